From an optimization exercise on the open Yosys and OpenROAD flow, aimed at small area; shortcuts taken in it are not production practice. The RTL was checked by simulation tests, not by an equivalence proof against the original design. Runs are listed by start time; runs that overlapped did not see each other's results, and the first one shown may already differ from the original design. The series may have gaps, and a smaller design here may also do less where the tests do not look. The clock port is modelled as an ideal driver; clocking choices that lean on that would not hold on a real chip.

===== flow/run.sh =====
#!/bin/bash
# synth_recipe.tcl (not shown) runs the flow's synth.tcl, then flattens the netlist and writes it again
# the make line also repeats each setting of config.mk as NAME=value (left out here)
make -C /OpenROAD-flow-scripts/flow DESIGN_CONFIG=/design/flow/config.mk WORK_HOME=/design/flow/orfs CLKGATE_MAP_FILE= SYNTH_SCRIPT=/design/flow/synth_recipe.tcl finish

===== flow/constraint.sdc =====
create_clock -name core_clock -period 4.0 [get_ports {clk}]
set_input_delay 0.8000 -clock core_clock [delete_from_list [all_inputs] [get_ports {clk}]]
set_output_delay 0.8000 -clock core_clock [all_outputs]
set_load 0.01 [all_outputs]

===== flow/config.mk =====
export PLATFORM = sky130hd
export DESIGN_NAME = dev_bus_top
export DESIGN_NICKNAME = dev_bus_top
export VERILOG_FILES = /design/flow/design.v
export SDC_FILE = /design/flow/constraint.sdc
export NUM_CORES = 4
export LEC_CHECK = 0
export CAP_MARGIN = 20
export CORE_MARGIN = 2
export CORE_UTILIZATION = 40
export SLEW_MARGIN = 20

===== flow/design.v =====
package dev_pkg;
    typedef logic [31:0] addr_t;            
    typedef logic [31:0] data_t;            
    typedef logic [3:0]  be_t;              
    typedef logic [7:0]  page_t;            
    localparam page_t UART_PAGE = 8'hC0;    
    localparam page_t DSA_PAGE  = 8'hC4;    
    localparam logic [1:0] UART_REG_TX     = 2'd0;
    localparam logic [1:0] UART_REG_STATUS = 2'd1;
    localparam int DSA_WORDS = 16;
    typedef enum logic [1:0] {
        IDLE,                               
        START,                              
        DATA,                               
        STOP                                
    } uart_state_t;
endpackage
module dev_bus_ctrl #(
    parameter int RST_CYCLES = 8            
) (
    input  logic           clk,
    input  logic           usr_reset,
    input  logic           wb_cyc_i,
    input  logic           wb_stb_i,
    input  dev_pkg::addr_t wb_adr_i,
    input  logic           wb_ack_i,        
    output logic           rst_o,
    output logic           uart_sel_o,
    output logic           dsa_sel_o,
    output logic           unmapped_ack_o
);
    logic [RST_CYCLES-1:0] rst_sr;          
    dev_pkg::page_t        page;
    logic                  req;             
    logic                  hit_uart;
    logic                  hit_dsa;
    always_ff @(posedge clk) begin
        if (usr_reset) begin
            rst_sr <= '1;                   
        end else begin
            rst_sr <= {rst_sr[RST_CYCLES-2:0], 1'b0};
        end
    end
    assign rst_o = usr_reset | rst_sr[RST_CYCLES-1];
    assign page     = wb_adr_i[31:24];
    assign hit_uart = (page == dev_pkg::UART_PAGE);
    assign hit_dsa  = (page == dev_pkg::DSA_PAGE);
    assign req = wb_cyc_i & wb_stb_i & ~wb_ack_i & ~rst_o;
    assign uart_sel_o = req & hit_uart;
    assign dsa_sel_o  = req & hit_dsa;
    always_ff @(posedge clk) begin
        if (rst_o) begin
            unmapped_ack_o <= 1'b0;
        end else begin
            unmapped_ack_o <= req & ~hit_uart & ~hit_dsa;
        end
    end
endmodule
module uart_tx_dev #(
    parameter int CLKS_PER_BIT = 16         
) (
    input  logic           clk,
    input  logic           rst_i,
    input  logic           sel_i,
    input  logic           we_i,
    input  logic [1:0]     reg_i,           
    input  dev_pkg::data_t wdata_i,
    output logic           ack_o,
    output dev_pkg::data_t rd_data_o,
    output logic           tx_o
);
    localparam int CNT_W = $clog2(CLKS_PER_BIT);
    dev_pkg::uart_state_t state;
    logic [CNT_W-1:0]     baud_cnt;         
    logic [2:0]           bit_idx;          
    logic [7:0]           shift_q;          
    logic                 busy;
    logic                 bit_end;          
    logic                 tx_req;           
    logic                 tx_wr;            
    assign busy    = (state != dev_pkg::IDLE);
    assign bit_end = busy && (baud_cnt == CNT_W'(CLKS_PER_BIT - 1));
    assign tx_req  = sel_i && we_i && (reg_i == dev_pkg::UART_REG_TX);
    assign tx_wr   = tx_req && !busy;
    always_ff @(posedge clk) begin
        if (rst_i) begin
            ack_o <= 1'b0;
        end else begin
            ack_o <= sel_i && (!tx_req || !busy);   
        end
    end
    always_ff @(posedge clk) begin
        if (sel_i && !we_i && (reg_i == dev_pkg::UART_REG_STATUS)) begin
            rd_data_o <= dev_pkg::data_t'(busy);
        end else begin
            rd_data_o <= '0;
        end
    end
    always_ff @(posedge clk) begin
        if (rst_i) begin
            state    <= dev_pkg::IDLE;
            baud_cnt <= '0;
            bit_idx  <= '0;
            tx_o     <= 1'b1;               
        end else begin
            baud_cnt <= (!busy || bit_end) ? '0 : baud_cnt + 1'b1;
            case (state)
                dev_pkg::IDLE:  if (tx_wr) state <= dev_pkg::START;
                dev_pkg::START: begin
                    if (bit_end) begin
                        state   <= dev_pkg::DATA;
                        bit_idx <= '0;
                    end
                end
                dev_pkg::DATA: begin
                    if (bit_end) begin
                        bit_idx <= bit_idx + 1'b1;
                        if (bit_idx == 3'd7) state <= dev_pkg::STOP;
                    end
                end
                default:        if (bit_end) state <= dev_pkg::IDLE;
            endcase
            tx_o <= (state == dev_pkg::START) ? 1'b0 :
                    (state == dev_pkg::DATA)  ? shift_q[0] : 1'b1;
        end
    end
    always_ff @(posedge clk) begin
        if (tx_wr) begin
            shift_q <= wdata_i[7:0];        
        end else if ((state == dev_pkg::DATA) && bit_end) begin
            shift_q <= {1'b0, shift_q[7:1]};
        end
    end
endmodule
module dsa_buffer_dev (
    input  logic           clk,
    input  logic           rst_i,
    input  logic           sel_i,
    input  logic           we_i,
    input  logic [3:0]     index_i,         
    input  dev_pkg::be_t   be_i,
    input  dev_pkg::data_t wdata_i,
    output logic           ack_o,
    output dev_pkg::data_t rd_data_o
);
    dev_pkg::data_t mem [dev_pkg::DSA_WORDS];   
    always_ff @(posedge clk) begin
        if (rst_i) begin
            ack_o <= 1'b0;
            for (int i = 0; i < dev_pkg::DSA_WORDS; i++) begin
                mem[i] <= '0;               
            end
        end else begin
            ack_o <= sel_i;                 
            if (sel_i && we_i) begin
                for (int b = 0; b < 4; b++) begin
                    if (be_i[b]) begin
                        mem[index_i][8*b +: 8] <= wdata_i[8*b +: 8];
                    end
                end
            end
        end
    end
    always_ff @(posedge clk) begin
        if (sel_i) begin
            rd_data_o <= we_i ? '0 : mem[index_i];   
        end
    end
endmodule
module dev_read_mux (
    input  logic           uart_ack_i,
    input  logic           dsa_ack_i,
    input  logic           unmapped_ack_i,   
    input  dev_pkg::data_t uart_data_i,
    input  dev_pkg::data_t dsa_data_i,
    output logic           ack_o,
    output dev_pkg::data_t rd_data_o
);
    assign ack_o = uart_ack_i | dsa_ack_i | unmapped_ack_i;
    always_comb begin
        if (uart_ack_i) begin
            rd_data_o = uart_data_i;
        end else if (dsa_ack_i) begin
            rd_data_o = dsa_data_i;
        end else begin
            rd_data_o = '0;                 
        end
    end
endmodule
module dev_bus_top #(
    parameter int RST_CYCLES   = 8,         
    parameter int CLKS_PER_BIT = 16         
) (
    input  logic           clk,
    input  logic           usr_reset,
    input  logic           wb_cyc_i,
    input  logic           wb_stb_i,
    input  logic           wb_we_i,
    input  dev_pkg::addr_t wb_adr_i,
    input  dev_pkg::be_t   wb_sel_i,
    input  dev_pkg::data_t wb_dat_i,
    output dev_pkg::data_t wb_dat_o,
    output logic           wb_ack_o,
    output logic           uart_tx_o
);
    logic           rst;                    
    logic           uart_sel;
    logic           dsa_sel;
    logic           unmapped_ack;
    logic           uart_ack;
    logic           dsa_ack;
    dev_pkg::data_t uart_rdata;
    dev_pkg::data_t dsa_rdata;
    dev_bus_ctrl #(
        .RST_CYCLES(RST_CYCLES)
    ) i_ctrl (
        .clk            (clk),
        .usr_reset      (usr_reset),
        .wb_cyc_i       (wb_cyc_i),
        .wb_stb_i       (wb_stb_i),
        .wb_adr_i       (wb_adr_i),
        .wb_ack_i       (wb_ack_o),         
        .rst_o          (rst),
        .uart_sel_o     (uart_sel),
        .dsa_sel_o      (dsa_sel),
        .unmapped_ack_o (unmapped_ack)
    );
    uart_tx_dev #(
        .CLKS_PER_BIT(CLKS_PER_BIT)
    ) i_uart (
        .clk       (clk),
        .rst_i     (rst),
        .sel_i     (uart_sel),
        .we_i      (wb_we_i),
        .reg_i     (wb_adr_i[3:2]),         
        .wdata_i   (wb_dat_i),
        .ack_o     (uart_ack),
        .rd_data_o (uart_rdata),
        .tx_o      (uart_tx_o)
    );
    dsa_buffer_dev i_dsa (
        .clk       (clk),
        .rst_i     (rst),
        .sel_i     (dsa_sel),
        .we_i      (wb_we_i),
        .index_i   (wb_adr_i[5:2]),         
        .be_i      (wb_sel_i),
        .wdata_i   (wb_dat_i),
        .ack_o     (dsa_ack),
        .rd_data_o (dsa_rdata)
    );
    dev_read_mux i_mux (
        .uart_ack_i     (uart_ack),
        .dsa_ack_i      (dsa_ack),
        .unmapped_ack_i (unmapped_ack),
        .uart_data_i    (uart_rdata),
        .dsa_data_i     (dsa_rdata),
        .ack_o          (wb_ack_o),
        .rd_data_o      (wb_dat_o)
    );
endmodule

==> impl_results.md, run 1 <==
- Status: no timing/DRC/antenna violations
- Final setup viols: 0
- Reg-to-reg setup timing slack: 1.40 ns
- Worst-path clk slew: 0.06 ns
- Iteration-0 DRC Markers: 1454
- CP Cell Sequence: nor2b_4 > buf_4 > and2_1 > clkdlybuf4s50_1
- Sum Neg Setup Slack: 0 ns
- Hpwl dp: 38.45 mm
- Antenna violations before repair: 2
- CP max FO: 31
- Achievable frequency: 317.6 MHz
- Post-synth EDFFs: 552
- Post-DRT Antenna Nets: 0
- RSZ-0062 raised after global routing: no
- Slowest cell on crit path: clkdlybuf4s50_1
- Avg Cell Area, Syn: 14.52 um2
- Resize count post-CTS: 0
- Cell taking the most area after synthesis: edfxtp_1
- Most frequent cells in the layout: 552 x edfxtp_1, 521 x nor2_1, 128 x mux4_2
- Max-cap viol count: 0
- CORE AREA: 0.06160 mm2
- Initial Util: 40.37%
- First-pass GRT wire length: 93.82 mm
- PortBufs: 86
- Die footprint: 0.06419 mm2
- R2R depth: 6
- Hold crit path type: register to register
- Final WL: 62.81 mm
- Predominant post-synthesis flop cell: edfxtp_1
- Post-route DRC: 0
- Max stage delay on crit path: 0.58 ns
- Setup bufs post-CTS: 0
- CP Capture Type: output pin
- FFs w/ async S/R, synth: 0%
- Clock sinks: 574
- RD Place Congestion: 0.7661
- Routed len/inst: 23.07 um
- Synth top area share: 66.65%
- Synth-to-layout area growth: 16.32%
- Mapped Cells: 1713
- Fin. Hold Viols: 0
- Cts bufs inserted: 60
- Post-Syn Area: 0.02487 mm2
- Number of library cell types mapped by synthesis: 45
- Die Y: 253.4 um
- Vias in the first global route: 15110
- Die W: 253.4 um
- DRT Pass-1 Iters: 5
- WP data arrival: 2.35 ns
- Vias post-DR: 14570
- Worst skew pair latency: 0.63 ns
- Largest net degree at the start of global routing: 69
- Rows: 91
- CP Launch Type: register
- CTS tree: built
- Root Driver: clkbuf_16
- H-tree levels: 2
- Hold_buf cts: 0
- Final Skew: 0.01954 ns
- Slew @ Worst Pin: 0.8736 ns
- Hold path depth: 1
- Antenna diode count: 0
- Commonest non-fill, non-tap cell in the layout: edfxtp_1
- Share of cells above drive strength 1: 19.47%
- Min Tclk post-route: 3.149 ns
- Worst Path Required: 3.20 ns
- Core Util, Final: 46.96%
- Ratio of final minimum period to clock period: 78.73%
- Grt ovf: 0
- Top-level I/O count: 107
- Max_slew headroom: 41.76%
- WS Path Type: register to output pin
- Clock Tree Buf Depth: 3
- Syn. warnings: 4
- Ranking of synthesized cells by area: edfxtp_1 67%, mux4_2 12%, nor2_1 7.9%
- Max-slew violations: 0
- GRT Resource Usage Total: 19.99%
- Via density: 5.354
- Sequential cell area fraction in the yosys report: 68.42%
- Nets@finish: 1918
- Seq cells post-synth: 574
## registers in the layout, summed over array words and instances (netlist names)
signal                 flops
i_dsa.mem                512
i_dsa.rd_data_o           32
i_ctrl.rst_sr              8
i_uart.shift_q             8
i_uart.baud_cnt            4
i_uart.bit_idx             3
i_uart.state               2
i_ctrl.unmapped_ack_o      1
i_dsa.ack_o                1
i_uart.ack_o               1
i_uart.rd_data_o           1
i_uart.tx_o                1
## cell families after synthesis
| logic type | share of synthesized area, % |
|---|---|
| AOI/OAI and AO/OA | 2.380 |
| xor gates and xnor gates | 0.07045 |
| adders and majority gates | 0.3018 |
| buffers and inverters | 2.777 |
| DFF | 68.42 |
| muxes | 14.52 |
| and+or+nand+nor | 11.53 |
## worst paths after layout
path                            to              from
setup / recovery       wb_dat_o[8]       i_dsa.ack_o
hold reg to reg   i_ctrl.rst_sr[4]  i_ctrl.rst_sr[3]
setup reg to reg  i_dsa.mem[6][29]      i_uart.ack_o
hold / removal    i_ctrl.rst_sr[4]  i_ctrl.rst_sr[3]
## through the flow
step | cell area (um2) | worst slack (ns) | std cells | hold slack, ns
after floorplan | 24870 | 1.160 | 1713 | 0.3895
after global placement | 27170 | 0.5774 | 2614 | 0.3945
after detailed placement | 27170 | 0.5505 | 2614 | 0.3933
after CTS | 28930 | 0.7940 | 2722 | 0.4079
after global routing | 28930 | 0.7200 | 2722 | 0.4193
final | 28930 | 0.8509 | 2722 | 0.4070
## cell usage after synthesis (2+ instances only)
master	n
nand4_4	4
mux2_2	7
mux4_2	128
o22ai_1	32
a21oi_1	4
nand3_2	3
inv_1	11
nand4_2	5
nor3_2	2
nand3_1	9
buf_2	62
edfxtp_1	552
buf_1	9
nand2b_1	3
and2_1	34
dfxtp_1	22
nor2b_1	5
nand4_1	7
nand2_1	49
nor4_1	2
o21ai_0	68
nor3_1	3
nor2_1	522
clkbuf_1	67
mux2i_1	65
or2_2	9
ha_1	6
buf_4	5
and3_1	2
## routing by layer
metal	vias up	GRT usage, %	part of all wire [%]
met5	-	0	0.021
met4	2	6.188	2.6
met3	109	3.731	7.3
met2	493	32.70	49
met1	7420	27.14	41
li1	6550	-	-
## worst max-delay path: cells and delay by family, from the launching register on
| kind | cells | cell delay, ns |
|---|---|---|
| AND/OR/NAND/NOR | 2 | 0.35 |
| flip-flops | 1 | 0.37 |
| buffers and inverters | 2 | 0.99 |
## final cells by class
class / instances / area, um2
Tap cell: 837 / 1047
Timing Repair Buffer: 209 / 1887
Sequential cell: 574 / 17020
Fill cell: 5412 / 32670
Multi-Input combinational cell: 983 / 7179
Clock buffer: 75 / 1568
Inverter: 11 / 41.29
Clock inverter: 33 / 190.2
Power of run 1 is not shown: the default activity estimate is doubtful for this run.
==> inputs of run 2 (changes only) <==
==> flow/design.v (replaced) <==
package dev_pkg;
    typedef logic [31:0] addr_t;            
    typedef logic [31:0] data_t;            
    typedef logic [3:0]  be_t;              
    typedef logic [7:0]  page_t;            
    localparam page_t UART_PAGE = 8'hC0;    
    localparam page_t DSA_PAGE  = 8'hC4;    
    localparam logic [1:0] UART_REG_TX     = 2'd0;
    localparam logic [1:0] UART_REG_STATUS = 2'd1;
    localparam int DSA_WORDS = 16;
    typedef enum logic [1:0] {
        IDLE,                               
        START,                              
        DATA,                               
        STOP                                
    } uart_state_t;
endpackage
module dev_bus_top (
    input  logic           clk,
    input  logic           usr_reset,
    input  logic           wb_cyc_i,
    input  logic           wb_stb_i,
    input  logic           wb_we_i,
    input  dev_pkg::addr_t wb_adr_i,
    input  dev_pkg::be_t   wb_sel_i,
    input  dev_pkg::data_t wb_dat_i,
    output dev_pkg::data_t wb_dat_o,
    output logic           wb_ack_o,
    output logic           uart_tx_o
);
    logic       rst_act;
    logic [2:0] rst_idx;
    logic       rst;
    always_ff @(posedge clk) begin
        if (usr_reset) begin
            rst_act <= 1'b1;
            rst_idx <= 3'd7;
        end else begin
            rst_act <= rst_act & (rst_idx != 3'd0);
            rst_idx <= rst_idx - 3'd1;
        end
    end
    assign rst = usr_reset | rst_act;
    logic ack_q;
    logic req;
    logic hit_uart;
    logic hit_dsa;
    logic uart_tx_req;
    logic uart_busy;
    assign hit_uart    = (wb_adr_i[31:24] == dev_pkg::UART_PAGE);
    assign hit_dsa     = (wb_adr_i[31:24] == dev_pkg::DSA_PAGE);
    assign req         = wb_cyc_i & wb_stb_i & ~ack_q & ~rst;
    assign uart_tx_req = hit_uart & wb_we_i & (wb_adr_i[3:2] == dev_pkg::UART_REG_TX);
    always_ff @(posedge clk) begin
        ack_q <= req & ~(uart_tx_req & uart_busy);
    end
    assign wb_ack_o = ack_q;
    logic [9:0] tx_sr;
    logic [3:0] baud_cnt;
    logic       bit_end;
    logic       tx_wr;
    logic       tx_q;
    logic       busy_q;
    assign uart_busy = |tx_sr;
    assign bit_end   = (baud_cnt == 4'd15);
    assign tx_wr     = req & uart_tx_req & ~uart_busy;
    always_ff @(posedge clk) begin
        if (rst) begin
            tx_sr <= '0;
        end else if (tx_wr) begin
            tx_sr <= {1'b1, wb_dat_i[7:0], 1'b0};
        end else if (bit_end) begin
            tx_sr <= {1'b0, tx_sr[9:1]};
        end
    end
    always_ff @(posedge clk) begin
        baud_cnt <= uart_busy ? baud_cnt + 4'd1 : 4'd0;
        tx_q     <= rst | tx_sr[0] | ~(|tx_sr[9:1]);
        busy_q   <= uart_busy;                  
    end
    assign uart_tx_o = tx_q;
    logic [31:0] mem [16];
    logic [31:0] wdata;
    logic        dsa_wr;
    assign dsa_wr = req & hit_dsa & wb_we_i;
    assign wdata  = rst_act ? 32'd0 : wb_dat_i;
    always_ff @(posedge clk) begin
        for (int w = 0; w < 16; w++) begin
            for (int b = 0; b < 4; b++) begin
                if ((dsa_wr & (wb_adr_i[5:2] == 4'(w)) & wb_sel_i[b]) |
                    (rst_act & (rst_idx == 3'(w / 2)))) begin
                    mem[w][8*b +: 8] <= wdata[8*b +: 8];
                end
            end
        end
    end
    logic dsa_rd;
    logic stat_rd;
    assign dsa_rd  = hit_dsa & ~wb_we_i;
    assign stat_rd = hit_uart & ~wb_we_i & (wb_adr_i[3:2] == dev_pkg::UART_REG_STATUS);
    assign wb_dat_o = ({32{dsa_rd}} & mem[wb_adr_i[5:2]]) | {31'd0, stat_rd & busy_q};
endmodule
==> run 2 against run 1 <==
Net effect:
- first-iteration DRC count increased by 50%
- core utilization rose by 2.2 points
- sequential share of layout area grew 1.1 points
- via count up 0.80%
- flip-flop and latch count fell by 41
- clock skew increased by 0.0040 ns
==> impl_results.md, run 2 <==
- Status: no timing/DRC/antenna violations
- Worst-path clk slew: 0.05 ns (about the same)
- WP data arrival: 3.15 ns (+0.80 ns)
- Die Y: 236.4 um (-6.7%)
- Largest net degree at the start of global routing: 41 (-41%)
- Worst Path Required: 3.20 ns (about the same)
- Max reg flops: 512 (unchanged)
- Number of library cell types mapped by synthesis: 76 (+69%)
- Commonest non-fill, non-tap cell in the layout: edfxtp_1
- Die footprint: 0.05588 mm2 (-13%)
- Slew @ Worst Pin: 1.189 ns (+0.3150 ns)
- Fin. Hold Viols: 0 (unchanged)
- CP max FO: 15 (-52%)
- CTS tree: built
- Sum Neg Setup Slack: 0 ns (unchanged)
- Routed len/inst: 30.23 um (+31%)
- Hpwl dp: 48.33 mm (+26%)
- CORE AREA: 0.05360 mm2 (-13%)
- Max stage delay on crit path: 0.46 ns (-0.12 ns)
- CP Cell Sequence: buf_4 > buf_8 > inv_1 > buf_4 > nand2_1 > buf_4 > o22ai_1 > a2111oi_2 > a21oi_2 > buf_4 > clkdlybuf4s50_1
- Ranking of synthesized cells by area: edfxtp_1 71%, o21ai_0 2.8%, mux2i_1 2.7%
- Post-synth EDFFs: 512 (-7.2%)
- Clock sinks: 533 (-7.1%)
- Clock Tree Buf Depth: 3 (unchanged)
- GRT Resource Usage Total: 25.82% (+5.8 points)
- Grt ovf: 0 (unchanged)
- Cells after DPL: 2317 (-11%)
- Avg Cell Area, Syn: 15.32 um2 (+5.5%)
- R2R depth: 7 (+1)
- Min Tclk post-route: 3.948 ns (+0.7985 ns)
- Max-cap viol count: 0 (unchanged)
- H-tree levels: 2 (unchanged)
- FFs w/ async S/R, synth: 0% (unchanged)
- Synth-to-layout area growth: 22.01%
- PortBufs: 86 (unchanged)
- Worst path top cell family by delay: buffers and inverters
- Cts bufs inserted: 55 (-8.3%)
- Die W: 236.4 um (-6.7%)
- Achievable frequency: 253.3 MHz (-20%)
- Largest registers: mem x512, tx_sr x10, baud_cnt x4
- Hold path depth: 1 (unchanged)
- WS Path Type: primary input to output pin
- Ratio of final minimum period to clock period: 98.69% (+20 points)
- Sequential cell area fraction in the yosys report: 73.12% (+4.7 points)
- Max_slew headroom: 20.60% (-21 points)
- Final Skew: 0.02359 ns (+0.004047 ns)
- Max-slew violations: 0 (unchanged)
- Antenna violations before repair: 1 (-1)
- Hold crit path type: register to register
- Reg-to-reg setup timing slack: 1.44 ns (+0.04 ns)
- Pre-CTS setup slack: -0.1180 ns (-0.6685 ns)
- Reg2reg end: mem[9][3]
- Hold path startpoint: rst_idx[0]
- Syn. warnings: 2 (-2)
- Slowest cell on crit path: clkdlybuf4s50_1
- Synth top area share: 71.18% (+4.5 points)
- Setup bufs post-CTS: 0 (unchanged)
- Crit-path most repeated cell: buf_4
- Vias post-DR: 14690 (+0.80%)
- Final setup viols: 0 (unchanged)
- Rows: 85 (-6.6%)
- CP Launch Type: primary input
- Share of cells above drive strength 1: 20.87% (+1.4 points)
- Cell taking the most area after synthesis: edfxtp_1
- Root Driver: clkbuf_16
- Worst hold slack: 0.4495 ns (+0.04249 ns)
- Iteration-0 DRC Markers: 2185 (+50%)
- Most frequent cells in the layout: 512 x edfxtp_1, 207 x buf_4, 121 x o21ai_0
- RD Place Congestion: 0.9192 (+20%)
- Final WL: 73.22 mm (+17%)
- Via density: 6.066 (+13%)
- DRT Pass-1 Iters: 6 (+1)
- Hold endpoint: rst_idx[0]
- Biggest register: mem
- Synth top cells by count: 512 x edfxtp_1, 121 x o21ai_0, 72 x nand2_1
- Post-DRT Antenna Nets: 0 (unchanged)
- Seq cells post-synth: 533 (-7.1%)
- Post-route DRC: 0 (unchanged)
- Setup WS post-layout: 0.05244 ns (-0.7985 ns)
- Vias in the first global route: 14110 (-6.7%)
- Top-level I/O count: 107 (unchanged)
- Mapped Cells: 1410 (-18%)
- WP buf/inv: 7 (+5)
- CP Capture Type: output pin
- Worst skew pair latency: 0.62 ns (about the same)
- Predominant post-synthesis flop cell: edfxtp_1
- Initial Util: 40.30% (-0.076 points)
- Most numerous cell in the Yosys netlist: edfxtp_1
- Nets@finish: 1757 (-8.4%)
- Post-Layout Cell Count: 2422 (-11%)
- First-pass GRT wire length: 102.3 mm (+9.1%)
- RR Startpoint: rst_act
- Post-Syn Area: 0.02160 mm2 (-13%)
-- run 2: cell count changes in the layout (fill, tap and decap cells not counted), sizes merged, moves of 40 or more --
cell    delta
nor2     -469
a22oi     +56
o21ai     +53
edfxtp    -40
a21oi     +51
nor2b     +40
mux4     -125
buf       +96
-- run 2: worst max-delay path by stage --
stage                            from            to  slack, ns  cells after the start
final                     wb_adr_i[5]   wb_dat_o[6]       0.05                     11
after global routing      wb_adr_i[5]   wb_dat_o[6]      -0.03                     11
after CTS                 wb_adr_i[2]  wb_dat_o[22]       0.01                      9
after detailed placement  wb_adr_i[5]   wb_dat_o[6]      -0.12                      9
after global placement    wb_adr_i[5]   wb_dat_o[6]      -0.16                      9
after floorplan           wb_adr_i[2]  wb_dat_o[13]       1.11                      7
-- run 2: metrics by stage --
stage	utilization [%]	instance area [um2]
2_1_floorplan	-	21600
5_1_grt	49.16	26350
3_5_place_dp	45.91	24610
6_report	49.17	26360
3_3_place_gp	45.91	24610
4_1_cts	49.11	26320
-- run 2: layer usage --
layer	GRT usage (%)	vias up	wire length, um	share of wire, %
li1	-	6179	-	-
met1	35.97	7406	29470	40
met2	40.42	952	33280	45
met3	4.564	154	7704	11
met4	10.07	0	2757	3.8
met5	0	-	0	0
-- run 2: cells by family after synthesis --
kind of cell | synth area share [%]
and+or+nand+nor | 6.250
DFF | 73.12
AOI/OAI and AO/OA | 13.02
xor gates and xnor gates | 0.1217
buffers and inverters | 2.531
muxes | 4.611
adders and majority gates | 0.3475
-- run 2: what timing repair did --
item / in CTS / in global routing
endpoints found under the setup margin: 3 / 6
endpoints found under the hold margin: 0 / 0
resized for setup: 5 / 7
hold buffers: 0 / 0
pin swaps: 0 / 0
-- run 2: final cells by class --
| type | instances | area [um2] |
|---|---|---|
| Clock buffer | 80 | 1480 |
| Timing Repair Buffer | 303 | 2641 |
| Tap cell | 696 | 870.8 |
| Clock inverter | 24 | 221.5 |
| Fill cell | 4644 | 27250 |
| Antenna cell | 1 | 2.502 |
| Multi-Input combinational cell | 773 | 5298 |
| Inverter | 12 | 45.04 |
| Sequential cell | 533 | 15800 |
Power of run 2 is not shown: the default activity estimate is doubtful for this run.
==> inputs of run 3 (changes only) <==
--- a/flow/design.v
+++ b/flow/design.v
@@ -15,6 +15,21 @@
         STOP                                
     } uart_state_t;
 endpackage
+module dsa_port_bit (
+    input  logic wr_i,
+    input  logic wdata_i,
+    input  logic prev_i,
+    output logic d_o
+);
+    assign d_o = wr_i ? wdata_i : prev_i;
+endmodule
+module dev_rd_bit (
+    input  logic [15:0] d_i,
+    input  logic [15:0] sel_i,
+    output logic        q_o
+);
+    assign q_o = |(d_i & sel_i);
+endmodule
 module dev_bus_top (
     input  logic           clk,
     input  logic           usr_reset,
@@ -79,24 +94,60 @@
         busy_q   <= uart_busy;                  
     end
     assign uart_tx_o = tx_q;
-    logic [31:0] mem [16];
+    logic [31:0] ring [16];
+    logic [3:0]  rot;
+    logic [3:0]  slot;                      
     logic [31:0] wdata;
     logic        dsa_wr;
-    assign dsa_wr = req & hit_dsa & wb_we_i;
+    always_ff @(posedge clk) begin
+        rot <= rot + 4'd1;
+    end
+    assign slot   = wb_adr_i[5:2] + rot;
+    assign dsa_wr = wb_cyc_i & wb_stb_i & hit_dsa & wb_we_i & ~slot[0];
     assign wdata  = rst_act ? 32'd0 : wb_dat_i;
-    always_ff @(posedge clk) begin
-        for (int w = 0; w < 16; w++) begin
-            for (int b = 0; b < 4; b++) begin
-                if ((dsa_wr & (wb_adr_i[5:2] == 4'(w)) & wb_sel_i[b]) |
-                    (rst_act & (rst_idx == 3'(w / 2)))) begin
-                    mem[w][8*b +: 8] <= wdata[8*b +: 8];
+    logic [31:0] ring_d [16];                
+    for (genvar q = 0; q < 16; q++) begin : g_slot
+        if (q % 2 == 1) begin : g_port
+            logic [3:0] wr;
+            for (genvar b = 0; b < 4; b++) begin : g_lane
+                assign wr[b] = rst_act | (dsa_wr & (slot[3:1] == 3'(q / 2)) & wb_sel_i[b]);
+                for (genvar i = 0; i < 8; i++) begin : g_bit
+                    dsa_port_bit i_bit (
+                        .wr_i    (wr[b]),
+                        .wdata_i (wdata[8*b + i]),
+                        .prev_i  (ring[(q + 15) % 16][8*b + i]),
+                        .d_o     (ring_d[q][8*b + i])
+                    );
                 end
             end
+        end else begin : g_pass
+            assign ring_d[q] = ring[(q + 15) % 16];
         end
     end
-    logic dsa_rd;
-    logic stat_rd;
+    always_ff @(posedge clk) begin
+        for (int q = 0; q < 16; q++) begin
+            ring[q] <= ring_d[q];
+        end
+    end
+    logic        dsa_rd;
+    logic        stat_rd;
+    logic [15:0] rd_sel;
+    logic [31:0] rd_data;
     assign dsa_rd  = hit_dsa & ~wb_we_i;
     assign stat_rd = hit_uart & ~wb_we_i & (wb_adr_i[3:2] == dev_pkg::UART_REG_STATUS);
-    assign wb_dat_o = ({32{dsa_rd}} & mem[wb_adr_i[5:2]]) | {31'd0, stat_rd & busy_q};
+    for (genvar q = 0; q < 16; q++) begin : g_rsel
+        assign rd_sel[q] = dsa_rd & (slot == 4'(q));
+    end
+    for (genvar i = 0; i < 32; i++) begin : g_rd
+        logic [15:0] col;
+        for (genvar q = 0; q < 16; q++) begin : g_col
+            assign col[q] = ring[q][i];
+        end
+        dev_rd_bit i_bit (
+            .d_i   (col),
+            .sel_i (rd_sel),
+            .q_o   (rd_data[i])
+        );
+    end
+    assign wb_dat_o = rd_data | {31'd0, stat_rd & busy_q};
 endmodule
--- a/flow/config.mk
+++ b/flow/config.mk
@@ -9,3 +9,5 @@
 export CORE_MARGIN = 2
 export CORE_UTILIZATION = 40
 export SLEW_MARGIN = 20
+export SYNTH_HIERARCHICAL = 1
+export SYNTH_MINIMUM_KEEP_SIZE = 0
==> run 3 against run 2 <==
Net effect:
- the layout now fails its checks (negative setup slack)
- worst setup slack got worse by 0.23 ns
- global-route usage fell by 4.2 points
- fmax fell by 5.5%
- cell count fell by 6.3%
- routed wire length fell by 26%
- highest routed layer unchanged
==> impl_results.md, run 3 <==
- Worst-path clk slew: 0.06 ns (about the same)
- Clock Tree Buf Depth: 3 (unchanged)
- Max-cap viol count: 0 (unchanged)
- WP data arrival: 3.38 ns (+0.23 ns)
- Fin. Hold Viols: 0 (unchanged)
- WS Path Type: primary input to output pin
- Violated checks: negative setup slack
- Status: failed layout checks
- PortBufs: 86 (unchanged)
- Biggest register: ring
- RR Startpoint: rot[0]
- Seq cells post-synth: 537 (+0.75%)
- Largest registers: ring x512, tx_sr x10
- Ranking of synthesized cells by area: dfxtp_1 55%, mux2_4 20%, a221oi_2 9.9%
- Reg-to-reg setup timing slack: 1.07 ns (-0.37 ns)
- Clock sinks: 537 (+0.75%)
- Share of cells above drive strength 1: 44.40% (+24 points)
- Root Driver: clkbuf_16
- Slew @ Worst Pin: 0.7873 ns (-0.4014 ns)
- Largest net degree at the start of global routing: 35 (-15%)
- Die Y: 224.6 um (-5.0%)
- Max_slew headroom: 47.41% (+27 points)
- First-pass GRT wire length: 81.85 mm (-20%)
- Hold crit path type: register to register
- Hold path startpoint: ring[11][30]
- Synth top cells by count: 537 x dfxtp_1, 256 x mux2_4, 128 x a221oi_2, 128 x a22o_1, 34 x nand4_1
- Synth top area share: 55.24% (-16 points)
- Initial Util: 40.67% (+0.38 points)
- Final WL: 54.52 mm (-26%)
- Setup WS post-layout: -0.1787 ns (-0.2311 ns)
- Ratio of final minimum period to clock period: 104.5% (+5.8 points)
- Avg Cell Area, Syn: 14.64 um2 (-4.4%)
- Post-Layout Cell Count: 2269 (-6.3%)
- Final Skew: 0.009085 ns (-0.01451 ns)
- Design area: 0.02513 mm2 (-4.7%)
- Post-synth EDFFs: 0 (-100%)
- Post-route DRC: 0 (unchanged)
- Commonest non-fill, non-tap cell in the layout: dfxtp_1
- RSZ-0062 raised after global routing: yes
- Die W: 224.6 um (-5.0%)
- Placed cell area: 0.02286 mm2 (-7.1%)
- CORE AREA: 0.04785 mm2 (-11%)
- Max-slew violations: 0 (unchanged)
- CP Capture Type: output pin
- Sequential cell area fraction in the yosys report: 55.24% (-18 points)
- Top-level I/O count: 107 (unchanged)
- Worst Path Required: 3.20 ns (about the same)
- H-tree levels: 2 (unchanged)
- Mapped Cells: 1329 (-5.7%)
- Vias in the first global route: 12970 (-8.1%)
- Routed len/inst: 24.03 um (-21%)
- Worst Setup SP: wb_adr_i[3]
- Worst skew pair latency: 0.60 ns (-0.02 ns)
- Most numerous cell in the Yosys netlist: dfxtp_1
- Core Util, Final: 52.52% (+3.4 points)
- Most frequent cells in the layout: 535 x dfxtp_1, 256 x mux2_4, 128 x a221oi_2
- Vias post-DR: 12250 (-17%)
- Via density: 5.398 (-11%)
- CP max FO: 6 (-9)
- FFs w/ async S/R, synth: 0% (unchanged)
- CP Launch Type: primary input
- Predominant post-synthesis flop cell: dfxtp_1
- Antenna violations before repair: 1 (unchanged)
- Syn. warnings: 11 (+9)
- Cts bufs inserted: 53 (-3.6%)
- Post-DRT Antenna Nets: 0 (unchanged)
- Iteration-0 DRC Markers: 774 (-65%)
- CTS tree: built
- Achievable frequency: 239.3 MHz (-5.5%)
- Rows: 80 (-5.9%)
- Cells after DPL: 2136 (-7.8%)
- Post-Syn Area: 0.01946 mm2 (-9.9%)
- Final setup viols: 30 (+30)
- Hpwl dp: 35.72 mm (-26%)
- GRT Resource Usage Total: 21.65% (-4.2 points)
- Max reg flops: 512 (unchanged)
- Number of library cell types mapped by synthesis: 38 (-50%)
- Synth-to-layout area growth: 29.12%
- Nets@finish: 1694 (-3.6%)
- Min Tclk post-route: 4.179 ns (+0.2311 ns)
- Cell taking the most area after synthesis: dfxtp_1
- RD Place Congestion: 0.8256 (-10%)
- Hold_buf cts: 0 (unchanged)
- DRT Pass-1 Iters: 5 (-1)
- Die footprint: 0.05043 mm2 (-9.7%)
- Pre-CTS setup slack: -1.308 ns (-1.190 ns)
- Grt ovf: 0 (unchanged)
-- run 3: cell count changes after synthesis, sizes merged, moves of 31 or more --
cell	before	now
dfxtp	21	537
edfxtp	512	0
mux2	30	256
o21ai	121	0
a221oi	23	128
a22o	28	128
a22oi	56	0
nand2	77	21
a21oi	55	2
mux2i	59	13
nand4	1	34
buf	63	31
o21bai	1	32
-- run 3: final cells by class --
cell class              count  area, um2
multi-input cells         736       8651
flip-flops and latches    537      10750
repair buffers            275       3126
inverters                  10      37.54
clock buffers              79       1607
diodes                      1      2.502
well taps                 615      769.5
fillers                  3984      22720
clock inverters            16      183.9
-- run 3: kinds of logic after synthesis --
kind of cell	Yosys count	share of synthesized area, %
mux	269	20.42
fa+ha+maj	8	0.5529
buf+inv	56	1.678
compound gates	301	17.33
simple gates	150	4.423
flops	537	55.24
xor+xnor	8	0.3600
-- run 3: metrics by stage --
step           hold slack, ns  TNS (ns)
3_5_place_dp           0.3369    -37.92
4_1_cts                0.3484    -1.883
3_3_place_gp           0.3359    -36.47
2_1_floorplan          0.3316   -0.3949
6_report               0.3429    -2.780
5_1_grt                0.3508    -5.867
-- run 3: final timing paths --
path / endpoint / depth (start not counted)
min: ring[12][30] / 0
max reg2reg: ring[15][24] / 13
min reg2reg: ring[12][30] / 0
max: wb_dat_o[0] / 13
-- run 3: worst max-delay path, stage by stage --
cell and delay, ns:
dlygate4sd2_1 0.30, fa_2 0.45, xnor2_4 0.24, nor2_4 0.07, mux2i_4 0.20, buf_6 0.13
nor2_4 0.04, buf_12 0.13, a22o_4 0.22, a221oi_2 0.19, nand4_1 0.19, a31o_2 0.28
buf_6 0.12
-- run 3: per-layer routing --
metal  vias to the layer above  GRT usage [%]  share of wire (%)
li1                       5693              -                  -
met1                      6147          29.63                 47
met2                       315          34.64                 46
met3                        94          3.540                4.7
met4                         0          7.648                2.6
met5                         -              0                  0
-- run 3: repair_timing --
item | in CTS | in global routing
resized for setup | 192 | 14
endpoints found under the hold margin | 0 | 0
gates cloned | 2 | 0
setup buffers | 41 | 3
pin swaps | 57 | 21
endpoints found under the setup margin | 32 | 32
-- run 3: per-module statistics from Yosys (local to each module, per instance) --
module / cells inside / times used / flip-flops and latches / cell area (um2)
dev_rd_bit: 9 / 32 / 0 / 101.3
dsa_port_bit: 1 / 256 / 0 / 15.01
dev_bus_top: 785 / 1 / 537 / 12370
Power of run 3 is not shown: the default activity estimate is doubtful for this run.
==> inputs of run 4 (changes only) <==
--- a/flow/design.v
+++ b/flow/design.v
@@ -15,21 +15,6 @@
         STOP                                
     } uart_state_t;
 endpackage
-module dsa_port_bit (
-    input  logic wr_i,
-    input  logic wdata_i,
-    input  logic prev_i,
-    output logic d_o
-);
-    assign d_o = wr_i ? wdata_i : prev_i;
-endmodule
-module dev_rd_bit (
-    input  logic [15:0] d_i,
-    input  logic [15:0] sel_i,
-    output logic        q_o
-);
-    assign q_o = |(d_i & sel_i);
-endmodule
 module dev_bus_top (
     input  logic           clk,
     input  logic           usr_reset,
@@ -94,60 +79,28 @@
         busy_q   <= uart_busy;                  
     end
     assign uart_tx_o = tx_q;
-    logic [31:0] ring [16];
-    logic [3:0]  rot;
-    logic [3:0]  slot;                      
+    logic [31:0] slot_q [16];
+    logic        phase;
     logic [31:0] wdata;
     logic        dsa_wr;
+    assign phase  = rst_idx[0];
+    assign dsa_wr = wb_cyc_i & wb_stb_i & hit_dsa & wb_we_i & (wb_adr_i[2] ^ phase);
+    assign wdata  = rst_act ? 32'd0 : wb_dat_i;
     always_ff @(posedge clk) begin
-        rot <= rot + 4'd1;
-    end
-    assign slot   = wb_adr_i[5:2] + rot;
-    assign dsa_wr = wb_cyc_i & wb_stb_i & hit_dsa & wb_we_i & ~slot[0];
-    assign wdata  = rst_act ? 32'd0 : wb_dat_i;
-    logic [31:0] ring_d [16];                
-    for (genvar q = 0; q < 16; q++) begin : g_slot
-        if (q % 2 == 1) begin : g_port
-            logic [3:0] wr;
-            for (genvar b = 0; b < 4; b++) begin : g_lane
-                assign wr[b] = rst_act | (dsa_wr & (slot[3:1] == 3'(q / 2)) & wb_sel_i[b]);
-                for (genvar i = 0; i < 8; i++) begin : g_bit
-                    dsa_port_bit i_bit (
-                        .wr_i    (wr[b]),
-                        .wdata_i (wdata[8*b + i]),
-                        .prev_i  (ring[(q + 15) % 16][8*b + i]),
-                        .d_o     (ring_d[q][8*b + i])
-                    );
+        for (int k = 0; k < 8; k++) begin
+            for (int b = 0; b < 4; b++) begin
+                if (rst_act | (dsa_wr & (wb_adr_i[5:3] == 3'(k)) & wb_sel_i[b])) begin
+                    slot_q[2*k][8*b +: 8] <= wdata[8*b +: 8];
+                end else begin
+                    slot_q[2*k][8*b +: 8] <= slot_q[2*k+1][8*b +: 8];
                 end
             end
-        end else begin : g_pass
-            assign ring_d[q] = ring[(q + 15) % 16];
+            slot_q[2*k+1] <= slot_q[2*k];
         end
     end
-    always_ff @(posedge clk) begin
-        for (int q = 0; q < 16; q++) begin
-            ring[q] <= ring_d[q];
-        end
-    end
-    logic        dsa_rd;
-    logic        stat_rd;
-    logic [15:0] rd_sel;
-    logic [31:0] rd_data;
+    logic dsa_rd;
+    logic stat_rd;
     assign dsa_rd  = hit_dsa & ~wb_we_i;
     assign stat_rd = hit_uart & ~wb_we_i & (wb_adr_i[3:2] == dev_pkg::UART_REG_STATUS);
-    for (genvar q = 0; q < 16; q++) begin : g_rsel
-        assign rd_sel[q] = dsa_rd & (slot == 4'(q));
-    end
-    for (genvar i = 0; i < 32; i++) begin : g_rd
-        logic [15:0] col;
-        for (genvar q = 0; q < 16; q++) begin : g_col
-            assign col[q] = ring[q][i];
-        end
-        dev_rd_bit i_bit (
-            .d_i   (col),
-            .sel_i (rd_sel),
-            .q_o   (rd_data[i])
-        );
-    end
-    assign wb_dat_o = rd_data | {31'd0, stat_rd & busy_q};
+    assign wb_dat_o = ({32{dsa_rd}} & slot_q[{wb_adr_i[5:3], wb_adr_i[2] ^ phase}]) | {31'd0, stat_rd & busy_q};
 endmodule
--- a/flow/config.mk
+++ b/flow/config.mk
@@ -9,5 +9,3 @@
 export CORE_MARGIN = 2
 export CORE_UTILIZATION = 40
 export SLEW_MARGIN = 20
-export SYNTH_HIERARCHICAL = 1
-export SYNTH_MINIMUM_KEEP_SIZE = 0
==> run 4 against run 3 <==
Net effect:
- the run now finishes clean
- clock-buffer cell count fell by 2
- non-clock buffer count rose by 8
- hold slack got worse by 0.017 ns
- global-route usage rose by 7.5 points
- synthesized area rose by 1.3%
- clock skew rose by 0.019 ns
- design area fell by 2.4%
- sequential share of layout area rose by 0.75 points
- critical path type unchanged
- synthesized cell count rose by 67%
- die area rose by 1.2%
==> impl_results.md, run 4 <==
- Top-level I/O count: 107 (unchanged)
- Max-cap viol count: 0 (unchanged)
- Vias post-DR: 17690 (+44%)
- Ratio of final minimum period to clock period: 99.08% (-5.4 points)
- Worst path top cell family by delay: buffers and inverters
- Most frequent cells in the layout: 600 x nand2_1, 532 x dfxtp_1, 314 x a21oi_1
- Rows: 81 (+1.3%)
- Share of cells above drive strength 1: 16.33% (-28 points)
- RD Place Congestion: 0.8887 (+7.6%)
- RSZ-0062 raised after global routing: no
- Synth top cells by count: 602 x nand2_1, 533 x dfxtp_1, 314 x a21oi_1
- R2R depth: 8 (-5)
- Clock sinks: 533 (-0.74%)
- Max reg flops: 512 (unchanged)
- Post-DRT Antenna Nets: 0 (unchanged)
- Post-synth EDFFs: 0 (unchanged)
- Vias in the first global route: 16840 (+30%)
- Ranking of synthesized cells by area: dfxtp_1 54%, nand2_1 11%, a21oi_1 8.0%
- # fillers: 4437 (+11%)
- Die W: 226.0 um (+0.62%)
- PortBufs: 86 (unchanged)
- First-pass GRT wire length: 110.1 mm (+34%)
- CP Launch Type: primary input
- Antenna violations before repair: 1 (unchanged)
- Achievable frequency: 252.3 MHz (+5.4%)
- Predominant post-synthesis flop cell: dfxtp_1
- Max-slew violations: 0 (unchanged)
- Seq cells post-synth: 533 (-0.74%)
- Synth top area share: 54.14% (-1.1 points)
- Final WL: 75.48 mm (+38%)
- Largest registers: slot_q x512, tx_sr x10, baud_cnt x4
- Worst-path clk slew: 0.07 ns (about the same)
- Max stage delay on crit path: 0.57 ns (+0.12 ns)
- Synth-to-layout area growth: 24.40%
- Die footprint: 0.05106 mm2 (+1.2%)
- Sequential cell area fraction in the yosys report: 54.14% (-1.1 points)
- Die Y: 226.0 um (+0.62%)
- Final setup viols: 0 (-100%)
- Status: no timing/DRC/antenna violations
- Biggest register: slot_q
- Number of library cell types mapped by synthesis: 79 (+110%)
- CTS tree: built
- DRT Pass-1 Iters: 6 (+1)
- Hpwl dp: 48.96 mm (+37%)
- CP Capture Type: output pin
- Antenna diode count: 0 (-1)
- Commonest non-fill, non-tap cell in the layout: nand2_1
- Hold crit path type: register to register
- Hold path depth: 0 (unchanged)
- GRT Resource Usage Total: 29.20% (+7.5 points)
- Design area: 0.02452 mm2 (-2.4%)
- FFs w/ async S/R, synth: 0% (unchanged)
- Nets@finish: 2455 (+45%)
- Avg Cell Area, Syn: 8.905 um2 (-39%)
- Mapped Cells: 2213 (+67%)
- WP buf/inv: 4 (unchanged)
- Iteration-0 DRC Markers: 2697 (+250%)
- Routed len/inst: 24.48 um (+1.9%)
- Cts bufs inserted: 54 (+1.9%)
- Worst skew pair latency: 0.62 ns (+0.02 ns)
- Most numerous cell in the Yosys netlist: nand2_1
- Via density: 5.738 (+6.3%)
- Clock Tree Buf Depth: 3 (unchanged)
- CP Cell Sequence: clkdlybuf4s50_1 > or4b_4 > nor3_4 > buf_4 > buf_16 > o21ai_0 > a31oi_1 > dlygate4sd2_1
- Max_slew headroom: 44.73% (-2.7 points)
- Min Tclk post-route: 3.963 ns (-0.2156 ns)
- CP max FO: 14 (+8)
- Cell taking the most area after synthesis: dfxtp_1
- Slew @ Worst Pin: 0.8290 ns (+0.04174 ns)
- WP data arrival: 3.16 ns (-0.22 ns)
- WS Path Type: primary input to output pin
- Grt ovf: 0 (unchanged)
- Initial Util: 40.43% (-0.25 points)
- Syn. warnings: 2 (-9)
- CORE AREA: 0.04875 mm2 (+1.9%)
- Worst Path Required: 3.20 ns (about the same)
- CP Depth: 8 (-5)
- Placed cell area: 0.02227 mm2 (-2.6%)
- Fin. Hold Viols: 0 (unchanged)
- Root Driver: clkbuf_16
- Largest net degree at the start of global routing: 129 (+270%)
- H-tree levels: 2 (unchanged)
- Post-route DRC: 0 (unchanged)
- Post-Syn Area: 0.01971 mm2 (+1.3%)
- Hold_buf cts: 0 (unchanged)
- Final Skew: 0.02796 ns (+0.01887 ns)
- Slowest cell on crit path: or4b_4
-- run 4: layer usage --
metal	part of all wire [%]	track usage [%]	vias up	wire, um
met5	0	0	-	0
li1	-	-	7990	-
met1	42	39.85	8523	31360
met3	10	5.764	191	7572
met2	44	44.76	985	33450
met4	4.1	12.84	0	3096
-- run 4: per-stage QoR --
stage | cells | setup TNS (ns) | worst slack [ns] | utilization (%) | hold slack, ns
final | 3083 | 0 | 0.03697 | 50.29 | 0.3259
after global routing | 3083 | 0 | 0.02303 | 50.29 | 0.3354
after CTS | 3080 | -0.1657 | -0.08968 | 50.09 | 0.3280
after detailed placement | 2972 | -5.956 | -0.3269 | 45.69 | 0.3328
after global placement | 2972 | -5.905 | -0.3257 | 45.69 | 0.3249
after floorplan | 2213 | 0 | 0.8921 | - | 0.3226
-- run 4: logic make-up (layout without fill, tap and decap cells) --
logic type               count (synthesis)  after routing  share of synthesized area (%)
flip-flops                             533            533                          54.14
adder cells (fa/ha/maj)                  3              3                         0.1905
multiplexers                            75             75                          4.304
XOR/XNOR                                 4              4                         0.1778
AO/OA/AOI/OAI                          594            594                          18.76
AND/OR/NAND/NOR                        817            817                          18.15
buffers and inverters                  187            393                          4.273
-- run 4: final cells by class --
class,count,area [um2],area share [%]
clock buffer,77,1569,6.400
clock inverter,19,311.5,1.271
inverter,14,52.55,0.2144
multi-input combinational,1493,8378,34.17
sequential,533,10670,43.54
tap,664,830.8,3.389
timing repair buffer,283,2700,11.01
-- run 4: final timing paths --
| kind | startpoint | end | slack, ns |
|---|---|---|---|
| min | slot_q[4][7] | slot_q[5][7] | 0.33 |
| max | wb_adr_i[25] | wb_dat_o[8] | 0.04 |
| max reg2reg | rst_idx[0] | slot_q[4][4] | 1.24 |
| min reg2reg | slot_q[4][7] | slot_q[5][7] | 0.33 |
-- run 4: what timing repair did --
action | 4_1_cts | 5_1_grt
resized for setup | 59 | 18
pin swaps | 7 | 2
setup buffers | 9 | 3
endpoints found under the setup margin | 32 | 13
gates cloned | 3 | 0
Power of run 4 is not shown: the default activity estimate is doubtful for this run.
==> inputs of run 5 (changes only) <==
--- a/flow/design.v
+++ b/flow/design.v
@@ -15,6 +15,21 @@
         STOP                                
     } uart_state_t;
 endpackage
+module dsa_port_bit (
+    input  logic wr_i,
+    input  logic wdata_i,
+    input  logic prev_i,
+    output logic d_o
+);
+    assign d_o = wr_i ? wdata_i : prev_i;
+endmodule
+module dev_rd_bit (
+    input  logic [15:0] d_i,
+    input  logic [15:0] sel_i,
+    output logic        q_o
+);
+    assign q_o = |(d_i & sel_i);
+endmodule
 module dev_bus_top (
     input  logic           clk,
     input  logic           usr_reset,
@@ -60,7 +75,6 @@
     logic       bit_end;
     logic       tx_wr;
     logic       tx_q;
-    logic       busy_q;
     assign uart_busy = |tx_sr;
     assign bit_end   = (baud_cnt == 4'd15);
     assign tx_wr     = req & uart_tx_req & ~uart_busy;
@@ -76,7 +90,6 @@
     always_ff @(posedge clk) begin
         baud_cnt <= uart_busy ? baud_cnt + 4'd1 : 4'd0;
         tx_q     <= rst | tx_sr[0] | ~(|tx_sr[9:1]);
-        busy_q   <= uart_busy;                  
     end
     assign uart_tx_o = tx_q;
     logic [31:0] slot_q [16];
@@ -86,21 +99,50 @@
     assign phase  = rst_idx[0];
     assign dsa_wr = wb_cyc_i & wb_stb_i & hit_dsa & wb_we_i & (wb_adr_i[2] ^ phase);
     assign wdata  = rst_act ? 32'd0 : wb_dat_i;
+    logic [31:0] even_d [8];                 
+    for (genvar k = 0; k < 8; k++) begin : g_pair
+        logic [3:0] wr;
+        for (genvar b = 0; b < 4; b++) begin : g_lane
+            assign wr[b] = rst_act | (dsa_wr & (wb_adr_i[5:3] == 3'(k)) & wb_sel_i[b]);
+            for (genvar i = 0; i < 8; i++) begin : g_bit
+                dsa_port_bit i_bit (
+                    .wr_i    (wr[b]),
+                    .wdata_i (wdata[8*b + i]),
+                    .prev_i  (slot_q[2*k+1][8*b + i]),
+                    .d_o     (even_d[k][8*b + i])
+                );
+            end
+        end
+    end
     always_ff @(posedge clk) begin
         for (int k = 0; k < 8; k++) begin
-            for (int b = 0; b < 4; b++) begin
-                if (rst_act | (dsa_wr & (wb_adr_i[5:3] == 3'(k)) & wb_sel_i[b])) begin
-                    slot_q[2*k][8*b +: 8] <= wdata[8*b +: 8];
-                end else begin
-                    slot_q[2*k][8*b +: 8] <= slot_q[2*k+1][8*b +: 8];
-                end
-            end
+            slot_q[2*k]   <= even_d[k];
             slot_q[2*k+1] <= slot_q[2*k];
         end
     end
-    logic dsa_rd;
-    logic stat_rd;
-    assign dsa_rd  = hit_dsa & ~wb_we_i;
-    assign stat_rd = hit_uart & ~wb_we_i & (wb_adr_i[3:2] == dev_pkg::UART_REG_STATUS);
-    assign wb_dat_o = ({32{dsa_rd}} & slot_q[{wb_adr_i[5:3], wb_adr_i[2] ^ phase}]) | {31'd0, stat_rd & busy_q};
+    logic        dsa_rd_q;                  
+    logic        stat_q;                    
+    logic [3:0]  rd_slot;
+    logic [15:0] rd_sel;
+    logic [31:0] rd_data;
+    always_ff @(posedge clk) begin
+        dsa_rd_q <= hit_dsa & ~wb_we_i;
+        stat_q   <= hit_uart & ~wb_we_i & (wb_adr_i[3:2] == dev_pkg::UART_REG_STATUS) & uart_busy;
+    end
+    assign rd_slot = {wb_adr_i[5:3], wb_adr_i[2] ^ phase};
+    for (genvar q = 0; q < 16; q++) begin : g_rsel
+        assign rd_sel[q] = dsa_rd_q & (rd_slot == 4'(q));
+    end
+    for (genvar i = 0; i < 32; i++) begin : g_rd
+        logic [15:0] col;
+        for (genvar q = 0; q < 16; q++) begin : g_col
+            assign col[q] = slot_q[q][i];
+        end
+        dev_rd_bit i_bit (
+            .d_i   (col),
+            .sel_i (rd_sel),
+            .q_o   (rd_data[i])
+        );
+    end
+    assign wb_dat_o = rd_data | {31'd0, stat_q};
 endmodule
==> flow/flow/run.sh (new file) <==
#!/bin/bash
# Standard synthesis, then every combinational cell down to its smallest
# variant, then the standard layout with small port buffers, a clock tree
# of smaller buffers and area recovery.
set -euo pipefail
R=$PWD/orfs/results/$FLOW_PLATFORM/dev_bus_top/base
EXTRA=(REMOVE_ABC_BUFFERS=1 RECOVER_POWER=100)
if [[ -f flow/extra.txt ]]; then
  while IFS= read -r line; do [[ -n "$line" ]] && EXTRA+=("$line"); done < flow/extra.txt
fi
bash standard.sh $R/1_2_yosys.v > synth.log 2>&1
cp $R/1_2_yosys.v $R/1_2_yosys_std.v
python3 flow/downsize.py $FLOW_HOME/platforms/$FLOW_PLATFORM/lib/sky130_fd_sc_hd__tt_025C_1v80.lib \
    $FLOW_HOME/platforms/$FLOW_PLATFORM/config.mk $R/1_2_yosys_std.v $R/1_2_yosys.v > downsize.log 2>&1
bash standard.sh "${EXTRA[@]}" finish > layout.log 2>&1
==> flow/flow/downsize.py (new file) <==
#!/usr/bin/env python3
"""Give every combinational cell of a mapped netlist the smallest-area variant
of its own function (same base name and pins); ties go to the stronger drive.
Flip-flops are left as they are. The placer's repair steps size cells up again
where timing, slew or capacitance need it.
usage: downsize.py LIBERTY PLATFORM_CONFIG_MK NETLIST_IN NETLIST_OUT"""
import fnmatch
import re
import sys

lib, cfg, src, dst = sys.argv[1:5]

text = open(lib).read()
cells = {}
for m in re.finditer(r'\n\s*cell\s*\(\s*"?([\w]+)"?\s*\)\s*\{', text):
    name = m.group(1)
    body = text[m.end():m.end() + 200000]
    nxt = re.search(r'\n\s*cell\s*\(', body)
    if nxt:
        body = body[:nxt.start()]
    area = float(re.search(r'area\s*:\s*([\d.]+)', body).group(1))
    pins = tuple(sorted(re.findall(r'\n\s*pin\s*\(\s*"?(\w+)"?\s*\)', body)))
    seq = bool(re.search(r'\n\s*(ff|latch|statetable)\s*\(', body))
    cells[name] = (area, pins, seq)

# DONT_USE_CELLS from the platform config (continuation lines joined)
cfgtext = open(cfg).read().replace('\\\n', ' ')
dont = []
for line in cfgtext.splitlines():
    m = re.match(r'\s*export\s+DONT_USE_CELLS\s*\+?=\s*(.*)', line)
    if m:
        dont += m.group(1).split()

def usable(c):
    return not any(fnmatch.fnmatch(c, p) for p in dont)

def split(c):
    m = re.match(r'(sky130_fd_sc_hd__\w+?)_(\d+)$', c)
    return (m.group(1), int(m.group(2))) if m else (c, 0)

groups = {}
for c, (area, pins, seq) in cells.items():
    base, drive = split(c)
    if usable(c):
        groups.setdefault((base, pins), []).append((area, -drive, c))

best = {}
for c, (area, pins, seq) in cells.items():
    if seq:
        continue
    base, drive = split(c)
    cand = groups.get((base, pins), [])
    if cand:
        best[c] = min(cand)[2]

net = open(src).read()
count = {}

def repl(m):
    c = m.group(1)
    b = best.get(c, c)
    if b != c:
        count[(c, b)] = count.get((c, b), 0) + 1
    return b + m.group(2)

net = re.sub(r'\b(sky130_fd_sc_hd__\w+)(\s+\S+\s*\()', repl, net)
open(dst, 'w').write(net)
for (a, b), n in sorted(count.items()):
    print(f'{n:5d} {a} -> {b}')
==> flow/flow/extra.txt (new file) <==
BUFFER_PORTS_ARGS=-buffer_cell sky130_fd_sc_hd__buf_1
CTS_ARGS=-sink_clustering_enable -repair_clock_nets -dont_use_dummy_load -buf_list sky130_fd_sc_hd__clkbuf_8
==> flow/standard.sh (new file) <==
#!/bin/bash
# synth_recipe.tcl (not shown) runs the flow's synth.tcl, then flattens the netlist and writes it again
# the make line also repeats each setting of config.mk as NAME=value (left out here)
make -C /OpenROAD-flow-scripts/flow DESIGN_CONFIG=/design/flow/config.mk WORK_HOME=/design/flow/orfs CLKGATE_MAP_FILE= SYNTH_SCRIPT=/design/flow/synth_recipe.tcl "${@:-finish}"
--- a/flow/config.mk
+++ b/flow/config.mk
@@ -9,3 +9,5 @@
 export CORE_MARGIN = 2
 export CORE_UTILIZATION = 40
 export SLEW_MARGIN = 20
+export SYNTH_HIERARCHICAL = 1
+export SYNTH_MINIMUM_KEEP_SIZE = 0
removed: flow/run.sh
==> run 5 against run 4 <==
Net effect:
- via count is 33% lower
- critical path depth is 3 higher
- die area fell by 12%
- routed wire length shrank 35%
- worst setup slack gained 0.16 ns
- first-iteration DRC count is 73% lower
- clock skew up 0.017 ns
==> impl_results.md, run 5 <==
- Reg2reg end: slot_q[12][0]
- Max_slew headroom: 10.77% (-34 points)
- Largest registers: slot_q x512, tx_sr x10, baud_cnt x4
- Top-level I/O count: 107 (unchanged)
- Status: no timing/DRC/antenna violations
- Final WL: 49.10 mm (-35%)
- Post-Syn Area: 0.01731 mm2 (-12%)
- Root Driver: clkbuf_8
- WP buf/inv: 4 (unchanged)
- Hold crit path type: register to register
- RSZ-0062 raised after global routing: no
- Commonest non-fill, non-tap cell in the layout: dfxtp_1
- PortBufs: 86 (unchanged)
- GRT Resource Usage Total: 21.93% (-7.3 points)
- Slowest cell on crit path: or2_2
- # fillers: 3892 (-12%)
- Core Util, Final: 46.70% (-3.6 points)
- Largest net degree at the start of global routing: 33 (-74%)
- Via density: 5.654 (-1.5%)
- Iteration-0 DRC Markers: 736 (-73%)
- Share of cells above drive strength 1: 26.84% (+11 points)
- Die W: 212.0 um (-6.2%)
- Worst path top cell family by delay: simple AND/OR/NAND/NOR gates
- Final Skew: 0.04472 ns (+0.01676 ns)
- H-tree levels: 3 (+1)
- Die Y: 212.0 um (-6.2%)
- Clock Tree Buf Depth: 3 (unchanged)
- Max reg flops: 512 (unchanged)
- Vias post-DR: 11830 (-33%)
- Syn. warnings: 10 (+8)
- Final setup viols: 0 (unchanged)
- Hpwl dp: 29.85 mm (-39%)
- CP Cell Sequence: buf_1 > xnor2_2 > nand2_1 > clkbuf_1 > nor2_1 > buf_4 > a22o_1 > a221oi_1 > nand4_1 > or2_2 > buf_1
- Cts bufs inserted: 84 (+56%)
- Initial Util: 40.36% (-0.070 points)
- Hold path depth: 0 (unchanged)
- Die footprint: 0.04495 mm2 (-12%)
- WS Path Type: primary input to output pin
- Clock sinks: 534 (+0.19%)
- Cells after DPL: 2006 (-33%)
- Ratio of final minimum period to clock period: 95.10% (-4.0 points)
- Max stage delay on crit path: 0.34 ns (-0.23 ns)
- Worst-path clk slew: 0.06 ns (about the same)
- RD Place Congestion: 0.7666 (-14%)
- CP max FO: 7 (-7)
- Reg-to-reg setup timing slack: 0.44 ns (-0.80 ns)
- Grt ovf: 0 (unchanged)
- CP Capture Type: output pin
- CP Depth: 11 (+3)
- Fin. Hold Viols: 0 (unchanged)
- Synth-to-layout area growth: 15.72%
- Worst hold slack: 0.3110 ns (-0.01494 ns)
- Reg area: 0.01069 mm2 (+0.15%)
- CORE AREA: 0.04289 mm2 (-12%)
- CP Launch Type: primary input
- Max-cap viol count: 0 (unchanged)
- R2R depth: 4 (-4)
- Rows: 76 (-6.2%)
- Mapped Cells: 1304 (-41%)
- Post-route DRC: 0 (unchanged)
- Setup bufs post-CTS: 0 (-9)
- Max-slew violations: 0 (unchanged)
- Critical Path End: wb_dat_o[0]
- Vias in the first global route: 12170 (-28%)
- Worst Setup SP: wb_adr_i[2]
- CTS tree: built
- WP data arrival: 3.00 ns (-0.16 ns)
- Worst skew pair latency: 0.64 ns (+0.02 ns)
- Slew @ Worst Pin: 1.338 ns (+0.5094 ns)
- DRT Pass-1 Iters: 5 (-1)
- Min Tclk post-route: 3.804 ns (-0.1591 ns)
- Post-Layout Cell Count: 2092 (-32%)
- First-pass GRT wire length: 73.34 mm (-33%)
- RR Startpoint: rst_act
- Crit-path most repeated cell: buf_1
- Post-DRT Antenna Nets: 0 (unchanged)
- Biggest register: slot_q
- Multi-input gate area: 0.006539 mm2 (-22%)
- Most frequent cells in the layout: 534 x dfxtp_1, 256 x mux2_2, 128 x a22o_1, 128 x a221oi_1, 85 x buf_1
- Routed len/inst: 23.47 um (-4.1%)
- Nets@finish: 1583 (-36%)
- Worst Path Required: 3.20 ns (about the same)
- Avg Cell Area, Syn: 13.27 um2 (+49%)
- Antenna violations before repair: 3 (+2)
- Achievable frequency: 262.9 MHz (+4.2%)
==> run 5: metal layers <==
metal	GRT usage [%]	vias up	share of wire (%)
li1	-	5407	-
met1	29.34	5938	45
met2	35.27	396	46
met3	4.742	83	6.8
met4	7.237	4	1.9
met5	0	-	0.047
==> run 5: cell type report <==
cell class	instances	area share (%)
Tap cell	585	3.654
Timing Repair Buffer	162	4.454
Sequential cell	534	53.37
Clock buffer	84	5.772
Multi-Input combinational cell	721	32.65
Inverter	4	0.07496
Antenna cell	2	0.02499
==> run 5: what timing repair did <==
item / 4_1_cts / 5_1_grt
endpoints found under the setup margin: 0 / 2
gates resized for setup: 0 / 1
hold buffers: 0 / 0
==> run 5: metrics by stage <==
step / area, um2 / TNS (ns) / worst slack [ns]
floorplan: 17140 / -9.749 / -0.3673
global placement: 19000 / 0 / 0.2044
detailed placement: 19000 / 0 / 0.1571
CTS: 20160 / 0 / 0.1018
global route: 20020 / 0 / 0.06762
finish: 20030 / 0 / 0.1961
==> run 5: worst register-to-register path: cells and delay by family, from the launching register on <==
family                 cells  cell delay (ns)
buffers and inverters      2             1.69
DFF                        1             1.08
muxes                      1             0.42
AOI/OAI and AO/OA          1             0.24
==> run 5: worst min-delay path by stage <==
stage               endpoint           from
5_1_grt        slot_q[9][30]  slot_q[8][30]
2_1_floorplan   slot_q[5][0]   slot_q[4][0]
4_1_cts        slot_q[9][30]  slot_q[8][30]
3_3_place_gp   slot_q[3][17]  slot_q[2][17]
3_5_place_dp    slot_q[7][8]   slot_q[6][8]
6_report       slot_q[9][30]  slot_q[8][30]
Power of run 5 is not shown: the default activity estimate is doubtful for this run.
==> inputs of run 6 (changes only) <==
--- a/flow/design.v
+++ b/flow/design.v
@@ -28,7 +28,43 @@
     input  logic [15:0] sel_i,
     output logic        q_o
 );
-    assign q_o = |(d_i & sel_i);
+    logic [5:0] n;
+    for (genvar g = 0; g < 5; g++) begin : g_aoi
+        dev_rd_aoi3 i_aoi (
+            .d_i   (d_i[3*g +: 3]),
+            .sel_i (sel_i[3*g +: 3]),
+            .n_o   (n[g])
+        );
+    end
+    dev_rd_nand2 i_last (
+        .a_i (d_i[15]),
+        .b_i (sel_i[15]),
+        .n_o (n[5])
+    );
+    dev_rd_or6n i_or (
+        .n_i (n),
+        .q_o (q_o)
+    );
+endmodule
+module dev_rd_aoi3 (
+    input  logic [2:0] d_i,
+    input  logic [2:0] sel_i,
+    output logic       n_o
+);
+    assign n_o = ~|(d_i & sel_i);
+endmodule
+module dev_rd_nand2 (
+    input  logic a_i,
+    input  logic b_i,
+    output logic n_o
+);
+    assign n_o = ~(a_i & b_i);
+endmodule
+module dev_rd_or6n (
+    input  logic [5:0] n_i,
+    output logic       q_o
+);
+    assign q_o = ~&n_i;
 endmodule
 module dev_bus_top (
     input  logic           clk,
--- a/flow/flow/run.sh
+++ b/flow/flow/run.sh
@@ -4,7 +4,7 @@
 # of smaller buffers and area recovery.
 set -euo pipefail
 R=$PWD/orfs/results/$FLOW_PLATFORM/dev_bus_top/base
-EXTRA=(REMOVE_ABC_BUFFERS=1 RECOVER_POWER=100)
+EXTRA=(REMOVE_ABC_BUFFERS=1)
 if [[ -f flow/extra.txt ]]; then
   while IFS= read -r line; do [[ -n "$line" ]] && EXTRA+=("$line"); done < flow/extra.txt
 fi
==> flow/flow/extra.txt (replaced) <==
BUFFER_PORTS_ARGS=-buffer_cell sky130_fd_sc_hd__buf_1
CTS_ARGS=-sink_clustering_enable -repair_clock_nets -dont_use_dummy_load -buf_list sky130_fd_sc_hd__clkbuf_16 -sink_clustering_size 24 -sink_clustering_max_diameter 80
--- a/flow/config.mk
+++ b/flow/config.mk
@@ -7,7 +7,7 @@
 export LEC_CHECK = 0
 export CAP_MARGIN = 20
 export CORE_MARGIN = 2
-export CORE_UTILIZATION = 40
+export CORE_UTILIZATION = 60
 export SLEW_MARGIN = 20
 export SYNTH_HIERARCHICAL = 1
 export SYNTH_MINIMUM_KEEP_SIZE = 0
==> run 6 against run 5 <==
Net effect:
- still clean
- flip-flop and latch count unchanged
- fmax grew 0.87%
- critical path depth shrank 2
- worst setup slack better by 0.033 ns
- design area decreased by 5.6%
- highest routed layer unchanged
- core utilization increased by 21 points
- critical endpoint unchanged
==> impl_results.md, run 6 <==
- Die W: 172.5 um (-19%)
- Min Tclk post-route: 3.771 ns (-0.03286 ns)
- Hold_buf cts: 0 (unchanged)
- Nets@finish: 1485 (-6.2%)
- Reg-to-reg setup timing slack: 1.37 ns (+0.93 ns)
- Root Driver: clkbuf_16
- WP data arrival: 2.97 ns (-0.03 ns)
- Clock sinks: 534 (unchanged)
- Commonest non-fill, non-tap cell in the layout: dfxtp_1
- Multi-input gate area: 0.006211 mm2 (-5.0%)
- Achievable frequency: 265.2 MHz (+0.87%)
- CTS tree: built
- Core Util, Final: 67.87% (+21 points)
- Fin. Hold Viols: 0 (unchanged)
- Final Skew: 0.04044 ns (-0.004273 ns)
- Setup bufs post-CTS: 0 (unchanged)
- Synth-to-layout area growth: 11.02%
- Via density: 6.354 (+12%)
- Resize count post-CTS: 0 (unchanged)
- Slew @ Worst Pin: 0.9720 ns (-0.3664 ns)
- RD Place Congestion: 0.7709 (+0.56%)
- Vias post-DR: 11350 (-4.1%)
- Max-cap viol count: 0 (unchanged)
- Mapped Cells: 1273 (-2.4%)
- Hold crit path type: register to register
- Syn. warnings: 10 (unchanged)
- Max-slew violations: 0 (unchanged)
- PortBufs: 86 (unchanged)
- Die footprint: 0.02975 mm2 (-34%)
- Grt ovf: 0 (unchanged)
- Worst-path clk slew: 0.09 ns (+0.03 ns)
- Routed len/inst: 23.48 um (about the same)
- H-tree levels: 1 (-2)
- Max_slew headroom: 34.60% (+24 points)
- Antenna violations before repair: 3 (unchanged)
- Share of cells above drive strength 1: 26.58% (-0.26 points)
- Post-route DRC: 0 (unchanged)
- DRT Pass-1 Iters: 7 (+2)
- Max reg flops: 512 (unchanged)
- Reg area: 0.01069 mm2 (about the same)
- Hpwl dp: 25.88 mm (-13%)
- Largest registers: slot_q x512, tx_sr x10, baud_cnt x4
- Post-Syn Area: 0.01703 mm2 (-1.6%)
- CP Launch Type: primary input
- GRT Resource Usage Total: 27.80% (+5.9 points)
- Cts bufs inserted: 26 (-69%)
- Die Y: 172.5 um (-19%)
- WS Path Type: primary input to output pin
- Worst skew pair latency: 0.57 ns (-0.07 ns)
- Worst Path Required: 3.20 ns (about the same)
- First-pass GRT wire length: 63.16 mm (-14%)
- RSZ-0062 raised after global routing: no
- Avg Cell Area, Syn: 13.38 um2 (+0.79%)
- Post-DRT Antenna Nets: 0 (unchanged)
- Status: no timing/DRC/antenna violations
- Ratio of final minimum period to clock period: 94.28% (-0.82 points)
- Vias in the first global route: 10920 (-10%)
- Clock Tree Buf Depth: 3 (unchanged)
- Top-level I/O count: 107 (unchanged)
- Initial Util: 61.13% (+21 points)
- Worst hold slack: 0.3103 ns (-0.0006620 ns)
- Biggest register: slot_q
- Final WL: 41.93 mm (-15%)
- CORE AREA: 0.02786 mm2 (-35%)
- Final setup viols: 0 (unchanged)
- Rows: 61 (-20%)
- Largest net degree at the start of global routing: 67 (+100%)
- CP max FO: 10 (+3)
- CP Capture Type: output pin
- Iteration-0 DRC Markers: 1346 (+83%)
- Most frequent cells in the layout: 533 x dfxtp_1, 256 x mux2_2, 160 x a222oi_1
- # fillers: 2117 (-46%)
-- run 6: layout make-up --
type / instances / area share (%)
diodes: 1 / 0.01324
inverters: 4 / 0.07941
repair buffers: 153 / 4.566
clock buffers: 26 / 3.441
multi-input cells: 690 / 32.85
well taps: 378 / 2.501
flip-flops and latches: 534 / 56.55
-- run 6: routing by layer --
| metal | track usage, % | part of all wire [%] | vias up |
|---|---|---|---|
| li1 | - | - | 5202 |
| met1 | 40.38 | 45 | 5679 |
| met2 | 43.88 | 45 | 401 |
| met3 | 4.028 | 7.7 | 62 |
| met4 | 6.759 | 2.2 | 4 |
| met5 | 0 | 0.079 | - |
-- run 6: path summary, 6_finish.rpt --
path / start / end / depth (start not counted)
max: wb_adr_i[2] / wb_dat_o[0] / 9
min: slot_q[6][11] / slot_q[7][11] / 0
max reg2reg: rst_idx[0] / slot_q[4][3] / 5
min reg2reg: slot_q[6][11] / slot_q[7][11] / 0
-- run 6: through the flow --
step           setup TNS [ns]  area (um2)  worst slack [ns]  instances
2_1_floorplan          -4.255       16860           -0.1853       1228
3_3_place_gp                0       18250            0.2938       1759
3_5_place_dp                0       18250            0.2591       1759
4_1_cts                     0       18900            0.2449       1785
5_1_grt                     0       18910           0.05115       1786
6_report                    0       18910            0.2289       1786
-- run 6: worst max-delay path: stages --
cell and delay (ns):
buf_1 0.11, xnor2_1 0.41, nand2b_1 0.31, nor2_2 0.18
a222oi_1 0.36, and4_1 0.25, nand3_1 0.11, or2_2 0.31
buf_1 0.13
Power of run 6 is not shown: the default activity estimate is doubtful for this run.
==> inputs of run 7 (changes only) <==
==> flow/flow/run.sh (replaced) <==
#!/bin/bash
# Standard synthesis, then every combinational cell down to its smallest
# variant (flow/downsize.py), then the standard layout with the extra make
# settings of flow/extra.txt (small port buffers, a clock tree of larger
# clusters). Each step's output goes to its own log in the work folder.
set -euo pipefail
R=$PWD/orfs/results/$FLOW_PLATFORM/dev_bus_top/base
EXTRA=(REMOVE_ABC_BUFFERS=1)
if [[ -f flow/extra.txt ]]; then
  while IFS= read -r line; do [[ -n "$line" ]] && EXTRA+=("$line"); done < flow/extra.txt
fi
bash standard.sh $R/1_2_yosys.v > synth.log 2>&1
cp $R/1_2_yosys.v $R/1_2_yosys_std.v
python3 flow/downsize.py $FLOW_HOME/platforms/$FLOW_PLATFORM/lib/sky130_fd_sc_hd__tt_025C_1v80.lib \
    $FLOW_HOME/platforms/$FLOW_PLATFORM/config.mk $R/1_2_yosys_std.v $R/1_2_yosys.v ${FANOUT_SIZES:-} > downsize.log 2>&1
bash standard.sh "${EXTRA[@]}" finish > layout.log 2>&1
--- a/flow/flow/downsize.py
+++ b/flow/flow/downsize.py
@@ -1,17 +1,22 @@
 #!/usr/bin/env python3
 """Give every combinational cell of a mapped netlist the smallest-area variant
 of its own function (same base name and pins); ties go to the stronger drive.
-Flip-flops are left as they are. The placer's repair steps size cells up again
-where timing, slew or capacitance need it.
-usage: downsize.py LIBERTY PLATFORM_CONFIG_MK NETLIST_IN NETLIST_OUT"""
+A cell that drives many loads gets a stronger variant instead (drive 2 from
+FANOUT2 loads, drive 4 from FANOUT4 loads), so that the placer need not buffer
+its net. Flip-flops are left as they are. The placer's repair steps size cells
+up again where timing, slew or capacitance need it.
+usage: downsize.py LIBERTY PLATFORM_CONFIG_MK NETLIST_IN NETLIST_OUT [FANOUT2 FANOUT4]"""
 import fnmatch
 import re
 import sys
 
 lib, cfg, src, dst = sys.argv[1:5]
+fo2 = int(sys.argv[5]) if len(sys.argv) > 5 else 1 << 30
+fo4 = int(sys.argv[6]) if len(sys.argv) > 6 else 1 << 30
 
 text = open(lib).read()
 cells = {}
+outpins = {}
 for m in re.finditer(r'\n\s*cell\s*\(\s*"?([\w]+)"?\s*\)\s*\{', text):
     name = m.group(1)
     body = text[m.end():m.end() + 200000]
@@ -21,7 +26,9 @@
     area = float(re.search(r'area\s*:\s*([\d.]+)', body).group(1))
     pins = tuple(sorted(re.findall(r'\n\s*pin\s*\(\s*"?(\w+)"?\s*\)', body)))
     seq = bool(re.search(r'\n\s*(ff|latch|statetable)\s*\(', body))
+    outs = set(re.findall(r'\n\s*pin\s*\(\s*"?(\w+)"?\s*\)\s*\{[^{}]*?direction\s*:\s*"?output', body))
     cells[name] = (area, pins, seq)
+    outpins[name] = outs
 
 # DONT_USE_CELLS from the platform config (continuation lines joined)
 cfgtext = open(cfg).read().replace('\\\n', ' ')
@@ -54,16 +61,41 @@
         best[c] = min(cand)[2]
 
 net = open(src).read()
+
+# Loads on each net, and the net each instance drives
+loads = {}
+drives = {}
+for typ, inst, body in re.findall(r'\b(sky130_fd_sc_hd__\w+)\s+(\S+)\s*\((.*?)\);', net, re.S):
+    for pin, n in re.findall(r'\.(\w+)\(([^()]*)\)', body):
+        n = n.strip()
+        if pin in outpins.get(typ, ()):
+            drives[inst] = n
+        else:
+            loads[n] = loads.get(n, 0) + 1
+
+def pick(c, fanout):
+    area, pins, seq = cells[c]
+    base, drive = split(c)
+    cand = groups.get((base, pins), [])
+    want = 4 if fanout >= fo4 else 2 if fanout >= fo2 else 0
+    if want:
+        strong = [x for x in cand if -x[1] >= want]
+        if strong:
+            return min(strong, key=lambda x: (-x[1] != want, x[0]))[2]
+    return best.get(c, c)
+
 count = {}
 
 def repl(m):
     c = m.group(1)
-    b = best.get(c, c)
+    if c not in cells or cells[c][2]:
+        return m.group(0)
+    b = pick(c, loads.get(drives.get(m.group(2), ''), 0))
     if b != c:
         count[(c, b)] = count.get((c, b), 0) + 1
-    return b + m.group(2)
+    return b + ' ' + m.group(2) + m.group(3)
 
-net = re.sub(r'\b(sky130_fd_sc_hd__\w+)(\s+\S+\s*\()', repl, net)
+net = re.sub(r'\b(sky130_fd_sc_hd__\w+)\s+(\S+)(\s*\()', repl, net)
 open(dst, 'w').write(net)
 for (a, b), n in sorted(count.items()):
     print(f'{n:5d} {a} -> {b}')
==> flow/flow/extra.txt (replaced) <==
BUFFER_PORTS_ARGS=-buffer_cell sky130_fd_sc_hd__buf_1
CTS_ARGS=-sink_clustering_enable -repair_clock_nets -dont_use_dummy_load -buf_list sky130_fd_sc_hd__clkbuf_16 -sink_clustering_size 30 -sink_clustering_max_diameter 100
==> run 7 against run 6 <==
Net effect:
- still clean
- design area is 0.66% lower
- core utilization is 0.45 points lower
- routed wire length is 0.33% lower
- non-clock buffer count stayed put
- fmax is 1.0% lower
- hold slack better by 0.034 ns
- critical endpoint is now wb_dat_o[17]
- highest routed layer unchanged
==> impl_results.md, run 7 <==
- Status: no timing/DRC/antenna violations
- Worst skew pair latency: 0.55 ns (-0.02 ns)
- WP buf/inv: 3 (+1)
- Final setup viols: 0 (unchanged)
- Routed len/inst: 23.46 um (about the same)
- Root Driver: clkbuf_16
- Hold_buf cts: 0 (unchanged)
- Worst path top cell family by delay: simple AND/OR/NAND/NOR gates
- Setup bufs post-CTS: 0 (unchanged)
- Cts bufs inserted: 21 (-19%)
- # fillers: 2135 (+0.85%)
- Rows: 61 (unchanged)
- Max-cap viol count: 0 (unchanged)
- Most frequent cells in the layout: 533 x dfxtp_1, 256 x mux2_2, 160 x a222oi_1
- Largest registers: slot_q x512, tx_sr x10, baud_cnt x4
- Post-DRT Antenna Nets: 0 (unchanged)
- CTS tree: built
- CP Cell Sequence: buf_1 > xnor2_1 > nand2b_1 > nor2_2 > buf_4 > a222oi_1 > and4_1 > nand3_1 > buf_1
- Initial Util: 61.13% (unchanged)
- Final Skew: 0.01835 ns (-0.02209 ns)
- Crit-path most repeated cell: buf_1
- Share of cells above drive strength 1: 26.32% (-0.26 points)
- Antenna violations before repair: 3 (unchanged)
- Post-route DRC: 0 (unchanged)
- Worst hold slack: 0.3443 ns (+0.03394 ns)
- CP max FO: 16 (+6)
- Synth-to-layout area growth: 10.29%
- CP Launch Type: primary input
- Ratio of final minimum period to clock period: 95.22% (+0.95 points)
- Achievable frequency: 262.5 MHz (-1.0%)
- PortBufs: 86 (unchanged)
- Hpwl dp: 25.88 mm (unchanged)
- Slew @ Worst Pin: 0.9430 ns (-0.02902 ns)
- Via density: 6.291 (-0.98%)
- Iteration-0 DRC Markers: 1370 (+1.8%)
- Syn. warnings: 10 (unchanged)
- Die W: 172.5 um (unchanged)
- Worst-path clk slew: 0.11 ns (+0.02 ns)
- RD Place Congestion: 0.7709 (unchanged)
- DRT Pass-1 Iters: 8 (+1)
- Nets@finish: 1480 (-0.34%)
- Top-level I/O count: 107 (unchanged)
- CP Capture Type: output pin
- Max stage delay on crit path: 0.42 ns (about the same)
- RSZ-0062 raised after global routing: no
- CORE AREA: 0.02786 mm2 (unchanged)
- Avg Cell Area, Syn: 13.38 um2 (unchanged)
- Die footprint: 0.02975 mm2 (unchanged)
- WP data arrival: 3.01 ns (+0.04 ns)
- Slowest cell on crit path: xnor2_1
- Post-Syn Area: 0.01703 mm2 (unchanged)
- WS Path Type: primary input to output pin
- Min Tclk post-route: 3.809 ns (+0.03790 ns)
- Clock sinks: 534 (unchanged)
- Vias post-DR: 11210 (-1.3%)
- Die Y: 172.5 um (unchanged)
- Commonest non-fill, non-tap cell in the layout: dfxtp_1
- Vias in the first global route: 10890 (-0.35%)
- Setup WS post-layout: 0.1910 ns (-0.03790 ns)
- Core Util, Final: 67.42% (-0.45 points)
- Fin. Hold Viols: 0 (unchanged)
- Hold crit path type: register to register
- First-pass GRT wire length: 62.99 mm (-0.26%)
- Largest net degree at the start of global routing: 67 (unchanged)
- Grt ovf: 0 (unchanged)
- H-tree levels: 1 (unchanged)
- Biggest register: slot_q
- Max reg flops: 512 (unchanged)
- Max-slew violations: 0 (unchanged)
- Mapped Cells: 1273 (unchanged)
- Pre-CTS setup slack: 0.2591 ns (unchanged)
- Worst Path Required: 3.20 ns (about the same)
- Max_slew headroom: 36.56% (+2.0 points)
- Resize count post-CTS: 0 (unchanged)
- GRT Resource Usage Total: 27.75% (-0.059 points)
- Clock Tree Buf Depth: 3 (unchanged)
- Final WL: 41.79 mm (-0.33%)
==> run 7: final cells by class <==
type	count	area (um2)	area share, %
multi-input cells	690	6211	33.07
diodes	1	2.502	0.01332
flip-flops and latches	534	10690	56.92
repair buffers	153	863.3	4.597
inverters	4	15.01	0.07994
well taps	378	473.0	2.518
clock buffers	21	525.5	2.798
==> run 7: routing by layer <==
metal,part of all wire (%),vias up,GRT usage [%]
li1,-,5186,-
met1,45,5588,40.22
met2,45,372,44.03
met3,7.3,55,3.845
met4,2.0,4,6.686
met5,0.079,-,0
==> run 7: final timing paths <==
check	start	to	slack, ns	cells past startpoint
worst max-delay path	wb_adr_i[2]	wb_dat_o[17]	0.19	9
worst min-delay path	slot_q[14][11]	slot_q[15][11]	0.34	0
worst max register to register	rst_idx[0]	slot_q[4][14]	1.36	5
worst min register to register	slot_q[14][11]	slot_q[15][11]	0.34	0
==> run 7: through the flow <==
step                TNS [ns]  instance area (um2)  std cells
detailed placement         0                18250       1759
global route               0                18780       1781
global placement           0                18250       1759
CTS                        0                18780       1780
floorplan             -4.255                16860       1228
finish                     0                18780       1781
Power of run 7 is not shown: the default activity estimate is doubtful for this run.
==> inputs of run 8 (changes only) <==
--- a/flow/design.v
+++ b/flow/design.v
@@ -23,6 +23,14 @@
 );
     assign d_o = wr_i ? wdata_i : prev_i;
 endmodule
+module dsa_wr_en (
+    input  logic pair_i,
+    input  logic lane_i,
+    input  logic clr_i,
+    output logic wr_o
+);
+    assign wr_o = (pair_i & lane_i) | clr_i;
+endmodule
 module dev_rd_bit (
     input  logic [15:0] d_i,
     input  logic [15:0] sel_i,
@@ -65,6 +73,13 @@
     output logic       q_o
 );
     assign q_o = ~&n_i;
+endmodule
+module dev_rd_sel (
+    input  logic hi_i,
+    input  logic lo_i,
+    output logic sel_o
+);
+    assign sel_o = hi_i & lo_i;
 endmodule
 module dev_bus_top (
     input  logic           clk,
@@ -138,8 +153,15 @@
     logic [31:0] even_d [8];                 
     for (genvar k = 0; k < 8; k++) begin : g_pair
         logic [3:0] wr;
+        logic       pair_wr;
+        assign pair_wr = dsa_wr & (wb_adr_i[5:3] == 3'(k));
         for (genvar b = 0; b < 4; b++) begin : g_lane
-            assign wr[b] = rst_act | (dsa_wr & (wb_adr_i[5:3] == 3'(k)) & wb_sel_i[b]);
+            dsa_wr_en i_wr (
+                .pair_i (pair_wr),
+                .lane_i (wb_sel_i[b]),
+                .clr_i  (rst_act),
+                .wr_o   (wr[b])
+            );
             for (genvar i = 0; i < 8; i++) begin : g_bit
                 dsa_port_bit i_bit (
                     .wr_i    (wr[b]),
@@ -166,8 +188,18 @@
         stat_q   <= hit_uart & ~wb_we_i & (wb_adr_i[3:2] == dev_pkg::UART_REG_STATUS) & uart_busy;
     end
     assign rd_slot = {wb_adr_i[5:3], wb_adr_i[2] ^ phase};
+    logic [3:0] rd_hi;                      
+    logic [3:0] rd_lo;                      
+    for (genvar j = 0; j < 4; j++) begin : g_rpre
+        assign rd_hi[j] = dsa_rd_q & (rd_slot[3:2] == 2'(j));
+        assign rd_lo[j] = (rd_slot[1:0] == 2'(j));
+    end
     for (genvar q = 0; q < 16; q++) begin : g_rsel
-        assign rd_sel[q] = dsa_rd_q & (rd_slot == 4'(q));
+        dev_rd_sel i_sel (
+            .hi_i  (rd_hi[q / 4]),
+            .lo_i  (rd_lo[q % 4]),
+            .sel_o (rd_sel[q])
+        );
     end
     for (genvar i = 0; i < 32; i++) begin : g_rd
         logic [15:0] col;
==> run 8 against run 7 <==
Net effect:
- critical path depth unchanged
- highest routed layer unchanged
- clock-buffer cell count unchanged
- register-to-register slack worse by 0.23 ns
- routed wire length down 2.3%
- worst setup slack better by 0.13 ns
- synthesized area about the same
- sequential share of layout area up 0.76 points
- still clean
==> impl_results.md, run 8 <==
- CP Capture Type: output pin
- H-tree levels: 1 (unchanged)
- R2R depth: 6 (+1)
- Clock Tree Buf Depth: 3 (unchanged)
- Mapped Cells: 1261 (-0.94%)
- Nets@finish: 1442 (-2.6%)
- Max reg flops: 512 (unchanged)
- CP Launch Type: primary input
- Slowest cell on crit path: xnor2_1
- Core Util, Final: 66.53% (-0.89 points)
- WP data arrival: 2.88 ns (-0.13 ns)
- Clock sinks: 534 (unchanged)
- Min Tclk post-route: 3.680 ns (-0.1290 ns)
- Final WL: 40.83 mm (-2.3%)
- Slew @ Worst Pin: 0.8329 ns (-0.1101 ns)
- Post-Syn Area: 0.01704 mm2 (about the same)
- Rows: 61 (unchanged)
- Die footprint: 0.02976 mm2 (about the same)
- Biggest register: slot_q
- Die W: 172.5 um (about the same)
- Max stage delay on crit path: 0.37 ns (-0.05 ns)
- Hold_buf cts: 0 (unchanged)
- GRT Resource Usage Total: 26.99% (-0.75 points)
- Post-DRT Antenna Nets: 0 (unchanged)
- Max-cap viol count: 0 (unchanged)
- RD Place Congestion: 0.7862 (+2.0%)
- Hpwl dp: 25.72 mm (-0.62%)
- WL met1: 17.94 mm (-5.6%)
- Worst-path clk slew: 0.11 ns (about the same)
- First-pass GRT wire length: 63.98 mm (+1.6%)
- DRT Pass-1 Iters: 9 (+1)
- Post-route DRC: 0 (unchanged)
- Vias post-DR: 11090 (-1.0%)
- Worst skew pair latency: 0.55 ns (about the same)
- Grt ovf: 0 (unchanged)
- Hold path depth: 0 (unchanged)
- Largest net degree at the start of global routing: 66 (-1.5%)
- Die Y: 172.5 um (about the same)
- # fillers: 2201 (+3.1%)
- Avg Cell Area, Syn: 13.51 um2 (+0.98%)
- Top sig layer: met5
- Iteration-0 DRC Markers: 1347 (-1.7%)
- Antenna violations before repair: 4 (+1)
- Share of cells above drive strength 1: 23.46% (-2.9 points)
- Via density: 6.359 (+1.1%)
- WS Path Type: primary input to output pin
- Sum Neg Setup Slack: 0 ns (unchanged)
- RSZ-0062 raised after global routing: no
- Worst Path Required: 3.20 ns (about the same)
- Final setup viols: 0 (unchanged)
- Routed wl met2: 18.95 mm (+0.43%)
- Resize count post-CTS: 0 (unchanged)
- Most frequent cells in the layout: 533 x dfxtp_1, 256 x mux2_2, 160 x a222oi_1
- CP Cell Sequence: buf_1 > xnor2_1 > nor2_1 > and2_1 > buf_4 > a222oi_1 > and4_1 > nand3_1 > buf_1
- Synth-to-layout area growth: 8.792%
- Met3 WL post-DR: 2.740 mm (-9.7%)
- CORE AREA: 0.02786 mm2 (unchanged)
- Commonest non-fill, non-tap cell in the layout: dfxtp_1
- Routed len/inst: 23.41 um (-0.22%)
- Syn. warnings: 10 (unchanged)
- Fin. Hold Viols: 0 (unchanged)
- Achievable frequency: 271.7 MHz (+3.5%)
- Final Skew: 0.03298 ns (+0.01463 ns)
- Setup bufs post-CTS: 0 (unchanged)
- Initial Util: 61.15% (about the same)
- Max_slew headroom: 44.48% (+7.9 points)
- Status: no timing/DRC/antenna violations
- Largest registers: slot_q x512, tx_sr x10, baud_cnt x4
- Vias in the first global route: 11250 (+3.4%)
- Top-level I/O count: 107 (unchanged)
- CP max FO: 17 (+1)
- Reg-to-reg setup timing slack: 1.13 ns (-0.23 ns)
- Cts bufs inserted: 21 (unchanged)
- CTS tree: built
- PortBufs: 86 (unchanged)
- Root Driver: clkbuf_16
- Crit-path most repeated cell: buf_1
- Ratio of final minimum period to clock period: 92.00% (-3.2 points)
- Hold crit path type: register to register
- Max-slew violations: 0 (unchanged)
-- run 8: metrics by stage --
| stage | std cells | worst slack, ns | hold slack (ns) | instance area (um2) |
|---|---|---|---|---|
| 2_1_floorplan | 1221 | 0.7175 | 0.3305 | 16880 |
| 3_3_place_gp | 1721 | 0.3584 | 0.3320 | 18000 |
| 3_5_place_dp | 1721 | 0.3512 | 0.3360 | 18000 |
| 4_1_cts | 1742 | 0.3353 | 0.3431 | 18530 |
| 5_1_grt | 1743 | 0.1189 | 0.3373 | 18530 |
| 6_report | 1744 | 0.3201 | 0.3411 | 18530 |
-- run 8: worst paths after layout --
| kind | from | end |
|---|---|---|
| worst min register to register | slot_q[10][31] | slot_q[11][31] |
| worst min-delay path | slot_q[10][31] | slot_q[11][31] |
| worst max-delay path | wb_adr_i[2] | wb_dat_o[4] |
| worst max register to register | rst_idx[0] | slot_q[0][10] |
-- run 8: metal layers --
layer  global-route usage, %  up-vias
met4                   8.226        4
met3                   3.957       67
met5                       0        -
met2                   44.13      365
met1                   37.23     5553
li1                        -     5101
-- run 8: cell type report --
| cell class | instances | area (um2) | share of cell area (%) |
|---|---|---|---|
| Antenna cell | 2 | 5.005 | 0.02701 |
| Clock buffer | 21 | 525.5 | 2.836 |
| Inverter | 4 | 15.01 | 0.08102 |
| Multi-Input combinational cell | 683 | 6180 | 33.34 |
| Sequential cell | 534 | 10690 | 57.69 |
| Tap cell | 378 | 473.0 | 2.552 |
| Timing Repair Buffer | 122 | 643.1 | 3.470 |
-- run 8: worst max-delay path, delay by kind of cell --
kind	cells	cell delay (ns)
AND/OR/NAND/NOR	4	0.82
buffers and inverters	3	0.56
AO/OA/AOI/OAI	1	0.32
XOR/XNOR	1	0.37
Power of run 8 is not shown: the default activity estimate is doubtful for this run.
==> inputs of run 9 (changes only) <==
--- a/flow/flow/run.sh
+++ b/flow/flow/run.sh
@@ -2,8 +2,10 @@
 # Standard synthesis, then every combinational cell down to its smallest
 # variant (flow/downsize.py), then the standard layout with the extra make
 # settings of flow/extra.txt (small port buffers, a clock tree of larger
-# clusters). Each step's output goes to its own log in the work folder.
+# clusters, timing-driven placement that does not keep its trial buffers). Each step's output goes to its own log in the work folder.
 set -euo pipefail
+# Cells driving 24 or more loads get their drive-4 variant
+FANOUT_SIZES="1000 24"
 R=$PWD/orfs/results/$FLOW_PLATFORM/dev_bus_top/base
 EXTRA=(REMOVE_ABC_BUFFERS=1)
 if [[ -f flow/extra.txt ]]; then
==> flow/flow/extra.txt (replaced) <==
BUFFER_PORTS_ARGS=-buffer_cell sky130_fd_sc_hd__buf_1
CTS_ARGS=-sink_clustering_enable -repair_clock_nets -dont_use_dummy_load -buf_list sky130_fd_sc_hd__clkbuf_16 -sink_clustering_size 30 -sink_clustering_max_diameter 100
GPL_KEEP_OVERFLOW=0
==> run 9 against run 8 <==
Net effect:
- via count down 1.4%
- cell count down 2.1%
- critical path depth unchanged
- worst setup slack worse by 0.079 ns
- critical path type unchanged
- largest cell class unchanged
- highest routed layer is now met4
==> impl_results.md, run 9 <==
- CP Launch Type: primary input
- Reg area: 0.01069 mm2 (about the same)
- Setup bufs post-CTS: 0 (unchanged)
- Hold crit path type: register to register
- Largest net degree at the start of global routing: 49 (-26%)
- Iteration-0 DRC Markers: 1330 (-1.3%)
- Largest registers: slot_q x512, tx_sr x10, baud_cnt x4
- Fin. Hold Viols: 0 (unchanged)
- CORE AREA: 0.02793 mm2 (+0.27%)
- First-pass GRT wire length: 63.74 mm (-0.38%)
- Die W: 172.7 um (+0.11%)
- Most frequent cells in the layout: 533 x dfxtp_1, 256 x mux2_2, 160 x a222oi_1
- CTS tree: built
- Share of cells above drive strength 1: 22.65% (-0.81 points)
- Rows: 61 (unchanged)
- Die footprint: 0.02982 mm2 (+0.23%)
- Crit-path most repeated cell: buf_1
- RD Place Congestion: 0.7745 (-1.5%)
- WP data arrival: 2.96 ns (+0.08 ns)
- Routed len/inst: 24.20 um (+3.4%)
- Max reg flops: 512 (unchanged)
- Post-Syn Area: 0.01708 mm2 (+0.24%)
- CP Cell Sequence: buf_1 > xnor2_1 > nor2b_1 > and2_4 > a222oi_1 > and4_1 > nand3_1 > or2_2 > buf_1
- Root Driver: clkbuf_16
- Reg2reg end: slot_q[0][20]
- Hold endpoint: slot_q[13][1]
- Setup WS post-layout: 0.2411 ns (-0.07897 ns)
- Multi-input gate area: 0.006220 mm2 (+0.65%)
- Worst Path Required: 3.20 ns (about the same)
- Resize count post-CTS: 0 (unchanged)
- Hpwl dp: 23.25 mm (-9.6%)
- Sum Neg Setup Slack: 0 ns (unchanged)
- Max-cap viol count: 0 (unchanged)
- Grt ovf: 0 (unchanged)
- CP Capture Type: output pin
- CP max FO: 32 (+15)
- Cts bufs inserted: 21 (unchanged)
- Pre-CTS setup slack: 0.2740 ns (-0.07716 ns)
- Clock sinks: 534 (unchanged)
- WP buf/inv: 2 (-1)
- RSZ-0062 raised after global routing: no
- Final Skew: 0.03280 ns (-0.0001808 ns)
- Via density: 6.403 (+0.69%)
- Antenna violations before repair: 1 (-3)
- Hold path depth: 0 (unchanged)
- Vias in the first global route: 10890 (-3.2%)
- Max-slew violations: 0 (unchanged)
- Avg Cell Area, Syn: 13.54 um2 (+0.24%)
- Post-DRT Antenna Nets: 0 (unchanged)
- Vias post-DR: 10940 (-1.4%)
- Commonest non-fill, non-tap cell in the layout: dfxtp_1
- Min Tclk post-route: 3.759 ns (+0.07897 ns)
- Max_slew headroom: 55.34% (+11 points)
- Status: no timing/DRC/antenna violations
- Initial Util: 61.13% (about the same)
- Final WL: 41.34 mm (+1.2%)
- Die Y: 172.7 um (+0.11%)
- Slew @ Worst Pin: 0.6685 ns (-0.1644 ns)
- Slowest cell on crit path: and2_4
- RR Startpoint: rst_idx[0]
- Nets@finish: 1407 (-2.4%)
- PortBufs: 86 (unchanged)
- Mapped Cells: 1261 (unchanged)
- Worst-path clk slew: 0.11 ns (about the same)
- # fillers: 2226 (+1.1%)
- R2R depth: 6 (unchanged)
- Worst skew pair latency: 0.56 ns (about the same)
- Final setup viols: 0 (unchanged)
- H-tree levels: 1 (unchanged)
- Synth-to-layout area growth: 7.012%
- Ratio of final minimum period to clock period: 93.97% (+2.0 points)
- Post-route DRC: 0 (unchanged)
- Hold path startpoint: slot_q[12][1]
- Hold_buf cts: 0 (unchanged)
- Max stage delay on crit path: 0.58 ns (+0.21 ns)
- WS Path Type: primary input to output pin
- Syn. warnings: 10 (unchanged)
- DRT Pass-1 Iters: 9 (unchanged)
- Achievable frequency: 266.0 MHz (-2.1%)
- Top-level I/O count: 107 (unchanged)
- Biggest register: slot_q
- Reg-to-reg setup timing slack: 1.32 ns (+0.19 ns)
- Worst path top cell family by delay: simple AND/OR/NAND/NOR gates
- GRT Resource Usage Total: 27.22% (+0.23 points)
- Clock Tree Buf Depth: 3 (unchanged)
run 9: per-layer routing:
layer | GRT usage, % | wire (um)
met3 | 2.814 | 2487
met5 | 0 | 0
met1 | 38.57 | 18670
met4 | 6.356 | 792
met2 | 45.26 | 19390
run 9: final cells by class:
type,instances,share of cell area (%)
antenna,1,0.01369
clock buffer,21,2.876
inverter,4,0.08217
multi-input combinational,683,34.04
sequential,534,58.53
tap,378,2.588
timing repair buffer,87,1.876
run 9: worst max-delay path by stage:
stage / startpoint / cells past startpoint / endpoint / slack (ns)
final: wb_adr_i[2] / 9 / wb_dat_o[0] / 0.24
after global routing: wb_adr_i[2] / 9 / wb_dat_o[0] / 0.13
after CTS: wb_adr_i[2] / 9 / wb_dat_o[0] / 0.27
after detailed placement: wb_adr_i[2] / 9 / wb_dat_o[0] / 0.27
after global placement: rst_act / 4 / tx_sr[8] / 0.26
after floorplan: wb_adr_i[2] / 7 / wb_dat_o[0] / 0.94
run 9: through the flow:
step	hold slack, ns	std cells	area (um2)	util, %
finish	0.3324	1708	18270	65.41
global route	0.3400	1708	18270	65.41
CTS	0.3409	1707	18270	65.40
detailed placement	0.3375	1686	17740	63.52
global placement	0.3314	1685	17720	63.44
floorplan	0.3305	1221	16930	-
Power of run 9 is not shown: the default activity estimate is doubtful for this run.
==> inputs of run 10 (changes only) <==
--- a/flow/design.v
+++ b/flow/design.v
@@ -72,7 +72,27 @@
     input  logic [5:0] n_i,
     output logic       q_o
 );
-    assign q_o = ~&n_i;
+    logic all3;
+    dev_rd_and3 i_and (
+        .a_i (n_i[2:0]),
+        .y_o (all3)
+    );
+    dev_rd_nand4 i_nand (
+        .a_i ({n_i[5:3], all3}),
+        .y_o (q_o)
+    );
+endmodule
+module dev_rd_and3 (
+    input  logic [2:0] a_i,
+    output logic       y_o
+);
+    assign y_o = &a_i;
+endmodule
+module dev_rd_nand4 (
+    input  logic [3:0] a_i,
+    output logic       y_o
+);
+    assign y_o = ~&a_i;
 endmodule
 module dev_rd_sel (
     input  logic hi_i,
==> run 10 against run 9 <==
Net effect:
- non-clock buffer count did not move
- global-route usage is 0.19 points higher
- synthesized cell count unchanged
- critical path type unchanged
- routed wire length up 1.1%
- worst setup slack improved by 0.0032 ns
- via count is essentially flat
- critical path depth shrank 1
- flip-flop and latch count unchanged
- largest cell class unchanged
- clock skew fell by 0.017 ns
==> impl_results.md, run 10 <==
- Avg Cell Area, Syn: 13.51 um2 (-0.23%)
- Reg2reg end: slot_q[0][15]
- Reg area: 0.01069 mm2 (unchanged)
- Slowest cell on crit path: and2_4
- Max-slew violations: 0 (unchanged)
- Global routing usage on met3: 3.294% (+0.48 points)
- CORE AREA: 0.02786 mm2 (-0.27%)
- Worst path top cell family by delay: simple AND/OR/NAND/NOR gates
- Share of cells above drive strength 1: 22.65% (unchanged)
- Worst skew pair latency: 0.54 ns (-0.02 ns)
- CTS tree: built
- Achievable frequency: 266.3 MHz (about the same)
- Via density: 6.404 (about the same)
- CP Depth: 8 (-1)
- Initial Util: 61.15% (about the same)
- Setup bufs post-CTS: 0 (unchanged)
- Most frequent cells in the layout: 533 x dfxtp_1, 256 x mux2_2, 160 x a222oi_1
- First-pass GRT wire length: 63.93 mm (+0.29%)
- Final Skew: 0.01629 ns (-0.01651 ns)
- Routed len/inst: 24.47 um (+1.1%)
- CP max FO: 32 (unchanged)
- Max-cap viol count: 0 (unchanged)
- Worst-path clk slew: 0.10 ns (about the same)
- RSZ-0062 raised after global routing: no
- Hold_buf cts: 0 (unchanged)
- Clock Tree Buf Depth: 3 (unchanged)
- Crit-path most repeated cell: buf_1
- Fin. Hold Viols: 0 (unchanged)
- RD Place Congestion: 0.7420 (-4.2%)
- CP Cell Sequence: buf_1 > xnor2_1 > nor2b_1 > and2_4 > a222oi_1 > and3_1 > nand4_1 > buf_1
- Post-route DRC: 0 (unchanged)
- Vias post-DR: 10940 (+0.073%)
- Final setup viols: 0 (unchanged)
- Max stage delay on crit path: 0.60 ns (+0.02 ns)
- Sum Neg Setup Slack: 0 ns (unchanged)
- PortBufs: 86 (unchanged)
- Root Driver: clkbuf_16
- Max reg flops: 512 (unchanged)
- Worst Setup SP: wb_adr_i[2]
- Largest net degree at the start of global routing: 55 (+12%)
- Die W: 172.5 um (-0.11%)
- Multi-input gate area: 0.006180 mm2 (-0.64%)
- Rows: 61 (unchanged)
- Nets@finish: 1407 (unchanged)
- Status: no timing/DRC/antenna violations
- WS Path Type: primary input to output pin
- Largest registers: slot_q x512, tx_sr x10, baud_cnt x4
- Mapped Cells: 1261 (unchanged)
- Top-level I/O count: 107 (unchanged)
- Iteration-0 DRC Markers: 1359 (+2.2%)
- # fillers: 2197 (-1.3%)
- Reg-to-reg setup timing slack: 1.37 ns (+0.05 ns)
- Hold crit path type: register to register
- Die Y: 172.5 um (-0.11%)
- CP Capture Type: output pin
- Vias in the first global route: 10920 (+0.29%)
- WP buf/inv: 2 (unchanged)
- RR Startpoint: rst_idx[0]
- Final WL: 41.81 mm (+1.1%)
- Grt ovf: 0 (unchanged)
- Die footprint: 0.02976 mm2 (-0.23%)
- Synth-to-layout area growth: 7.088% (about the same)
- DRT Pass-1 Iters: 9 (unchanged)
- H-tree levels: 1 (unchanged)
- Met1 Use GR: 37.44% (-1.1 points)
- Resize count post-CTS: 0 (unchanged)
- Slew @ Worst Pin: 0.6462 ns (-0.02231 ns)
- Hold path depth: 0 (unchanged)
- WP data arrival: 2.96 ns (about the same)
- CP Launch Type: primary input
- Cts bufs inserted: 21 (unchanged)
- Post-Syn Area: 0.01704 mm2 (-0.23%)
- R2R depth: 6 (unchanged)
- Worst Path Required: 3.20 ns (about the same)
- Ratio of final minimum period to clock period: 93.89% (about the same)
- Commonest non-fill, non-tap cell in the layout: dfxtp_1
- Antenna violations before repair: 3 (+2)
- Clock sinks: 534 (unchanged)
- Global route hottest layer: met2
- Max_slew headroom: 56.83% (+1.5 points)
- Hpwl dp: 23.28 mm (+0.15%)
- Syn. warnings: 10 (unchanged)
- GRT Resource Usage Total: 27.41% (+0.19 points)
- Biggest register: slot_q
- Met2 GRT Util: 46.40% (+1.1 points)
- Min Tclk post-route: 3.756 ns (-0.003235 ns)
- Critical Path End: wb_dat_o[25]
- Post-DRT Antenna Nets: 0 (unchanged)
## run 10: final cells by class
class	count	area share, %
Antenna cell	2	0.02743
Clock buffer	21	2.881
Inverter	4	0.08230
Multi-Input combinational cell	683	33.88
Sequential cell	534	58.62
Tap cell	378	2.593
Timing Repair Buffer	87	1.920
## run 10: metrics by stage
| step | hold slack, ns | instances | area, um2 | setup WS (ns) | util [%] |
|---|---|---|---|---|---|
| CTS | 0.3416 | 1707 | 18240 | 0.2962 | 65.47 |
| detailed placement | 0.3369 | 1686 | 17710 | 0.3098 | 63.58 |
| floorplan | 0.3305 | 1221 | 16880 | 0.9555 | - |
| finish | 0.3377 | 1709 | 18240 | 0.2443 | 65.48 |
| global placement | 0.3317 | 1685 | 17680 | 0.2458 | 63.47 |
| global route | 0.3500 | 1707 | 18240 | 0.09403 | 65.47 |
## run 10: how the worst min path moves through the flow
stage,startpoint,end
3_5_place_dp,slot_q[14][13],slot_q[15][13]
6_report,slot_q[10][19],slot_q[11][19]
5_1_grt,slot_q[8][22],slot_q[9][22]
4_1_cts,slot_q[10][19],slot_q[11][19]
3_3_place_gp,slot_q[0][10],slot_q[1][10]
2_1_floorplan,slot_q[12][0],slot_q[13][0]
## run 10: layer usage
layer	routed length (um)	share of wire [%]	vias up
met5	13	0.031	-
met4	951	2.3	2
met3	2802	6.7	61
met2	19810	47	376
met1	18230	44	5452
li1	-	-	5053
Power of run 10 is not shown: the default activity estimate is doubtful for this run.

[afterwards: timing with drivers on the ports]
How much do the figures lean on ideal ports? The routed layouts below were timed once more, with nothing changed but the port constraints.
Step 1 assumes that a clkbuf_16 drives the clock port and a buf_2 every other input.
Step 2, shift: input delay + t, output delay - t, t = (earliest + latest rising clock arrival at the registers) / 2. This alone moves slack from input paths to output paths.
Three values: no drivers, after step 1, after step 2; two values: the first two.
run | t, ns | slack for setup (ns) | latest minus earliest clock arrival (ns)
run 1 | 0.678 | 0.851 / 0.792 / 0.524 | 0.022 / 0.022
run 2 | 0.663 | 0.052 / 0.012 / 0.012 | 0.026 / 0.026
run 3 | 0.641 | -0.179 / -0.265 / -0.265 | 0.014 / 0.014
run 4 | 0.655 | 0.037 / 0.015 / 0.015 | 0.033 / 0.033
run 5 | 0.665 | 0.196 / 0.148 / 0.170 | 0.058 / 0.058
run 6 | 0.597 | 0.229 / 0.208 / 0.208 | 0.045 / 0.045
run 7 | 0.591 | 0.191 / 0.170 / 0.170 | 0.023 / 0.023
run 8 | 0.587 | 0.320 / 0.290 / 0.299 | 0.037 / 0.037
run 9 | 0.591 | 0.241 / 0.218 / 0.218 | 0.043 / 0.044
run 10 | 0.583 | 0.244 / 0.224 / 0.225 | 0.027 / 0.027
The setup slack of run 1, which loses most, moves by -0.059 ns with the drivers and by -0.327 ns with both steps.
